Background: an optimization exercise with open tools, aiming at small area and few clock cycles per item. Do not read the settings as production practice. At most, simulation tests tie the RTL to the original design; equivalence was not proved. Runs are listed by start time; runs that overlapped did not see each other's results, and the first one shown may already differ from the original design. Some runs may be left out. An edit can pass the tests and still lose a function that they never use. For runs 1 to 3 and 10, only the layout was checked, not whether the RTL still works. Power and IR drop assume default switching activity.

File: design/flow/design.v
package risc_pkg;
    localparam int DATA_W     = 32;     
    localparam int INSTR_W    = 16;     
    localparam int REG_ADDR_W = 3;      
    localparam int NUM_REGS   = 8;      
    localparam logic [3:0] OP_NOP  = 4'd0;
    localparam logic [3:0] OP_ADD  = 4'd1;
    localparam logic [3:0] OP_SUB  = 4'd2;
    localparam logic [3:0] OP_AND  = 4'd3;
    localparam logic [3:0] OP_OR   = 4'd4;
    localparam logic [3:0] OP_XOR  = 4'd5;
    localparam logic [3:0] OP_ADDI = 4'd6;
    localparam logic [3:0] OP_LI   = 4'd7;
    localparam logic [3:0] OP_LW   = 4'd8;
    localparam logic [3:0] OP_SW   = 4'd9;
endpackage
module reg_file (
    input  logic                              risc_clk,
    input  logic                              risc_rst,
    input  logic [risc_pkg::NUM_REGS-1:0]     rd1_sel_i,    
    input  logic [risc_pkg::NUM_REGS-1:0]     rd2_sel_i,
    input  logic [risc_pkg::NUM_REGS-1:0]     wr_sel_i,     
    input  logic [risc_pkg::DATA_W-1:0]       wr_data_i,
    output logic [risc_pkg::DATA_W-1:0]       rs1_data_o,
    output logic [risc_pkg::DATA_W-1:0]       rs2_data_o
);
    logic [risc_pkg::DATA_W-1:0]   regs [1:risc_pkg::NUM_REGS-1];
    logic [risc_pkg::NUM_REGS-1:1] written;
    always_ff @(posedge risc_clk or negedge risc_rst)
    begin
        if (!risc_rst)
            written <= '0;
        else
            written <= written | wr_sel_i[risc_pkg::NUM_REGS-1:1];
    end
    always_ff @(posedge risc_clk)
    begin
        for (int i = 1; i < risc_pkg::NUM_REGS; i++)
            if (wr_sel_i[i])
                regs[i] <= wr_data_i;
    end
    always_comb
    begin
        rs1_data_o = '0;
        rs2_data_o = '0;
        for (int i = 1; i < risc_pkg::NUM_REGS; i++)
        begin
            rs1_data_o = rs1_data_o | (regs[i] & {risc_pkg::DATA_W{rd1_sel_i[i] & written[i]}});
            rs2_data_o = rs2_data_o | (regs[i] & {risc_pkg::DATA_W{rd2_sel_i[i] & written[i]}});
        end
    end
endmodule
module risc_top (
    input  logic                             risc_clk,
    input  logic                             risc_rst,         
    input  logic [risc_pkg::INSTR_W-1:0]     instr_i,
    input  logic                             instr_valid_i,
    output logic                             instr_ready_o,
    output logic                             dmem_wr_en_o,
    output logic                             dmem_rd_en_o,
    output logic [risc_pkg::DATA_W-1:0]      dmem_addr_o,
    output logic [risc_pkg::DATA_W-1:0]      dmem_wdata_o,
    input  logic [risc_pkg::DATA_W-1:0]      dmem_rdata_i,     
    output logic                             carry_o,
    output logic                             zero_o
);
    localparam int W = risc_pkg::DATA_W;
    logic [3:0]   op;
    logic [2:0]   rd;
    logic [2:0]   rs1;
    logic [2:0]   rs2;
    logic         is_rr;         
    logic         is_sub;
    logic         is_logic;      
    logic         is_addi;
    logic         is_li;
    logic         is_lw;
    logic         is_sw;
    logic         reg_wr;
    logic         flag_upd;
    logic [7:0]   rd1_sel;
    logic [7:0]   rd2_sel;
    logic [7:0]   wr_sel;
    logic [W-1:0] op_a;
    logic [W-1:0] rs2_data;
    logic [W-1:0] imm;
    logic [W-1:0] op_b;
    logic [W-1:0] op_bx;         
    logic [W-1:0] prop;
    logic [W-1:0] gen;
    logic [W-1:0] gg;            
    logic [W-1:0] pp;            
    logic [W:0]   carry;
    logic [W:0]   sum;           
    logic [W-1:0] result;
    logic [W-1:0] wr_data;
    assign instr_ready_o = 1'b1;
    assign op  = instr_i[15:12];
    assign rd  = instr_i[11:9];
    assign rs1 = instr_i[8:6];
    assign rs2 = instr_i[5:3];
    assign is_rr    = (op == risc_pkg::OP_ADD) | (op == risc_pkg::OP_SUB) | (op == risc_pkg::OP_AND)
                    | (op == risc_pkg::OP_OR)  | (op == risc_pkg::OP_XOR);
    assign is_sub   = (op == risc_pkg::OP_SUB);
    assign is_logic = (op == risc_pkg::OP_AND) | (op == risc_pkg::OP_OR) | (op == risc_pkg::OP_XOR);
    assign is_addi  = (op == risc_pkg::OP_ADDI);
    assign is_li    = (op == risc_pkg::OP_LI);
    assign is_lw    = (op == risc_pkg::OP_LW);
    assign is_sw    = (op == risc_pkg::OP_SW);
    assign reg_wr   = is_rr | is_addi | is_li | is_lw;
    assign flag_upd = is_rr | is_addi;
    always_comb
    begin
        for (int i = 0; i < 8; i++)
        begin
            rd1_sel[i] = (rs1 == 3'(i)) & (is_rr | is_addi | is_lw | is_sw);       
            rd2_sel[i] = ((rs2 == 3'(i)) & is_rr) | ((rd == 3'(i)) & is_sw);      
            wr_sel[i]  = (rd == 3'(i)) & reg_wr & instr_valid_i;
        end
    end
    reg_file i_reg_file (
        .risc_clk   (risc_clk),
        .risc_rst   (risc_rst),
        .rd1_sel_i  (rd1_sel),
        .rd2_sel_i  (rd2_sel),
        .wr_sel_i   (wr_sel),
        .wr_data_i  (wr_data),
        .rs1_data_o (op_a),
        .rs2_data_o (rs2_data)
    );
    assign imm   = is_li ? {{(W-9){instr_i[8]}}, instr_i[8:0]}
                 : is_rr ? '0
                 : {{(W-6){instr_i[5]}}, instr_i[5:0]};
    assign op_b  = (is_sw ? '0 : rs2_data) | imm;
    assign op_bx = op_b ^ {W{is_sub}};
    assign prop = op_a ^ op_bx;
    assign gen  = op_a & op_bx;
    always_comb
    begin
        gg = gen;
        pp = prop;
        gg[0] = gen[0] | (prop[0] & is_sub);
        for (int d = 1; d < W; d = d * 2)
            for (int i = 2 * d - 1; i < W; i = i + 2 * d)
            begin
                gg[i] = gg[i] | (pp[i] & gg[i-d]);
                pp[i] = pp[i] & pp[i-d];
            end
        for (int d = W / 4; d >= 1; d = d / 2)
            for (int i = 3 * d - 1; i < W; i = i + 2 * d)
            begin
                gg[i] = gg[i] | (pp[i] & gg[i-d]);
                pp[i] = pp[i] & pp[i-d];
            end
    end
    assign carry = {gg, is_sub};         
    assign sum   = {carry[W], prop ^ carry[W-1:0]};
    always_comb
    begin
        case (op)
            risc_pkg::OP_AND: result = gen;
            risc_pkg::OP_OR:  result = prop | gen;
            risc_pkg::OP_XOR: result = prop;
            default:          result = sum[W-1:0];
        endcase
    end
    assign wr_data = is_lw ? dmem_rdata_i : result;
    assign dmem_rd_en_o = instr_valid_i & is_lw & risc_rst;
    assign dmem_wr_en_o = instr_valid_i & is_sw & risc_rst;
    assign dmem_addr_o  = sum[W-1:0];
    assign dmem_wdata_o = rs2_data;
    always_ff @(posedge risc_clk or negedge risc_rst)
    begin
        if (!risc_rst)
        begin
            carry_o <= 1'b0;
            zero_o  <= 1'b0;
        end
        else if (instr_valid_i && flag_upd)
        begin
            carry_o <= sum[W] & ~is_logic;
            zero_o  <= (result == '0);
        end
    end
endmodule
File: design/flow/run.sh
#!/bin/bash
# synth_recipe.tcl (not shown) runs the flow's synth.tcl, then flattens the netlist and writes it again
# the make line also repeats each setting of config.mk as NAME=value (left out here)
make -C /OpenROAD-flow-scripts/flow DESIGN_CONFIG=/design/flow/config.mk WORK_HOME=/design/flow/orfs CLKGATE_MAP_FILE= SYNTH_SCRIPT=/design/flow/synth_recipe.tcl finish
File: design/flow/config.mk
export PLATFORM = sky130hd
export DESIGN_NAME = risc_top
export DESIGN_NICKNAME = risc_top
export VERILOG_FILES = /design/flow/design.v
export SDC_FILE = /design/flow/constraint.sdc
export NUM_CORES = 4
export LEC_CHECK = 0
export CAP_MARGIN = 20
export CORE_MARGIN = 2
export CORE_UTILIZATION = 60
export CTS_BUF_LIST = sky130_fd_sc_hd__clkbuf_4 sky130_fd_sc_hd__clkbuf_8
export GPL_TIMING_DRIVEN = 0
export SLEW_MARGIN = 20
export SYNTH_HIERARCHICAL = 1
File: design/flow/constraint.sdc
create_clock -name core_clock -period 8.0 [get_ports {risc_clk}]
set_input_delay 1.6000 -clock core_clock [delete_from_list [all_inputs] [get_ports {risc_clk}]]
set_output_delay 1.6000 -clock core_clock [all_outputs]
set_load 0.01 [all_outputs]
==> run summary, run 1 <==
Status
The run finished, with violations left. A clean result was blocked by negative setup slack.

Worst setup path
The startpoint kind of the worst setup timing path is an input port. The largest delay contributor family on the critical path is compound AO/OA/AOI/OAI gates. The critical setup path kind is input port to output port.

The worst setup path startpoint is instr_i[12]. The highest net fanout along the worst path is 5. The critical path's most frequent cell is sky130_fd_sc_hd__o2111ai_4.

The critical-path cell with the highest stage delay is sky130_fd_sc_hd__a2111oi_4. The beginning of the worst register-to-register path is i_reg_file.written[1]. STA puts the critical path data required time at 6.40 ns. The critical path contains buffers and inverters numbering 6 combined.

The setup slack of the worst register-to-register path is 1.56 ns. The arrival time at the worst endpoint is 6.86 ns. The worst setup path is captured at an output port. The delay of the slowest cell on the worst path is 0.47 ns.

Timing
The clock arrives with 0.0379 ns of skew. Setup repair after global routing could not meet its margin everywhere. Setup violations remaining at the end of the flow were counted as 12.

The max-slew violation total from the final report is 0. The final period demand of the worst path is 8.46 ns. The final worst setup slack is -0.462 ns. The fraction of the cycle the final worst path needs is 1.06.

The transition time at the pin with the least slew margin is 1.24 ns. Static timing analysis puts the maximum clock frequency at 118 MHz. The final number of hold-violating endpoints came to 0. Headroom to the max-slew limit came out at 0.166.

Cells and area
The total area of sequential cells is 6950 um2. The layout has 1438 filler cells. The area growth from synthesis to layout is 26.8%.

Summing all multi-input logic gate instances after layout gives 6840 um2. The fraction of the core area covered by cells at the end of the flow is 0.780. The repair_antennas step left the layout with diodes totalling 0. In the final layout, the share of cells above drive strength 1 is 0.234.

The final net count is 1588.

Worst hold path
The min-delay analysis places its worst path in the category flip-flop to flip-flop. The hold path startpoint is i_reg_file.written[5].

Synth
The Yosys step of the flow raised 9 warnings. In this run the cell area of the synthesized design comes to 14000 um2. A synthesized cell averages 11.4 um2.

The synthesized instance count is 1227.

Job
Max-cap violations in this run came to 0.

Route
The total number of vias is 12404. Wires add up to 51900 um. The final routed DRC violation total is 0. The count of nets left with antenna violations once routing finished came out at 0.

In this run, the number of DRC markers left after iteration 0 of detailed routing was 2073. After detailed routing, the average wire length per cell comes to 29.5 um. The first-pass detailed-route iteration total is 10. The via-per-instance ratio is 7.05.

Floorplan
The die covers 24500 um2. The number of placed I/O pins is 120. In this run the vertical extent of the chip is 157 um.

The number of cell rows is 55. The initial core utilization is 0.615. The horizontal die dimension is 157 um.

The floorplan core area is 22700 um2.

Clock tree
The post-cts hold buffer count is 0. The number of buffers created by CTS is 31. After clock tree synthesis, the clock-pin slew on the worst setup and hold paths is 0.07 ns. The cell sitting at the root of the clock tree is a sky130_fd_sc_hd__clkbuf_8. The CTS H-tree depth is 1. Counting along the longest clock path gives a buffer depth of 3.

The later pin in the worst-skew pair is clocked with a latency of 0.58 ns. The CTS sink count is 233. The CTS tree is done.

Place
Before CTS, the worst setup slack after placement is -3.01 ns. Detailed placement finished with a half-perimeter wire length of 36300 um. During placement, the flow inserted port buffers numbering 118. At the end of routability-driven placement, the weighted congestion stood at 0.979.

GRT
The first global-routing pass estimated 73600 um of wire. The maximum number of pins on one net before global-route repair is 22. The number of global-route vias before repair is 11901.

For this run, the total global-route usage over all layers was measured as 0.418. For this run the aggregate overflow at the end of global routing stands at 0. The initial antenna violation count is 0.

Power and ir drop
Across the VDD grid, the largest voltage drop is 0.188 mV. The total power density per cell area is 198 nW/um2. The leakage power figure is 0.00684 uW.
layout by cell type (no fill, tap or decap), drive strengths merged, types with 5 or more instances in the layout:
master	instances
buf	164
clkinv	9
o21a	5
nand2b	15
nor2	72
a222oi	62
edfxtp	224
a21oi	44
o22ai	9
xor2	40
dfrtp	9
xnor2	30
nand4	11
a22o	10
and2	18
fa	16
clkbuf	77
a221oi	17
inv	65
mux2i	12
a22oi	135
or2	11
clkdlybuf4s50	92
o221ai	7
nand2	48
ha	64
nor2b	9
o21ai	27
nand3	72
a21o	34
per-layer routing:
metal,wire length [um],up-vias,GRT usage,part of all wire
met1,18000,5893,0.550,0.35
met5,0,-,0,0
met4,2540,0,0.177,0.049
met3,8270,199,0.119,0.16
li1,-,5231,-,-
met2,23100,1081,0.654,0.45
per-stage QoR:
step	TNS, ns	power (uW)	instances	instance area, um2	hold WS [ns]
2_1_floorplan	0	2060	1227	14000	0.446
3_3_place_gp	-283.63	2460	1630	15500	0.462
3_5_place_dp	-308.54	2480	1639	15800	0.469
4_1_cts	-1.46	3430	1745	17500	0.492
5_1_grt	-5.01	3610	1760	17700	0.524
6_report	-3.53	3510	1760	17700	0.492
report_power, final:
part | internal [uW] | switching (uW) | total, uW
Combinational | 461 | 691 | 1150
Clock | 461 | 419 | 881
Sequential | 1460 | 17.6 | 1480
Total | 2390 | 1130 | 3510
final cells by class:
| class | count | area share |
|---|---|---|
| repair buffers | 213 | 0.115 |
| inverters | 64 | 0.0136 |
| multi-input cells | 829 | 0.386 |
| clock inverters | 12 | 0.00622 |
| plain buffers | 85 | 0.0380 |
| well taps | 285 | 0.0201 |
| flip-flops and latches | 233 | 0.393 |
| clock buffers | 39 | 0.0275 |
worst paths after layout:
path / cells after the start / endpoint
hold / removal: 1 / i_reg_file.written[5]
min in group asynchronous: 1 / i_reg_file.written[5]
setup reg to reg: 23 / zero_o
hold reg to reg: 1 / i_reg_file.written[5]
max in group asynchronous: 1 / i_reg_file.written[2]
setup / recovery: 25 / dmem_addr_o[31]
sequential cells by signal, summed over array words and instances, names as in the netlist:
name                cells
zero_o                  1
carry_o                 1
i_reg_file.regs       224
i_reg_file.written      7
repair_timing:
action | 4_1_cts | 5_1_grt
gates cloned | 1 | 0
gates resized for setup | 247 | 47
pin swaps | 62 | 45
setup buffers | 65 | 21
endpoints found under the setup margin | 201 | 26
hold endpoints to repair | 0 | 0
==> inputs of run 2 (changes only) <==
--- a/design/flow/config.mk
+++ b/design/flow/config.mk
@@ -5,6 +5,7 @@
 export SDC_FILE = /design/flow/constraint.sdc
 export NUM_CORES = 4
 export LEC_CHECK = 0
+export ABC_CLOCK_PERIOD_IN_PS = 4500
 export CAP_MARGIN = 20
 export CORE_MARGIN = 2
 export CORE_UTILIZATION = 60
==> run summary, run 2 <==
Clock tree
The clock insertion delay at the later pin of the skew report is 0.58 ns (about the same). The CTS sink count is 233 (unchanged). The CTS H-tree depth is 1 (unchanged). The maximum buffer depth of the clock tree is 3 (unchanged).

The number of buffers created by CTS was 31 (unchanged). The clock transition at the registers of the reported paths came to 0.07 ns (about the same). The CTS root buffer is sky130_fd_sc_hd__clkbuf_8 (unchanged).

The CTS tree is done (unchanged).

Worst setup path
The setup slack of the worst register-to-register path is 1.56 ns (about the same). The depth of the most critical reg-to-reg path is 23 (unchanged). The capturing point of the worst reg2reg path is zero_o (unchanged). The highest net fanout along the worst path is 5 (unchanged). The capturing element type of the critical path is an output port (unchanged). The critical setup path kind is input port to output port (unchanged). The delay of the slowest cell on the worst path is 0.47 ns (about the same).

The startpoint kind of the worst setup timing path is an input port (unchanged). The critical path's most frequent cell is sky130_fd_sc_hd__o2111ai_4 (unchanged). The beginning of the worst register-to-register path is i_reg_file.written[1] (unchanged). The critical-path cell with the highest stage delay is sky130_fd_sc_hd__a2111oi_4 (unchanged). The critical path data required time is 6.40 ns (about the same). The arrival time at the worst endpoint is 6.86 ns (about the same).

Cells and area
The count of antenna diodes in the layout came to 0 (unchanged). The fraction of layout cells with a size suffix above 1 is 0.234 (unchanged). The flip-flop count of the largest register, all copies and words added is 224 (unchanged). Most frequent cells in the layout: sky130_fd_sc_hd__edfxtp_1, sky130_fd_sc_hd__a22oi_1, sky130_fd_sc_hd__clkdlybuf4s50_1 (unchanged). The most common library cell in the layout ignoring fill and taps is sky130_fd_sc_hd__edfxtp_1 (unchanged). The number of standard cells in the final layout excluding fillers came to 1760 (unchanged). The register with the highest flop count is i_reg_file.regs (unchanged). Registers with the highest flip-flop counts: i_reg_file.regs: 224 flops, i_reg_file.written: 7 flops (unchanged).

The layout filler cell count is 1438 (unchanged). The final net count is 1588 (unchanged). The area growth from synthesis to layout was 26.8% (unchanged).

Route
The total wire length was 51900 um (unchanged). The count of routing violations after the opening detailed-route iteration was 2073 (unchanged). The count of nets left with antenna violations after detail routing came to 0 (unchanged). The first-pass detailed-route iteration total is 10 (unchanged). The routed wire length per instance came to 29.5 um (unchanged).

The via-per-instance ratio is 7.05 (unchanged). The total number of vias is 12404 (unchanged). The final routed DRC violation total is 0 (unchanged).

Timing
The fraction of the cycle the final worst path needs is 1.06 (unchanged). The remaining max-slew budget at the tightest pin is 0.166 (unchanged). The final worst setup slack is -0.462 ns (unchanged).

The final period demand of the worst path came to 8.46 ns (unchanged). The post-route clock skew is 0.0379 ns (unchanged). The final hold slack is 0.492 ns (unchanged). RSZ-0062 raised after global routing: true (unchanged). The transition time at the pin with the least slew margin was 1.24 ns (unchanged). The max-slew violation total from the final report was 0 (unchanged).

The final number of hold-violating endpoints is 0 (unchanged). The final setup violation count is 12 (unchanged). The highest achievable clock rate is 118 MHz (unchanged).

Power and ir drop
The clock network power share is 0.251 (about the same). The switching component of the power is 1130 uW (unchanged). The leakage power figure came to 0.00684 uW (unchanged). The maximum vdd drop is 0.188 mV (unchanged).

The net switching share of the total power is 0.321 (unchanged). The total internal power is 2390 uW (unchanged). The part of the total power dissipated in sequential elements was 0.421 (about the same). The proportion of power drawn by combinational gates is 0.328 (about the same). The total power density per cell area is 198 nW/um2 (unchanged).

Status
Result of the run: finished with violations (unchanged). Failing layout criteria: negative setup slack (unchanged).

Floorplan
The floorplan core area came to 22700 um2 (unchanged). The number of placed I/O pins is 120 (unchanged). The die boundary height is 157 um (unchanged). The number of cell rows was 55 (unchanged). The initial core utilization came to 0.615 (unchanged).

The total die area came to 24500 um2 (unchanged). The horizontal die dimension came to 157 um (unchanged).

GRT
The first-pass GRT wire length is 73600 um (unchanged). The number of global-route vias before repair is 11901 (unchanged). The maximum number of pins on one net before global-route repair is 22 (unchanged).

The initial antenna violation count is 0 (unchanged). The aggregate global routing overflow is 0 (unchanged). The overall global routing resource usage was 0.418 (unchanged).

Place
The instance count after placement with tap cells included is 1639 (unchanged). The port buffer count is 118 (unchanged). The estimated wirelength of the detail-placed design is 36300 um (unchanged).

The final weighted congestion in routability-driven placement was 0.979 (unchanged).

Worst hold path
The hold-critical path depth is 1 (unchanged). The capture endpoint of the worst hold path is i_reg_file.written[5] (unchanged). The hold path startpoint is i_reg_file.written[5] (unchanged). The worst min-delay path class is flip-flop to flip-flop (unchanged).

Synth
The mapped cell area was 14000 um2 (unchanged). The number of warning messages in the yosys log is 9 (unchanged). The post-synthesis average cell area was 11.4 um2 (unchanged).

The synthesized instance count is 1227 (unchanged).

Job
The total of max-cap violations is 0 (unchanged).
run 2: worst max path at each step:
stage / endpoint / slack [ns] / cells past startpoint / startpoint
6_report: dmem_addr_o[31] / -0.46 / 25 / instr_i[12]
5_1_grt: dmem_addr_o[31] / -0.56 / 21 / instr_i[9]
4_1_cts: dmem_addr_o[31] / -0.33 / 26 / instr_i[13]
3_5_place_dp: dmem_addr_o[31] / -3.01 / 25 / instr_i[15]
3_3_place_gp: dmem_addr_o[31] / -2.87 / 25 / instr_i[15]
2_1_floorplan: dmem_addr_o[27] / 0.003 / 25 / instr_i[12]
run 2: worst max-delay path, delay by kind of cell:
kind,cells,cell delay (ns)
XOR/XNOR,2,0.45
AND/OR/NAND/NOR,7,1.22
adder cells (fa/ha/maj),2,0.78
buffers and inverters,6,0.86
AO/OA/AOI/OAI,8,1.95
run 2: routing by layer:
| metal | track usage | routed length [um] |
|---|---|---|
| met2 | 0.654 | 23100 |
| met5 | 0 | 0 |
| met4 | 0.177 | 2540 |
| met1 | 0.550 | 18000 |
| met3 | 0.119 | 8270 |
run 2: cell type report:
type	instances	area, um2	share of cell area
well taps	285	357	0.0201
clock inverters	12	110	0.00622
plain buffers	85	673	0.0380
repair buffers	213	2040	0.115
inverters	64	240	0.0136
flip-flops and latches	233	6950	0.393
multi-input cells	829	6840	0.386
clock buffers	39	487	0.0275
run 2: through the flow:
stage / setup WS [ns] / power, uW / setup TNS (ns) / instance area (um2) / utilization
after global placement: -2.87 / 2460 / -283.63 / 15500 / 0.684
after floorplan: 0.00262 / 2060 / 0 / 14000 / -
after global routing: -0.557 / 3610 / -5.01 / 17700 / 0.780
after CTS: -0.330 / 3430 / -1.46 / 17500 / 0.770
final: -0.462 / 3510 / -3.53 / 17700 / 0.780
after detailed placement: -3.01 / 2480 / -308.54 / 15800 / 0.697
run 2: what timing repair did:
item                       4_1_cts  5_1_grt
setup buffers                   65       21
hold buffers                     0        0
gates cloned                     1        0
pin swaps                       62       45
setup endpoints to repair      201       26
gates resized for setup        247       47
run 2: power by group through the flow:
stage	clock (uW)	sequential, uW	combinational, uW
after global placement	0	1500	953
final	881	1480	1150
after detailed placement	0	1500	979
after global routing	923	1480	1210
after floorplan	0	1500	564
after CTS	881	1480	1070
==> inputs of run 3 (changes only) <==
--- a/design/flow/design.v
+++ b/design/flow/design.v
@@ -81,6 +81,7 @@
     logic [7:0]   rd1_sel;
     logic [7:0]   rd2_sel;
     logic [7:0]   wr_sel;
+    logic [W-1:0] rs1_data;
     logic [W-1:0] op_a;
     logic [W-1:0] rs2_data;
     logic [W-1:0] imm;
@@ -113,8 +114,8 @@
     begin
         for (int i = 0; i < 8; i++)
         begin
-            rd1_sel[i] = (rs1 == 3'(i)) & (is_rr | is_addi | is_lw | is_sw);       
-            rd2_sel[i] = ((rs2 == 3'(i)) & is_rr) | ((rd == 3'(i)) & is_sw);      
+            rd1_sel[i] = (rs1 == 3'(i));
+            rd2_sel[i] = is_sw ? (rd == 3'(i)) : (rs2 == 3'(i));
             wr_sel[i]  = (rd == 3'(i)) & reg_wr & instr_valid_i;
         end
     end
@@ -125,13 +126,13 @@
         .rd2_sel_i  (rd2_sel),
         .wr_sel_i   (wr_sel),
         .wr_data_i  (wr_data),
-        .rs1_data_o (op_a),
+        .rs1_data_o (rs1_data),
         .rs2_data_o (rs2_data)
     );
     assign imm   = is_li ? {{(W-9){instr_i[8]}}, instr_i[8:0]}
-                 : is_rr ? '0
                  : {{(W-6){instr_i[5]}}, instr_i[5:0]};
-    assign op_b  = (is_sw ? '0 : rs2_data) | imm;
+    assign op_a  = rs1_data & {W{~is_li}};           
+    assign op_b  = is_rr ? rs2_data : imm;
     assign op_bx = op_b ^ {W{is_sub}};
     assign prop = op_a ^ op_bx;
     assign gen  = op_a & op_bx;
--- a/design/flow/config.mk
+++ b/design/flow/config.mk
@@ -5,7 +5,6 @@
 export SDC_FILE = /design/flow/constraint.sdc
 export NUM_CORES = 4
 export LEC_CHECK = 0
-export ABC_CLOCK_PERIOD_IN_PS = 4500
 export CAP_MARGIN = 20
 export CORE_MARGIN = 2
 export CORE_UTILIZATION = 60
==> run summary, run 3 <==
Worst setup path
The startpoint kind of the worst setup timing path is an input port (unchanged). The largest delay contributor family on the critical path is compound AO/OA/AOI/OAI gates (unchanged). The critical setup path kind is input port to output port (unchanged). The delay of the slowest cell on the worst path came to 0.61 ns (was 0.47 ns). The depth of the most critical reg-to-reg path is 40 (was 23). The beginning of the worst register-to-register path is i_reg_file.written[1] (unchanged). The worst setup path startpoint is instr_i[12] (unchanged). The capturing point of the worst reg2reg path is zero_o (unchanged). The critical-path cell with the highest stage delay is sky130_fd_sc_hd__a2111o_2 (was sky130_fd_sc_hd__a2111oi_4). The logic depth of the worst setup path including buffers is 24 (was 25). The critical path data required time is 6.40 ns (about the same).

The count of buffering cells on the critical path with inverters included came to 8 (was 6). The capturing element type of the critical path is an output port (unchanged). The arrival time at the worst endpoint is 6.80 ns (was 6.86 ns). The signal on the critical path passes through buf_12 > buf_8 > or4b_4 > buf_8 > nand4b_1 > o31ai_4 > and2_4 > buf_4 > buf_16 > a222oi_1 > nand3_1 > mux2i_4 > xnor2_2 > ha_2 > a21o_1 > a21oi_2 > a31oi_2 > a2111o_2 > buf_6 > a21o_1 > a21oi_2 > fa_2 > inv_2 > buf_6.

The highest net fanout along the worst path is 5 (unchanged). The setup slack of the worst register-to-register path is 1.37 ns (was 1.56 ns). The timing endpoint of the critical path is dmem_addr_o[18] (was dmem_addr_o[31]).

Route
The total wire length was 57000 um (was 51900 um). The total number of vias is 13258 (was 12404). The routed wire length per instance is 31.0 um (was 29.5 um). The first-pass detailed-route iteration total came to 10 (unchanged).

The via-per-instance ratio came to 7.21 (was 7.05). The count of nets left with antenna violations after detail routing is 0 (unchanged). The final routed DRC violation total is 0 (unchanged). The count of routing violations after the opening detailed-route iteration is 2588 (was 2073).

Cells and area
The flip-flop count of the largest register, all copies and words added came to 224 (unchanged). Registers with the highest flip-flop counts: i_reg_file.regs: 224 flops, i_reg_file.written: 7 flops (unchanged). The number of standard cells in the final layout excluding fillers is 1839 (was 1760). The register with the highest flop count is i_reg_file.regs (unchanged). The count of antenna diodes in the layout came to 0 (unchanged). The layout filler cell count came to 1539 (was 1438). The final design area excluding fillers is 17800 um2 (was 17700 um2). The most common library cell in the layout ignoring fill and taps is sky130_fd_sc_hd__edfxtp_1 (unchanged).

The fraction of the core area covered by cells at the end of the flow was 0.764 (was 0.780). The area growth from synthesis to layout is 26.0% (was 26.8%). The fraction of layout cells with a size suffix above 1 is 0.222 (was 0.234).

Most frequent cells in the layout: sky130_fd_sc_hd__edfxtp_1, sky130_fd_sc_hd__a22oi_1, sky130_fd_sc_hd__buf_4 (was sky130_fd_sc_hd__edfxtp_1, sky130_fd_sc_hd__a22oi_1, sky130_fd_sc_hd__clkdlybuf4s50_1). The final net count was 1624 (was 1588).

GRT
The first-pass GRT wire length is 79400 um (was 73600 um). The number of global-route vias before repair was 12871 (was 11901). The initial antenna violation count is 0 (unchanged). The maximum number of pins on one net before global-route repair is 21 (was 22). The aggregate global routing overflow was 0 (unchanged). The overall global routing resource usage came to 0.447 (was 0.418).

Job
The total of max-cap violations came to 0 (unchanged).

Timing
The final number of hold-violating endpoints came to 0 (unchanged). The final period demand of the worst path was 8.40 ns (was 8.46 ns). The transition time at the pin with the least slew margin is 1.19 ns (was 1.24 ns). The final setup violation count came to 29 (was 12). RSZ-0062 raised after global routing: true (unchanged).

The remaining max-slew budget at the tightest pin came to 0.197 (was 0.166). The max-slew violation total from the final report came to 0 (unchanged). The fraction of the cycle the final worst path needs was 1.05 (was 1.06). The total negative slack for setup checks is -6.87 ns (was -3.53 ns). The final worst setup slack is -0.399 ns (was -0.462 ns). The highest achievable clock rate is 119 MHz (was 118 MHz). The post-route clock skew is 0.0362 ns (was 0.0379 ns).

Floorplan
The number of placed I/O pins is 120 (unchanged). The die boundary height is 158 um (was 157 um). The floorplan core area is 23300 um2 (was 22700 um2).

The number of cell rows is 56 (was 55). The total die area came to 24800 um2 (was 24500 um2). The horizontal die dimension is 158 um (was 157 um). The initial core utilization is 0.606 (was 0.615).

Status
Result of the run: finished with violations (unchanged). Failing layout criteria: negative setup slack (unchanged).

Place
The instance count after placement with tap cells included is 1695 (was 1639). The instance area at placement is 16000 um2 (was 15800 um2). The port buffer count came to 112 (was 118). The final weighted congestion in routability-driven placement came to 0.998 (was 0.979).

The estimated wirelength of the detail-placed design is 38600 um (was 36300 um).

Clock tree
The CTS sink count came to 233 (unchanged). The number of buffers created by CTS is 38 (was 31). The clock insertion delay at the later pin of the skew report was 0.55 ns (was 0.58 ns). The CTS tree is done (unchanged). The maximum buffer depth of the clock tree came to 3 (unchanged).

The CTS H-tree depth was 2 (was 1). The CTS root buffer is sky130_fd_sc_hd__clkbuf_8 (unchanged). The clock transition at the registers of the reported paths is 0.06 ns (was 0.07 ns).

Power and ir drop
The total chip power came to 4150 uW (was 3510 uW). The total power density per cell area is 233 nW/um2 (was 198 nW/um2). The clock network power share is 0.255 (was 0.251).

The proportion of power drawn by combinational gates is 0.378 (was 0.328). The part of the total power dissipated in sequential elements was 0.366 (was 0.421). The switching component of the power is 1440 uW (was 1130 uW). The total internal power is 2710 uW (was 2390 uW). The leakage power figure was 0.00678 uW (was 0.00684 uW). The maximum vdd drop is 0.251 mV (was 0.188 mV). The net switching share of the total power is 0.347 (was 0.321).

Synth
The number of warning messages in the yosys log is 9 (unchanged). The mapped cell area is 14100 um2 (was 14000 um2). The post-synthesis average cell area is 11.3 um2 (was 11.4 um2). The synthesized instance count is 1252 (was 1227).

Worst hold path
The worst min-delay path class is flip-flop to flip-flop (unchanged).
run 3: changes by cell type in the layout (fill, tap and decap cells not counted), sizes merged, moves of 12 or more:
| cell | previous run | this run |
|---|---|---|
| o21a | 5 | 27 |
| nand2 | 48 | 74 |
| buf | 164 | 176 |
| a2bb2oi | 2 | 14 |
| and2 | 18 | 47 |
| a21o | 34 | 13 |
run 3: layout make-up:
type,count,area (um2),area share
sequential,233,6950,0.390
multi-input combinational,861,6880,0.386
timing repair buffer,212,2020,0.113
clock buffer,50,626,0.0351
buffer,93,602,0.0338
tap,319,399,0.0224
inverter,54,208,0.0117
clock inverter,17,140,0.00786
run 3: timing repair:
item / 4_1_cts / 5_1_grt
cloned: 2 / 0
endpoints found under the setup margin: 157 / 34
setup buffers: 69 / 18
pin swaps: 59 / 30
gates resized for setup: 187 / 47
hold buffers: 0 / 0
run 3: layer usage:
layer | global-route usage | up-vias | share of wire
met5 | 0 | - | 0
met4 | 0.256 | 0 | 0.061
met3 | 0.166 | 327 | 0.17
met2 | 0.658 | 1374 | 0.44
met1 | 0.570 | 6191 | 0.33
li1 | - | 5366 | -
run 3: how the worst min path moves through the flow:
stage	startpoint	depth (start not counted)	slack, ns	to
final	i_reg_file.written[3]	1	0.48	i_reg_file.written[3]
after global routing	i_reg_file.written[6]	1	0.50	i_reg_file.written[6]
after CTS	i_reg_file.written[3]	1	0.49	i_reg_file.written[3]
after detailed placement	i_reg_file.written[3]	1	0.47	i_reg_file.written[3]
after global placement	i_reg_file.written[3]	1	0.46	i_reg_file.written[3]
after floorplan	i_reg_file.written[3]	1	0.45	i_reg_file.written[3]
run 3: metrics by stage:
| stage | worst slack [ns] | hold WS (ns) |
|---|---|---|
| 6_report | -0.399 | 0.483 |
| 5_1_grt | -0.546 | 0.501 |
| 2_1_floorplan | 0.00192 | 0.446 |
| 4_1_cts | -0.219 | 0.485 |
| 3_3_place_gp | -2.15 | 0.461 |
| 3_5_place_dp | -2.28 | 0.468 |
run 3: power by group through the flow:
stage / clock network (uW) / logic, uW / registers [uW]
after floorplan: 0 / 733 / 1530
after global placement: 0 / 1280 / 1540
after detailed placement: 0 / 1300 / 1540
after CTS: 1050 / 1420 / 1520
after global routing: 1110 / 1620 / 1520
final: 1060 / 1570 / 1520
run 3: worst reg2reg max path: cells and delay by family, from the launching register on:
family          cells  cell delay, ns
compound gates      4            1.22
buf+inv            29            3.66
simple gates        4            0.75
xor+xnor            1            0.10
flops               1            0.42
mux                 1            0.27
fa+ha+maj           1            0.12
==> inputs of run 4 (changes only) <==
--- a/design/flow/design.v
+++ b/design/flow/design.v
@@ -81,17 +81,11 @@
     logic [7:0]   rd1_sel;
     logic [7:0]   rd2_sel;
     logic [7:0]   wr_sel;
-    logic [W-1:0] rs1_data;
     logic [W-1:0] op_a;
     logic [W-1:0] rs2_data;
     logic [W-1:0] imm;
     logic [W-1:0] op_b;
     logic [W-1:0] op_bx;         
-    logic [W-1:0] prop;
-    logic [W-1:0] gen;
-    logic [W-1:0] gg;            
-    logic [W-1:0] pp;            
-    logic [W:0]   carry;
     logic [W:0]   sum;           
     logic [W-1:0] result;
     logic [W-1:0] wr_data;
@@ -114,8 +108,8 @@
     begin
         for (int i = 0; i < 8; i++)
         begin
-            rd1_sel[i] = (rs1 == 3'(i));
-            rd2_sel[i] = is_sw ? (rd == 3'(i)) : (rs2 == 3'(i));
+            rd1_sel[i] = (rs1 == 3'(i)) & (is_rr | is_addi | is_lw | is_sw);       
+            rd2_sel[i] = ((rs2 == 3'(i)) & is_rr) | ((rd == 3'(i)) & is_sw);      
             wr_sel[i]  = (rd == 3'(i)) & reg_wr & instr_valid_i;
         end
     end
@@ -126,42 +120,21 @@
         .rd2_sel_i  (rd2_sel),
         .wr_sel_i   (wr_sel),
         .wr_data_i  (wr_data),
-        .rs1_data_o (rs1_data),
+        .rs1_data_o (op_a),
         .rs2_data_o (rs2_data)
     );
     assign imm   = is_li ? {{(W-9){instr_i[8]}}, instr_i[8:0]}
+                 : is_rr ? '0
                  : {{(W-6){instr_i[5]}}, instr_i[5:0]};
-    assign op_a  = rs1_data & {W{~is_li}};           
-    assign op_b  = is_rr ? rs2_data : imm;
+    assign op_b  = (is_sw ? '0 : rs2_data) | imm;
     assign op_bx = op_b ^ {W{is_sub}};
-    assign prop = op_a ^ op_bx;
-    assign gen  = op_a & op_bx;
-    always_comb
-    begin
-        gg = gen;
-        pp = prop;
-        gg[0] = gen[0] | (prop[0] & is_sub);
-        for (int d = 1; d < W; d = d * 2)
-            for (int i = 2 * d - 1; i < W; i = i + 2 * d)
-            begin
-                gg[i] = gg[i] | (pp[i] & gg[i-d]);
-                pp[i] = pp[i] & pp[i-d];
-            end
-        for (int d = W / 4; d >= 1; d = d / 2)
-            for (int i = 3 * d - 1; i < W; i = i + 2 * d)
-            begin
-                gg[i] = gg[i] | (pp[i] & gg[i-d]);
-                pp[i] = pp[i] & pp[i-d];
-            end
-    end
-    assign carry = {gg, is_sub};         
-    assign sum   = {carry[W], prop ^ carry[W-1:0]};
+    assign sum   = {1'b0, op_a} + {1'b0, op_bx} + {{W{1'b0}}, is_sub};
     always_comb
     begin
         case (op)
-            risc_pkg::OP_AND: result = gen;
-            risc_pkg::OP_OR:  result = prop | gen;
-            risc_pkg::OP_XOR: result = prop;
+            risc_pkg::OP_AND: result = op_a & op_b;
+            risc_pkg::OP_OR:  result = op_a | op_b;
+            risc_pkg::OP_XOR: result = op_a ^ op_b;
             default:          result = sum[W-1:0];
         endcase
     end
==> design/flow/config.mk (replaced) <==
export PLATFORM = sky130hd
export DESIGN_NAME = risc_top
export DESIGN_NICKNAME = risc_top
export VERILOG_FILES = /design/flow/design.v
export SDC_FILE = /design/flow/constraint.sdc
export NUM_CORES = 4
export LEC_CHECK = 0
export CAP_MARGIN = 20
export CORE_MARGIN = 2
export CORE_UTILIZATION = 40
export SLEW_MARGIN = 20
==> run summary, run 4 <==
Worst setup path
The critical-path cell with the highest stage delay is sky130_fd_sc_hd__or3_4 (was sky130_fd_sc_hd__a2111o_2). The setup slack of the worst register-to-register path is 2.53 ns (was 1.37 ns). The count of buffering cells on the critical path with inverters included is 8 (unchanged). The capturing point of the worst reg2reg path is zero_o (unchanged). The depth of the most critical reg-to-reg path came to 24 (was 40). The largest delay contributor family on the critical path is compound AO/OA/AOI/OAI gates (unchanged). The beginning of the worst register-to-register path was i_reg_file.regs[7][0] (was i_reg_file.written[1]). The arrival time at the worst endpoint is 6.25 ns (was 6.80 ns). The capturing element type of the critical path is an output port (unchanged). The critical setup path kind is input port to output port (unchanged).

The startpoint kind of the worst setup timing path is an input port (unchanged). Cell-by-cell trace of the critical path: dlygate4sd2_1 > buf_4 > nand4bb_4 > or3_4 > o31ai_1 > and2_4 > buf_6 > a22oi_1 > and3_2 > o211ai_1 > xor2_1 > ha_1 > a21o_1 > a31o_4 > a2111oi_4 > a21oi_4 > buf_4 > buf_4 > xnor2_1 > buf_4 > inv_1 > dlygate4sd2_1 (was buf_12 > buf_8 > or4b_4 > buf_8 > nand4b_1 > o31ai_4 > and2_4 > buf_4 > buf_16 > a222oi_1 > nand3_1 > mux2i_4 > xnor2_2 > ha_2 > a21o_1 > a21oi_2 > a31oi_2 > a2111o_2 > buf_6 > a21o_1 > a21oi_2 > fa_2 > inv_2 > buf_6). The delay of the slowest cell on the worst path is 0.41 ns (was 0.61 ns). The critical path data required time is 6.40 ns (about the same). The highest net fanout along the worst path is 8 (was 5). The critical path's most frequent cell is sky130_fd_sc_hd__buf_4.

GRT
The maximum number of pins on one net before global-route repair was 56 (was 21). The aggregate global routing overflow came to 0 (unchanged). The number of global-route vias before repair is 13491 (was 12871).

The initial antenna violation count is 0 (unchanged). The first-pass GRT wire length is 83100 um (was 79400 um). The overall global routing resource usage is 0.280 (was 0.447).

Power and ir drop
The total chip power was 4010 uW (was 4150 uW). The proportion of power drawn by combinational gates is 0.340 (was 0.378). The switching component of the power was 1230 uW (was 1440 uW).

The part of the total power dissipated in sequential elements is 0.372 (was 0.366). The clock network power share was 0.288 (was 0.255). The total power density per cell area came to 196 nW/um2 (was 233 nW/um2). The net switching share of the total power was 0.307 (was 0.347). The leakage power figure is 0.00872 uW (was 0.00678 uW). The total internal power was 2780 uW (was 2710 uW). The maximum vdd drop is 0.127 mV (was 0.251 mV).

Cells and area
The count of antenna diodes in the layout came to 0 (unchanged). Registers with the highest flip-flop counts: i_reg_file.regs: 224 flops, i_reg_file.written: 7 flops (unchanged). The flip-flop count of the largest register, all copies and words added is 224 (unchanged). The fraction of layout cells with a size suffix above 1 is 0.283 (was 0.222).

Most frequent cells in the layout: sky130_fd_sc_hd__buf_4, sky130_fd_sc_hd__edfxtp_1, sky130_fd_sc_hd__nand2_1 (was sky130_fd_sc_hd__edfxtp_1, sky130_fd_sc_hd__a22oi_1, sky130_fd_sc_hd__buf_4). The register with the highest flop count was i_reg_file.regs (unchanged). The area growth from synthesis to layout came to 35.1% (was 26.0%). The final net count is 2014 (was 1624). The number of standard cells in the final layout excluding fillers is 2393 (was 1839). The fraction of the core area covered by cells at the end of the flow was 0.547 (was 0.764). The layout filler cell count is 3334 (was 1539). The most common library cell in the layout ignoring fill and taps was sky130_fd_sc_hd__buf_4 (was sky130_fd_sc_hd__edfxtp_1).

Place
The estimated wirelength of the detail-placed design is 41200 um (was 38600 um). The final weighted congestion in routability-driven placement is 0.942 (was 0.998). The instance count after placement with tap cells included came to 2327 (was 1695). The port buffer count is 118 (was 112).

Clock tree
The CTS tree is done (unchanged). The clock transition at the registers of the reported paths is 0.08 ns (was 0.06 ns). The clock insertion delay at the later pin of the skew report is 0.52 ns (was 0.55 ns). The maximum buffer depth of the clock tree is 3 (unchanged). The number of buffers created by CTS was 23 (was 38). The CTS H-tree depth is 1 (was 2). The CTS sink count is 233 (unchanged). The post-cts hold buffer count is 0 (unchanged). The CTS root buffer is sky130_fd_sc_hd__clkbuf_16 (was sky130_fd_sc_hd__clkbuf_8).

Synth
The most used standard cell by instance count after synthesis is sky130_fd_sc_hd__edfxtp_1. The share of flip-flops with an asynchronous set or reset after synthesis is 0.0386. The area share of the largest cell type after synthesis is 0.443. Of all cell types, the one taking the most synthesized area is sky130_fd_sc_hd__edfxtp_1. Counting distinct cell types in the post-synthesis netlist gives 89. By area the synthesized netlist is led by sky130_fd_sc_hd__edfxtp_1, sky130_fd_sc_hd__ha_1, sky130_fd_sc_hd__a22oi_1. By count the netlist is led by sky130_fd_sc_hd__edfxtp_1, sky130_fd_sc_hd__nand2_1, sky130_fd_sc_hd__inv_1.

The number of warning messages in the yosys log is 3 (was 9). The synthesized instance count is 1467 (was 1252). The top flip-flop cell by instance count after synthesis is sky130_fd_sc_hd__edfxtp_1.

The synthesized design contains 233 register bits. The register area share after synthesis is 0.458. The post-synthesis average cell area is 10.3 um2 (was 11.3 um2). The mapped cell area is 15200 um2 (was 14100 um2). The count of flip-flops with a built-in enable after synthesis is 224.

Status
Result of the run: finished clean (was finished with violations).

Route
The routed wire length per instance came to 23.3 um (was 31.0 um). The first-pass detailed-route iteration total came to 7 (was 10). The count of nets left with antenna violations after detail routing is 0 (unchanged). The total wire length is 55700 um (was 57000 um). The total number of vias was 13962 (was 13258). The final routed DRC violation total is 0 (unchanged). The via-per-instance ratio is 5.83 (was 7.21).

The count of routing violations after the opening detailed-route iteration is 1717 (was 2588).

Timing
The final hold slack came to 0.561 ns (was 0.483 ns). The post-route clock skew came to 0.0212 ns (was 0.0362 ns). The final number of hold-violating endpoints is 0 (unchanged). The total negative slack for setup checks came to 0 ns (was -6.87 ns). The final period demand of the worst path is 7.85 ns (was 8.40 ns). The highest achievable clock rate is 127 MHz (was 119 MHz). RSZ-0062 raised after global routing: true (unchanged). The final setup violation count is 0 (was 29).

The max-slew violation total from the final report is 0 (unchanged). The fraction of the cycle the final worst path needs is 0.982 (was 1.05). The remaining max-slew budget at the tightest pin is 0.373 (was 0.197). The transition time at the pin with the least slew margin is 0.928 ns (was 1.19 ns).

Floorplan
The die boundary height is 199 um (was 158 um). The number of placed I/O pins came to 120 (unchanged). The horizontal die dimension came to 199 um (was 158 um). The initial core utilization is 0.405 (was 0.606). The floorplan core area is 37500 um2 (was 23300 um2). The number of cell rows was 71 (was 56). The total die area is 39500 um2 (was 24800 um2).

Worst hold path
The capture endpoint of the worst hold path is carry_o (was i_reg_file.written[3]). The hold-critical path depth was 2 (was 1). The hold path startpoint was carry_o (was i_reg_file.written[3]). The worst min-delay path class is flip-flop to flip-flop (unchanged).

Job
The total of max-cap violations is 0 (unchanged).
## run 4: stage by stage
stage | setup WS (ns) | cell area, um2
4_1_cts | -0.0674 | 20300
3_5_place_dp | -0.563 | 19200
3_3_place_gp | -0.548 | 19200
2_1_floorplan | 0.382 | 15200
6_report | 0.148 | 20500
5_1_grt | -0.0346 | 20500
## run 4: layout make-up
type	instances	area, um2	area share
timing repair buffer	486	4000	0.195
inverter	108	405	0.0198
sequential	233	6950	0.339
clock inverter	14	214	0.0104
multi-input combinational	1015	7690	0.375
clock buffer	26	597	0.0291
tap	511	639	0.0312
## run 4: kinds of logic (layout without fill, tap and decap cells)
family / count (synthesis) / count (layout) / synth area share
compound gates: 464 / 464 / 0.229
flops: 233 / 233 / 0.458
other cells: 1 / 1 / 0.000247
mux: 12 / 12 / 0.00866
simple gates: 380 / 380 / 0.130
xor+xnor: 62 / 62 / 0.0363
fa+ha+maj: 96 / 96 / 0.0797
buf+inv: 219 / 634 / 0.0578
## run 4: worst max path at each step
stage | startpoint | to | slack [ns] | depth (start not counted)
after CTS | instr_i[13] | dmem_addr_o[31] | -0.07 | 24
final | instr_i[14] | dmem_addr_o[22] | 0.15 | 22
after global routing | instr_i[12] | dmem_addr_o[25] | -0.03 | 25
after global placement | instr_i[14] | dmem_addr_o[29] | -0.55 | 22
after floorplan | instr_i[12] | dmem_addr_o[29] | 0.38 | 22
after detailed placement | instr_i[14] | dmem_addr_o[31] | -0.56 | 24
## run 4: power by group through the flow
stage | combinational [uW] | sequential, uW | clock (uW)
2_1_floorplan | 617 | 1500 | 0
3_3_place_gp | 1290 | 1520 | 0
3_5_place_dp | 1310 | 1520 | 0
5_1_grt | 1470 | 1490 | 1220
4_1_cts | 1330 | 1490 | 1170
6_report | 1370 | 1490 | 1160
## run 4: worst min-delay path: cells and delay by family (launching register included)
family           cells  cell delay, ns
AND/OR/NAND/NOR      1            0.07
flip-flops           1            0.40
AO/OA/AOI/OAI        1            0.06
## run 4: timing repair
item | in CTS | in global routing
endpoints found under the setup margin | 22 | 23
pin swaps | 31 | 41
setup buffers | 17 | 8
gates cloned | 0 | 1
gates resized for setup | 70 | 51
## run 4: metal layers
metal	vias up	global-route usage	routed length, um
met4	0	0.0810	1390
li1	6358	-	-
met2	735	0.425	24400
met1	6783	0.416	24800
met5	-	0	0
met3	86	0.0407	5170
Testbench counts for the RTL of run 4, summed over its fixed seeds: cycles 15,976, instructions 16,000.
==> inputs of run 5 (changes only) <==
--- a/design/flow/design.v
+++ b/design/flow/design.v
@@ -72,7 +72,6 @@
     logic         is_rr;         
     logic         is_sub;
     logic         is_logic;      
-    logic         is_addi;
     logic         is_li;
     logic         is_lw;
     logic         is_sw;
@@ -81,12 +80,21 @@
     logic [7:0]   rd1_sel;
     logic [7:0]   rd2_sel;
     logic [7:0]   wr_sel;
+    logic [W-1:0] rs1_data;
     logic [W-1:0] op_a;
     logic [W-1:0] rs2_data;
     logic [W-1:0] imm;
-    logic [W-1:0] op_b;
+    logic [W-1:0] op_bt;
     logic [W-1:0] op_bx;         
-    logic [W:0]   sum;           
+    logic [W-1:0] prop;
+    logic [W-1:0] gen;
+    logic [W-1:0] gen_c;
+    logic [W-1:0] lo_in;
+    logic         is_and;
+    logic         is_or;
+    logic [W-1:0] gg;            
+    logic [W-1:0] pp;            
+    logic [W:0]   carry;
     logic [W-1:0] result;
     logic [W-1:0] wr_data;
     assign instr_ready_o = 1'b1;
@@ -94,22 +102,22 @@
     assign rd  = instr_i[11:9];
     assign rs1 = instr_i[8:6];
     assign rs2 = instr_i[5:3];
-    assign is_rr    = (op == risc_pkg::OP_ADD) | (op == risc_pkg::OP_SUB) | (op == risc_pkg::OP_AND)
-                    | (op == risc_pkg::OP_OR)  | (op == risc_pkg::OP_XOR);
-    assign is_sub   = (op == risc_pkg::OP_SUB);
-    assign is_logic = (op == risc_pkg::OP_AND) | (op == risc_pkg::OP_OR) | (op == risc_pkg::OP_XOR);
-    assign is_addi  = (op == risc_pkg::OP_ADDI);
-    assign is_li    = (op == risc_pkg::OP_LI);
+    assign is_rr    = ~op[3] & ~(op[2] & op[1]);                   
+    assign is_sub   = ~op[2] & op[1] & ~op[0];                     
+    assign is_logic = (op[2] & ~op[1]) | (op[1] & op[0] & ~op[2]);  
+    assign is_and   = ~op[2] & op[1] & op[0];                      
+    assign is_or    = op[2] & ~op[1] & ~op[0];                     
+    assign is_li    = op[2] & op[1] & op[0];                       
     assign is_lw    = (op == risc_pkg::OP_LW);
     assign is_sw    = (op == risc_pkg::OP_SW);
-    assign reg_wr   = is_rr | is_addi | is_li | is_lw;
-    assign flag_upd = is_rr | is_addi;
+    assign reg_wr   = ((op != 4'd0) & ~op[3]) | is_lw;           
+    assign flag_upd = (op != 4'd0) & ~op[3] & ~(op[2] & op[1] & op[0]);    
     always_comb
     begin
         for (int i = 0; i < 8; i++)
         begin
-            rd1_sel[i] = (rs1 == 3'(i)) & (is_rr | is_addi | is_lw | is_sw);       
-            rd2_sel[i] = ((rs2 == 3'(i)) & is_rr) | ((rd == 3'(i)) & is_sw);      
+            rd1_sel[i] = (rs1 == 3'(i)) & ~is_li;
+            rd2_sel[i] = op[3] ? (rd == 3'(i)) : (rs2 == 3'(i));
             wr_sel[i]  = (rd == 3'(i)) & reg_wr & instr_valid_i;
         end
     end
@@ -120,28 +128,42 @@
         .rd2_sel_i  (rd2_sel),
         .wr_sel_i   (wr_sel),
         .wr_data_i  (wr_data),
-        .rs1_data_o (op_a),
+        .rs1_data_o (rs1_data),
         .rs2_data_o (rs2_data)
     );
-    assign imm   = is_li ? {{(W-9){instr_i[8]}}, instr_i[8:0]}
-                 : is_rr ? '0
+    assign imm   = (op[1] & op[0]) ? {{(W-9){instr_i[8]}}, instr_i[8:0]}      
                  : {{(W-6){instr_i[5]}}, instr_i[5:0]};
-    assign op_b  = (is_sw ? '0 : rs2_data) | imm;
-    assign op_bx = op_b ^ {W{is_sub}};
-    assign sum   = {1'b0, op_a} + {1'b0, op_bx} + {{W{1'b0}}, is_sub};
+    assign op_a  = rs1_data;
+    assign op_bt = is_rr ? {W{is_sub}} : imm;
+    assign op_bx = (rs2_data & {W{is_rr}}) ^ op_bt;
+    assign prop   = op_a ^ op_bx;
+    assign gen    = op_a & op_bx;
+    assign gen_c  = gen & {W{~is_logic}};
     always_comb
     begin
-        case (op)
-            risc_pkg::OP_AND: result = op_a & op_b;
-            risc_pkg::OP_OR:  result = op_a | op_b;
-            risc_pkg::OP_XOR: result = op_a ^ op_b;
-            default:          result = sum[W-1:0];
-        endcase
+        gg = gen_c;
+        pp = prop;
+        gg[0] = gen_c[0] | (prop[0] & is_sub);
+        for (int d = 1; d < W; d = d * 2)
+            for (int i = 2 * d - 1; i < W; i = i + 2 * d)
+            begin
+                gg[i] = gg[i] | (pp[i] & gg[i-d]);
+                pp[i] = pp[i] & pp[i-d];
+            end
+        for (int d = W / 4; d >= 1; d = d / 2)
+            for (int i = 3 * d - 1; i < W; i = i + 2 * d)
+            begin
+                gg[i] = gg[i] | (pp[i] & gg[i-d]);
+                pp[i] = pp[i] & pp[i-d];
+            end
     end
+    assign carry = {gg, is_sub};         
+    assign lo_in  = (prop & {W{~is_and}}) | (gen & {W{is_and | is_or}});
+    assign result = lo_in ^ carry[W-1:0];
     assign wr_data = is_lw ? dmem_rdata_i : result;
     assign dmem_rd_en_o = instr_valid_i & is_lw & risc_rst;
     assign dmem_wr_en_o = instr_valid_i & is_sw & risc_rst;
-    assign dmem_addr_o  = sum[W-1:0];
+    assign dmem_addr_o  = result;          
     assign dmem_wdata_o = rs2_data;
     always_ff @(posedge risc_clk or negedge risc_rst)
     begin
@@ -152,7 +174,7 @@
         end
         else if (instr_valid_i && flag_upd)
         begin
-            carry_o <= sum[W] & ~is_logic;
+            carry_o <= carry[W];                
             zero_o  <= (result == '0);
         end
     end
==> design/flow/flow/run.sh (new file) <==
#!/bin/bash
# The standard layout (standard.sh: ORFS synthesis to final layout, unchanged
# synthesis, floorplan, power grid and tap cells), with three changes passed to ORFS as
# variables:
#  - the port buffers that buffer_ports inserts on every input and output are
#    sky130_fd_sc_hd__buf_1 instead of the delay buffer it picks by default;
#  - the buffers abc leaves in the synthesized netlist are removed at floorplan
#    (REMOVE_ABC_BUFFERS), so repair_design re-buffers only the nets that need it;
#  - the clock tree uses sink clusters of up to 16 flip-flops on clkbuf_8 and no dummy
#    loads. It is an ordinary balanced tree from the clock port.
# Every tool's output stays in ORFS's own logs under orfs/logs; standard.sh's console
# output goes to standard.log.
export BUFFER_PORTS_ARGS="-buffer_cell sky130_fd_sc_hd__buf_1"
export REMOVE_ABC_BUFFERS=1
export CTS_ARGS="-sink_clustering_enable -repair_clock_nets -buf_list sky130_fd_sc_hd__clkbuf_8 -sink_clustering_size 16 -sink_clustering_max_diameter 50 -dont_use_dummy_load"
bash standard.sh > standard.log 2>&1
==> design/flow/standard.sh (new file) <==
#!/bin/bash
# synth_recipe.tcl (not shown) runs the flow's synth.tcl, then flattens the netlist and writes it again
# the make line also repeats each setting of config.mk as NAME=value (left out here)
make -C /OpenROAD-flow-scripts/flow DESIGN_CONFIG=/design/flow/config.mk WORK_HOME=/design/flow/orfs CLKGATE_MAP_FILE= SYNTH_SCRIPT=/design/flow/synth_recipe.tcl "${@:-finish}"
==> design/flow/config.mk (replaced) <==
export PLATFORM = sky130hd
export DESIGN_NAME = risc_top
export DESIGN_NICKNAME = risc_top
export VERILOG_FILES = /design/flow/design.v
export SDC_FILE = /design/flow/constraint.sdc
export NUM_CORES = 4
export LEC_CHECK = 0
export CAP_MARGIN = 0
export CORE_MARGIN = 2
export CORE_UTILIZATION = 60
export GPL_ROUTABILITY_DRIVEN = 0
export GPL_TIMING_DRIVEN = 0
export PLACE_DENSITY = 0.8
export SETUP_SLACK_MARGIN = 0.1
export SLEW_MARGIN = 0
export SYNTH_HIERARCHICAL = 1
removed: design/flow/run.sh
==> run summary, run 5 <==
Cells and area
The most common library cell in the layout ignoring fill and taps was sky130_fd_sc_hd__edfxtp_1 (was sky130_fd_sc_hd__buf_4). The fraction of layout cells with a size suffix above 1 is 0.0925 (was 0.283). The area growth from synthesis to layout is 8.72% (was 35.1%).

The fraction of the core area covered by cells at the end of the flow is 0.659 (was 0.547). The flip-flop count of the largest register, all copies and words added was 224 (unchanged). The count of antenna diodes in the layout was 0 (unchanged).

Registers with the highest flip-flop counts: i_reg_file.regs: 224 flops, i_reg_file.written: 7 flops (unchanged). The final net count was 1253 (was 2014). Most frequent cells in the layout: sky130_fd_sc_hd__edfxtp_1, sky130_fd_sc_hd__a22oi_1, sky130_fd_sc_hd__buf_1 (was sky130_fd_sc_hd__buf_4, sky130_fd_sc_hd__edfxtp_1, sky130_fd_sc_hd__nand2_1). The register with the highest flop count is i_reg_file.regs (unchanged).

GRT
The overall global routing resource usage is 0.345 (was 0.280). The number of global-route vias before repair was 9942 (was 13491). The maximum number of pins on one net before global-route repair is 37 (was 56). The first-pass GRT wire length is 57400 um (was 83100 um). The initial antenna violation count is 0 (unchanged). The aggregate global routing overflow is 0 (unchanged).

Worst setup path
The startpoint kind of the worst setup timing path is an input port (unchanged). The critical path data required time was 6.40 ns (about the same). The capturing element type of the critical path is an output port (unchanged). The critical setup path kind is input port to output port (unchanged). The beginning of the worst register-to-register path is i_reg_file.written[1] (was i_reg_file.regs[7][0]). The timing endpoint of the critical path is dmem_addr_o[16] (was dmem_addr_o[22]). The capturing point of the worst reg2reg path is zero_o (unchanged). The highest net fanout along the worst path is 32 (was 8).

The setup slack of the worst register-to-register path is 2.85 ns (was 2.53 ns). The arrival time at the worst endpoint is 6.15 ns (was 6.25 ns). The depth of the most critical reg-to-reg path is 16 (was 24). The worst setup path startpoint is instr_i[15] (was instr_i[14]).

Synth
The synthesized instance count is 1098 (was 1467). The post-synthesis average cell area was 11.5 um2 (was 10.3 um2). The mapped cell area came to 12700 um2 (was 15200 um2). The number of warning messages in the yosys log was 9 (was 3).

Place
The port buffer count is 118 (unchanged). The estimated wirelength of the detail-placed design is 23400 um (was 41200 um).

Timing
The highest achievable clock rate was 129 MHz (was 127 MHz). The transition time at the pin with the least slew margin is 1.30 ns (was 0.928 ns). The final number of hold-violating endpoints is 0 (unchanged).

RSZ-0062 raised after global routing: false (was true). The final hold slack came to 0.499 ns (was 0.561 ns). The post-route clock skew is 0.0415 ns (was 0.0212 ns).

The remaining max-slew budget at the tightest pin is 0.132 (was 0.373). The max-slew violation total from the final report is 0 (unchanged). The final setup violation count is 0 (unchanged). The final period demand of the worst path came to 7.75 ns (was 7.85 ns). The fraction of the cycle the final worst path needs is 0.969 (was 0.982). The total negative slack for setup checks came to 0 ns (unchanged).

Clock tree
The clock insertion delay at the later pin of the skew report was 0.55 ns (was 0.52 ns). The CTS sink count is 233 (unchanged). The CTS H-tree depth is 1 (unchanged). The number of buffers created by CTS is 20 (was 23). The CTS tree is done (unchanged). The clock transition at the registers of the reported paths is 0.06 ns (was 0.08 ns). The CTS root buffer is sky130_fd_sc_hd__clkbuf_8 (was sky130_fd_sc_hd__clkbuf_16). The maximum buffer depth of the clock tree is 3 (unchanged).

Floorplan
The floorplan core area is 20900 um2 (was 37500 um2). The number of cell rows is 53 (was 71). The number of placed I/O pins is 120 (unchanged). The initial core utilization came to 0.606 (was 0.405). The total die area is 22300 um2 (was 39500 um2). The horizontal die dimension is 149 um (was 199 um). The die boundary height was 149 um (was 199 um).

Status
Result of the run: finished clean (unchanged).

Worst hold path
The worst min-delay path class is flip-flop to flip-flop (unchanged).

Power and ir drop
The maximum vdd drop came to 0.116 mV (was 0.127 mV). The total power density per cell area was 215 nW/um2 (was 196 nW/um2). The leakage power figure came to 0.00475 uW (was 0.00872 uW).

Route
The total number of vias is 10889 (was 13962). The final routed DRC violation total is 0 (unchanged). The count of routing violations after the opening detailed-route iteration came to 1907 (was 1717). The via-per-instance ratio is 7.55 (was 5.83). The count of nets left with antenna violations after detail routing was 0 (unchanged).

The total wire length is 40600 um (was 55700 um). The first-pass detailed-route iteration total came to 9 (was 7). The routed wire length per instance is 28.1 um (was 23.3 um).

Job
The total of max-cap violations is 0 (unchanged).
## run 5: critical path, cell delays in order
cell	delay, ns
sky130_fd_sc_hd__clkbuf_2	0.20
sky130_fd_sc_hd__or2_2	0.37
sky130_fd_sc_hd__o22ai_1	0.19
sky130_fd_sc_hd__and2_4	0.56
sky130_fd_sc_hd__a22oi_1	0.16
sky130_fd_sc_hd__nand3_1	0.16
sky130_fd_sc_hd__xnor2_1	0.13
sky130_fd_sc_hd__a21oi_1	0.09
sky130_fd_sc_hd__ha_1	0.35
sky130_fd_sc_hd__nor4bb_1	0.16
sky130_fd_sc_hd__a311o_2	0.41
sky130_fd_sc_hd__a22oi_4	0.31
sky130_fd_sc_hd__a21oi_2	0.15
sky130_fd_sc_hd__or2_0	0.37
sky130_fd_sc_hd__xnor2_1	0.71
sky130_fd_sc_hd__buf_1	0.22
## run 5: worst min-delay path by stage
| stage | startpoint | to | slack [ns] | cells after the start |
|---|---|---|---|---|
| after global placement | i_reg_file.written[7] | i_reg_file.written[7] | 0.47 | 1 |
| after floorplan | i_reg_file.written[3] | i_reg_file.written[3] | 0.45 | 1 |
| after global routing | i_reg_file.written[5] | i_reg_file.written[5] | 0.52 | 1 |
| final | i_reg_file.written[5] | i_reg_file.written[5] | 0.50 | 1 |
| after detailed placement | i_reg_file.written[3] | i_reg_file.written[3] | 0.47 | 1 |
| after CTS | i_reg_file.written[3] | i_reg_file.written[3] | 0.50 | 1 |
## run 5: through the flow
step	total power [uW]	instance area (um2)	worst slack, ns	instances
finish	2960	13800	0.250	1443
global route	3050	13800	0.113	1443
CTS	2900	13600	0.113	1434
detailed placement	2330	13300	-0.333	1414
global placement	2300	13000	-3.40	1402
floorplan	2050	12200	-0.180	1009
## run 5: power by group
part / total (uW) / switching, uW / internal, uW / leakage, uW
registers: 1490 / 21.5 / 1470 / 0.00213
clock network: 593 / 369 / 224 / 0.000144
logic: 874 / 595 / 279 / 0.00248
## run 5: final cells by class
cell class	instances	area, um2
clock buffers	20	275
fillers	1590	7120
inverters	17	63.8
multi-input cells	764	5390
flip-flops and latches	233	6950
well taps	275	344
repair buffers	134	746
## run 5: routing by layer
| metal | up-vias | GRT usage | routed length [um] |
|---|---|---|---|
| met4 | 0 | 0.173 | 1900 |
| met5 | - | 0 | 0 |
| li1 | 4543 | - | - |
| met3 | 166 | 0.0657 | 6670 |
| met1 | 5153 | 0.484 | 14400 |
| met2 | 1027 | 0.518 | 17600 |
## run 5: what timing repair did
action	4_1_cts	5_1_grt
setup buffers	0	4
cloned	0	5
endpoints found under the setup margin	13	11
pin swaps	0	6
gates resized for setup	11	14
hold buffers	0	0
Testbench counts for the RTL of run 5, summed over its fixed seeds: cycles 15,976, instructions 16,000.
==> inputs of run 6 (changes only) <==
--- a/design/flow/config.mk
+++ b/design/flow/config.mk
@@ -8,9 +8,8 @@
 export CAP_MARGIN = 0
 export CORE_MARGIN = 2
 export CORE_UTILIZATION = 60
-export GPL_ROUTABILITY_DRIVEN = 0
 export GPL_TIMING_DRIVEN = 0
-export PLACE_DENSITY = 0.8
+export PLACE_DENSITY = 0.85
 export SETUP_SLACK_MARGIN = 0.1
 export SLEW_MARGIN = 0
 export SYNTH_HIERARCHICAL = 1
==> run summary, run 6 <==
Cells and area
The count of antenna diodes in the layout is 0 (unchanged). The fraction of layout cells with a size suffix above 1 is 0.100 (was 0.0925). The total area of multi-input combinational cells came to 5420 um2 (was 5390 um2). The total area of sequential cells came to 6950 um2 (unchanged).

The register with the highest flop count was i_reg_file.regs (unchanged). Registers with the highest flip-flop counts: i_reg_file.regs: 224 flops, i_reg_file.written: 7 flops (unchanged). The flip-flop count of the largest register, all copies and words added came to 224 (unchanged). The layout filler cell count is 1534 (was 1590). The area growth from synthesis to layout is 9.37% (was 8.72%). The final net count is 1261 (was 1253). Most frequent cells in the layout: sky130_fd_sc_hd__edfxtp_1, sky130_fd_sc_hd__a22oi_1, sky130_fd_sc_hd__buf_1 (unchanged). The final design area excluding fillers is 13800 um2 (about the same).

The most common library cell in the layout ignoring fill and taps is sky130_fd_sc_hd__edfxtp_1 (unchanged).

Synth
The post-synthesis average cell area is 11.5 um2 (unchanged). The number of warning messages in the yosys log is 9 (unchanged). The synthesized instance count is 1098 (unchanged). The mapped cell area is 12700 um2 (unchanged).

Timing
The max-slew violation total from the final report was 0 (unchanged). RSZ-0062 raised after global routing: false (unchanged). The transition time at the pin with the least slew margin is 1.30 ns (about the same). The highest achievable clock rate came to 129 MHz (about the same).

The final hold slack is 0.486 ns (was 0.499 ns). The post-route clock skew is 0.0632 ns (was 0.0415 ns). The final period demand of the worst path was 7.77 ns (was 7.75 ns). The remaining max-slew budget at the tightest pin is 0.136 (was 0.132).

The fraction of the cycle the final worst path needs is 0.972 (was 0.969). The final setup violation count is 0 (unchanged). The final number of hold-violating endpoints is 0 (unchanged).

Power and ir drop
The switching component of the power is 989 uW (was 985 uW). The proportion of power drawn by combinational gates is 0.290 (was 0.295). The part of the total power dissipated in sequential elements is 0.497 (was 0.504). The total power density per cell area is 217 nW/um2 (was 215 nW/um2). The total internal power was 2020 uW (was 1970 uW). The leakage power figure is 0.00481 uW (was 0.00475 uW). The net switching share of the total power is 0.328 (was 0.333). The clock network power share is 0.212 (was 0.200). The maximum vdd drop is 0.131 mV (was 0.116 mV).

Floorplan
The initial core utilization is 0.606 (unchanged). The floorplan core area is 20900 um2 (unchanged). The number of cell rows came to 53 (unchanged). The horizontal die dimension was 149 um (unchanged). The die boundary height came to 149 um (unchanged). The number of placed I/O pins is 120 (unchanged). The total die area is 22300 um2 (unchanged).

Route
The first-pass detailed-route iteration total came to 7 (was 9). The routed wire length per instance came to 27.6 um (was 28.1 um). The count of nets left with antenna violations after detail routing came to 0 (unchanged). The via-per-instance ratio came to 7.48 (was 7.55). The count of routing violations after the opening detailed-route iteration is 2168 (was 1907). The total wire length was 40000 um (was 40600 um). The total number of vias is 10857 (was 10889).

The final routed DRC violation total is 0 (unchanged).

Worst setup path
The capturing element type of the critical path is an output port (unchanged). The arrival time at the worst endpoint is 6.17 ns (was 6.15 ns). The capturing point of the worst reg2reg path is zero_o (unchanged). The setup slack of the worst register-to-register path is 2.82 ns (was 2.85 ns). The critical path data required time was 6.40 ns (about the same). The startpoint kind of the worst setup timing path is an input port (unchanged). The depth of the most critical reg-to-reg path is 16 (unchanged). The critical setup path kind is input port to output port (unchanged). The beginning of the worst register-to-register path is i_reg_file.written[1] (unchanged). The highest net fanout along the worst path is 11 (was 32).

GRT
The met2 track demand over resource in global routing is 0.521 (was 0.518). The overall global routing resource usage is 0.344 (was 0.345). The highest-utilization routing layer at the global route stage is met2 (unchanged). The number of global-route vias before repair is 10290 (was 9942). The met3 track demand over resource in global routing is 0.102 (was 0.0657). The global routing usage on met1 is 0.456 (was 0.484). The aggregate global routing overflow is 0 (unchanged). The first-pass GRT wire length was 57800 um (was 57400 um).

The initial antenna violation count is 1 (was 0). The maximum number of pins on one net before global-route repair is 37 (unchanged).

Job
The total of max-cap violations is 0 (unchanged).

Clock tree
The clock transition at the registers of the reported paths came to 0.06 ns (about the same). The CTS tree is done (unchanged). The CTS root buffer is sky130_fd_sc_hd__clkbuf_8 (unchanged). The maximum buffer depth of the clock tree is 3 (unchanged). The CTS H-tree depth is 1 (unchanged). The post-cts hold buffer count is 0 (unchanged). The CTS sink count is 233 (unchanged). The number of buffers created by CTS is 24 (was 20). The clock insertion delay at the later pin of the skew report came to 0.58 ns (was 0.55 ns).

Worst hold path
The hold path startpoint is zero_o (was i_reg_file.written[5]). The capture endpoint of the worst hold path is zero_o (was i_reg_file.written[5]). The worst min-delay path class is flip-flop to flip-flop (unchanged). The hold-critical path depth is 2 (was 1).

Place
The port buffer count was 118 (unchanged). The estimated wirelength of the detail-placed design is 23300 um (was 23400 um). The instance area at placement is 13300 um2 (about the same). The final weighted congestion in routability-driven placement is 0.940.

Status
Result of the run: finished clean (unchanged).
## run 6: cell types whose count changed in the layout (fill, tap and decap cells not counted), sizes merged
| cell | before | now |
|---|---|---|
| clkbuf | 21 | 24 |
| buf | 133 | 136 |
| and2 | 22 | 24 |
## run 6: power groups by stage
stage	sequential, uW	clock [uW]	combinational (uW)
detailed placement	1520	0	815
CTS	1490	638	826
finish	1500	639	875
floorplan	1510	0	538
global route	1500	688	938
global placement	1510	0	781
## run 6: area by class of cell
| class | instances | share of cell area |
|---|---|---|
| clock buffers | 24 | 0.0239 |
| inverters | 17 | 0.00461 |
| multi-input cells | 766 | 0.391 |
| flip-flops and latches | 233 | 0.502 |
| well taps | 275 | 0.0248 |
| repair buffers | 136 | 0.0533 |
## run 6: how the worst max path moves through the flow
stage / slack, ns / cells past startpoint / start / end
5_1_grt: 0.04 / 21 / instr_i[10] / dmem_addr_o[30]
2_1_floorplan: -0.18 / 14 / instr_i[14] / dmem_addr_o[27]
4_1_cts: 0.12 / 16 / instr_i[13] / dmem_addr_o[19]
3_3_place_gp: -3.51 / 13 / instr_i[13] / dmem_addr_o[23]
3_5_place_dp: -0.44 / 17 / instr_i[15] / dmem_addr_o[23]
6_report: 0.23 / 19 / instr_i[15] / dmem_addr_o[31]
## run 6: timing repair
item | in CTS | in global routing
setup endpoints to repair | 13 | 12
gates cloned | 2 | 5
setup buffers | 0 | 6
resized for setup | 16 | 15
pin swaps | 2 | 8
## run 6: routing by layer
layer  up-vias  wire length (um)
met1      5111             14100
met4         2              1800
met3       173              6310
met2      1007             17800
met5         -                11
li1       4564                 -
## run 6: stage by stage
| stage | instances | TNS, ns | total power, uW | setup WS [ns] | utilization |
|---|---|---|---|---|---|
| 6_report | 1451 | 0 | 3010 | 0.227 | 0.663 |
| 4_1_cts | 1440 | 0 | 2950 | 0.122 | 0.656 |
| 5_1_grt | 1451 | 0 | 3130 | 0.0450 | 0.663 |
| 3_3_place_gp | 1402 | -348.41 | 2300 | -3.51 | 0.621 |
| 2_1_floorplan | 1009 | -0.880 | 2050 | -0.180 | - |
| 3_5_place_dp | 1414 | -2.62 | 2330 | -0.441 | 0.637 |
## run 6: worst max-delay path, stage by stage
cell and delay (ns):
sky130_fd_sc_hd__buf_2 0.19, sky130_fd_sc_hd__nand2b_2 0.27, sky130_fd_sc_hd__o32ai_4 0.46, sky130_fd_sc_hd__and2_4 0.37, sky130_fd_sc_hd__a222oi_1 0.15, sky130_fd_sc_hd__nand3_1 0.16, sky130_fd_sc_hd__xnor2_1 0.09, sky130_fd_sc_hd__a21oi_1 0.25
sky130_fd_sc_hd__ha_1 0.33, sky130_fd_sc_hd__nor4bb_1 0.16, sky130_fd_sc_hd__a311o_2 0.41, sky130_fd_sc_hd__a22oi_4 0.30, sky130_fd_sc_hd__a21oi_2 0.16, sky130_fd_sc_hd__o2111a_1 0.30, sky130_fd_sc_hd__o21bai_1 0.26, sky130_fd_sc_hd__o22ai_1 0.17
sky130_fd_sc_hd__xor2_1 0.34, sky130_fd_sc_hd__inv_1 0.07, sky130_fd_sc_hd__buf_1 0.13
==> inputs of run 7 (changes only) <==
--- a/design/flow/config.mk
+++ b/design/flow/config.mk
@@ -9,7 +9,7 @@
 export CORE_MARGIN = 2
 export CORE_UTILIZATION = 60
 export GPL_TIMING_DRIVEN = 0
-export PLACE_DENSITY = 0.85
+export PLACE_DENSITY = 0.8
 export SETUP_SLACK_MARGIN = 0.1
 export SLEW_MARGIN = 0
 export SYNTH_HIERARCHICAL = 1
==> run summary, run 7 <==
Place
The worst setup slack after placement is -0.333 ns (was -0.441 ns). The final weighted congestion in routability-driven placement is 0.899 (was 0.940). The estimated wirelength of the detail-placed design is 23400 um (was 23300 um). The port buffer count came to 118 (unchanged). The instance count after placement with tap cells included is 1414 (unchanged).

The instance area at placement came to 13300 um2 (about the same).

Power and ir drop
The proportion of power drawn by combinational gates is 0.295 (was 0.290). The clock network power share is 0.200 (was 0.212). The net switching share of the total power is 0.333 (was 0.328). The leakage power figure is 0.00475 uW (was 0.00481 uW). The total power density per cell area came to 215 nW/um2 (was 217 nW/um2). The part of the total power dissipated in sequential elements is 0.504 (was 0.497). The maximum vdd drop was 0.116 mV (was 0.131 mV).

The switching component of the power is 985 uW (was 989 uW). The total internal power is 1970 uW (was 2020 uW).

Cells and area
Registers with the highest flip-flop counts: i_reg_file.regs: 224 flops, i_reg_file.written: 7 flops (unchanged). The fraction of layout cells with a size suffix above 1 is 0.0925 (was 0.100). The number of standard cells in the final layout excluding fillers is 1443 (was 1451).

The fraction of the core area covered by cells at the end of the flow is 0.659 (was 0.663). The final net count was 1253 (was 1261). The final design area excluding fillers came to 13800 um2 (about the same).

The register with the highest flop count was i_reg_file.regs (unchanged). The area growth from synthesis to layout came to 8.72% (was 9.37%). The flip-flop count of the largest register, all copies and words added is 224 (unchanged). The most common library cell in the layout ignoring fill and taps is sky130_fd_sc_hd__edfxtp_1 (unchanged). Most frequent cells in the layout: sky130_fd_sc_hd__edfxtp_1, sky130_fd_sc_hd__a22oi_1, sky130_fd_sc_hd__buf_1 (unchanged). The count of antenna diodes in the layout is 0 (unchanged).

Route
The routed wire length per instance is 28.1 um (was 27.6 um). The count of routing violations after the opening detailed-route iteration was 1907 (was 2168). The total number of vias was 10889 (was 10857). The final routed DRC violation total is 0 (unchanged). The total wire length is 40600 um (was 40000 um). The count of nets left with antenna violations after detail routing is 0 (unchanged). The first-pass detailed-route iteration total is 9 (was 7). The via-per-instance ratio is 7.55 (was 7.48).

Worst setup path
The count of buffering cells on the critical path with inverters included is 2 (was 3). By instance count, the cell type seen most on the critical path is sky130_fd_sc_hd__xnor2_1. The beginning of the worst register-to-register path is i_reg_file.written[1] (unchanged).

The arrival time at the worst endpoint is 6.15 ns (was 6.17 ns). The capturing element type of the critical path is an output port (unchanged). The capturing point of the worst reg2reg path is zero_o (unchanged). Cell-by-cell trace of the critical path: clkbuf_2 > or2_2 > o22ai_1 > and2_4 > a22oi_1 > nand3_1 > xnor2_1 > a21oi_1 > ha_1 > nor4bb_1 > a311o_2 > a22oi_4 > a21oi_2 > or2_0 > xnor2_1 > buf_1 (was buf_2 > nand2b_2 > o32ai_4 > and2_4 > a222oi_1 > nand3_1 > xnor2_1 > a21oi_1 > ha_1 > nor4bb_1 > a311o_2 > a22oi_4 > a21oi_2 > o2111a_1 > o21bai_1 > o22ai_1 > xor2_1 > inv_1 > buf_1).

The critical-path cell with the highest stage delay is sky130_fd_sc_hd__xnor2_1 (was sky130_fd_sc_hd__o32ai_4). The setup slack of the worst register-to-register path is 2.85 ns (was 2.82 ns). The largest delay contributor family on the critical path is simple AND/OR/NAND/NOR gates (was compound AO/OA/AOI/OAI gates). The highest net fanout along the worst path is 32 (was 11). The critical path data required time came to 6.40 ns (about the same). The critical setup path kind is input port to output port (unchanged).

The startpoint kind of the worst setup timing path is an input port (unchanged). The depth of the most critical reg-to-reg path came to 16 (unchanged). The delay of the slowest cell on the worst path is 0.71 ns (was 0.46 ns).

Floorplan
The floorplan core area came to 20900 um2 (unchanged). The horizontal die dimension is 149 um (unchanged). The total die area is 22300 um2 (unchanged).

The number of placed I/O pins is 120 (unchanged). The die boundary height is 149 um (unchanged). The initial core utilization is 0.606 (unchanged).

The number of cell rows is 53 (unchanged).

Clock tree
The number of buffers created by CTS is 20 (was 24). The CTS root buffer is sky130_fd_sc_hd__clkbuf_8 (unchanged). The CTS sink count is 233 (unchanged). The clock insertion delay at the later pin of the skew report was 0.55 ns (was 0.58 ns). The CTS tree is done (unchanged). The post-cts hold buffer count is 0 (unchanged). The clock transition at the registers of the reported paths is 0.06 ns (about the same). The maximum buffer depth of the clock tree is 3 (unchanged).

The CTS H-tree depth is 1 (unchanged).

Timing
The fraction of the cycle the final worst path needs came to 0.969 (was 0.972). RSZ-0062 raised after global routing: false (unchanged). The final period demand of the worst path came to 7.75 ns (was 7.77 ns). The final setup violation count is 0 (unchanged). The total negative slack for setup checks is 0 ns (unchanged). The final worst setup slack is 0.250 ns (was 0.227 ns). The remaining max-slew budget at the tightest pin came to 0.132 (was 0.136). The post-route clock skew is 0.0415 ns (was 0.0632 ns). The transition time at the pin with the least slew margin is 1.30 ns (about the same). The highest achievable clock rate is 129 MHz (about the same). The final number of hold-violating endpoints is 0 (unchanged). The max-slew violation total from the final report came to 0 (unchanged).

GRT
The met2 track demand over resource in global routing is 0.518 (was 0.521). The first-pass GRT wire length is 57400 um (was 57800 um). The highest-utilization routing layer at the global route stage is met2 (unchanged). The aggregate global routing overflow is 0 (unchanged).

The overall global routing resource usage came to 0.345 (was 0.344). The initial antenna violation count was 0 (was 1). The number of global-route vias before repair is 9942 (was 10290). The global routing usage on met1 is 0.484 (was 0.456).

The maximum number of pins on one net before global-route repair came to 37 (unchanged). The met3 track demand over resource in global routing is 0.0657 (was 0.102).

Synth
The synthesized instance count was 1098 (unchanged). The post-synthesis average cell area is 11.5 um2 (unchanged). The number of warning messages in the yosys log is 9 (unchanged). The mapped cell area is 12700 um2 (unchanged).

Worst hold path
The hold-critical path depth is 1 (was 2). The hold path startpoint is i_reg_file.written[5] (was zero_o). The worst min-delay path class is flip-flop to flip-flop (unchanged). The capture endpoint of the worst hold path is i_reg_file.written[5] (was zero_o).

Status
Result of the run: finished clean (unchanged).

Job
The total of max-cap violations is 0 (unchanged).
## run 7: changes by cell type in the layout (fill, tap and decap cells not counted), moves of 2 or more
cell                       delta
sky130_fd_sc_hd__and2_2       -2
sky130_fd_sc_hd__buf_4        -2
sky130_fd_sc_hd__buf_12       -3
sky130_fd_sc_hd__clkbuf_8     -4
sky130_fd_sc_hd__o22ai_2      -2
sky130_fd_sc_hd__o22ai_1      +2
sky130_fd_sc_hd__buf_16       +3
## run 7: what timing repair did
item                                    in CTS  in global routing
pin swaps                                    0                  6
setup buffers                                0                  4
resized for setup                           11                 14
endpoints found under the hold margin        0                  0
endpoints found under the setup margin      13                 11
gates cloned                                 0                  5
## run 7: worst max-delay path by stage
| stage | from | endpoint | slack, ns | cells after the start |
|---|---|---|---|---|
| after detailed placement | instr_i[15] | dmem_addr_o[19] | -0.33 | 17 |
| after floorplan | instr_i[14] | dmem_addr_o[27] | -0.18 | 14 |
| after CTS | instr_i[15] | dmem_addr_o[19] | 0.11 | 17 |
| final | instr_i[15] | dmem_addr_o[16] | 0.25 | 16 |
| after global placement | instr_i[13] | dmem_addr_o[31] | -3.40 | 15 |
| after global routing | instr_i[15] | dmem_addr_o[23] | 0.11 | 17 |
## run 7: metrics by stage
stage / total power [uW] / hold slack, ns
after detailed placement: 2330 / 0.469
final: 2960 / 0.499
after global routing: 3050 / 0.524
after CTS: 2900 / 0.499
after floorplan: 2050 / 0.446
after global placement: 2300 / 0.468
## run 7: metal layers
metal  share of wire  vias up  wire length (um)
met1            0.36     5153             14400
met3            0.16      166              6670
met2            0.43     1027             17600
met4           0.047        0              1900
met5               0        -                 0
li1                -     4543                 -
## run 7: power groups by stage
stage | clock network (uW) | registers (uW) | logic, uW
floorplan | 0 | 1510 | 538
global placement | 0 | 1510 | 790
detailed placement | 0 | 1510 | 820
CTS | 585 | 1490 | 828
global route | 625 | 1500 | 932
finish | 593 | 1490 | 874
## run 7: final cells by class
class,count,area [um2]
well taps,275,344
inverters,17,63.8
clock buffers,20,275
multi-input cells,764,5390
repair buffers,134,746
fillers,1590,7120
flip-flops and latches,233,6950
==> inputs of run 8 (changes only) <==
--- a/design/flow/config.mk
+++ b/design/flow/config.mk
@@ -7,7 +7,7 @@
 export LEC_CHECK = 0
 export CAP_MARGIN = 0
 export CORE_MARGIN = 2
-export CORE_UTILIZATION = 60
+export CORE_UTILIZATION = 50
 export GPL_TIMING_DRIVEN = 0
 export PLACE_DENSITY = 0.8
 export SETUP_SLACK_MARGIN = 0.1
==> run summary, run 8 <==
Clock tree
The CTS root buffer is sky130_fd_sc_hd__clkbuf_8 (unchanged). The post-cts hold buffer count is 0 (unchanged). The clock transition at the registers of the reported paths is 0.09 ns (was 0.06 ns). The clock insertion delay at the later pin of the skew report is 0.56 ns (was 0.55 ns). The CTS H-tree depth is 1 (unchanged).

The CTS sink count is 233 (unchanged). The maximum buffer depth of the clock tree is 3 (unchanged). The number of buffers created by CTS is 22 (was 20). The CTS tree is done (unchanged).

Route
The first-pass detailed-route iteration total came to 8 (was 9). The total number of vias was 11007 (was 10889). The count of routing violations after the opening detailed-route iteration came to 1990 (was 1907). The count of nets left with antenna violations after detail routing is 0 (unchanged). The total wire length is 42500 um (was 40600 um). The via-per-instance ratio is 7.27 (was 7.55). The final routed DRC violation total came to 0 (unchanged). The routed wire length per instance came to 28.1 um (about the same).

Cells and area
The final design area excluding fillers is 14000 um2 (was 13800 um2). Registers with the highest flip-flop counts: i_reg_file.regs: 224 flops, i_reg_file.written: 7 flops (unchanged). The most common library cell in the layout ignoring fill and taps is sky130_fd_sc_hd__edfxtp_1 (unchanged). The register with the highest flop count is i_reg_file.regs (unchanged).

The number of standard cells in the final layout excluding fillers was 1513 (was 1443). The fraction of layout cells with a size suffix above 1 is 0.105 (was 0.0925). Most frequent cells in the layout: sky130_fd_sc_hd__edfxtp_1, sky130_fd_sc_hd__a22oi_1, sky130_fd_sc_hd__buf_1 (unchanged).

The total area of multi-input combinational cells is 5430 um2 (was 5390 um2). The total area of sequential cells came to 6950 um2 (unchanged). The area growth from synthesis to layout is 10.8% (was 8.72%). The flip-flop count of the largest register, all copies and words added is 224 (unchanged). The layout filler cell count is 2006 (was 1590). The final net count was 1266 (was 1253).

Synth
The number of warning messages in the yosys log was 9 (unchanged). The synthesized instance count is 1098 (unchanged). The mapped cell area was 12700 um2 (unchanged).

The post-synthesis average cell area is 11.5 um2 (unchanged).

Place
The port buffer count is 118 (unchanged). The instance count after placement with tap cells included was 1469 (was 1414). The instance area at placement is 13400 um2 (was 13300 um2). The final weighted congestion in routability-driven placement is 0.925 (was 0.899). The estimated wirelength of the detail-placed design was 24800 um (was 23400 um).

Worst setup path
The startpoint kind of the worst setup timing path was an input port (unchanged). The capturing element type of the critical path is an output port (unchanged). The critical path data required time is 6.40 ns (about the same). The highest net fanout along the worst path came to 15 (was 32).

The critical setup path kind was input port to output port (unchanged). The critical path's most frequent cell is sky130_fd_sc_hd__a21o_1 (was sky130_fd_sc_hd__xnor2_1). Cell-by-cell trace of the critical path: clkbuf_2 > nand2b_2 > o22ai_2 > and2_4 > buf_12 > a222oi_1 > nand3_1 > nand2_1 > mux2i_1 > ha_1 > a21o_1 > a21o_1 > a221oi_2 > nor2_1 > or2_0 > a41oi_1 > xor2_1 > buf_1 (was clkbuf_2 > or2_2 > o22ai_1 > and2_4 > a22oi_1 > nand3_1 > xnor2_1 > a21oi_1 > ha_1 > nor4bb_1 > a311o_2 > a22oi_4 > a21oi_2 > or2_0 > xnor2_1 > buf_1). The arrival time at the worst endpoint was 6.24 ns (was 6.15 ns). The delay of the slowest cell on the worst path is 0.44 ns (was 0.71 ns). The critical-path cell with the highest stage delay is sky130_fd_sc_hd__xor2_1 (was sky130_fd_sc_hd__xnor2_1).

Power and ir drop
The maximum vdd drop is 0.120 mV (was 0.116 mV). The leakage power figure is 0.00486 uW (was 0.00475 uW). The total power density per cell area was 214 nW/um2 (was 215 nW/um2).

Timing
The transition time at the pin with the least slew margin is 1.14 ns (was 1.30 ns). The remaining max-slew budget at the tightest pin was 0.243 (was 0.132). The max-slew violation total from the final report is 0 (unchanged). The highest achievable clock rate is 128 MHz (was 129 MHz). The final setup violation count was 0 (unchanged). The final period demand of the worst path is 7.84 ns (was 7.75 ns). The fraction of the cycle the final worst path needs is 0.980 (was 0.969). The final number of hold-violating endpoints is 0 (unchanged). The post-route clock skew is 0.0448 ns (was 0.0415 ns). RSZ-0062 raised after global routing: false (unchanged).

Floorplan
The initial core utilization is 0.506 (was 0.606). The horizontal die dimension is 163 um (was 149 um). The die boundary height is 163 um (was 149 um). The total die area is 26600 um2 (was 22300 um2). The number of cell rows came to 58 (was 53). The number of placed I/O pins is 120 (unchanged). The floorplan core area is 25000 um2 (was 20900 um2).

GRT
The first-pass GRT wire length is 59300 um (was 57400 um). The met2 track demand over resource in global routing was 0.466 (was 0.518). The number of global-route vias before repair is 10095 (was 9942). The aggregate global routing overflow is 0 (unchanged). The global routing usage on met1 is 0.397 (was 0.484). The overall global routing resource usage is 0.297 (was 0.345). The maximum number of pins on one net before global-route repair is 37 (unchanged). The met3 track demand over resource in global routing was 0.0627 (was 0.0657). The highest-utilization routing layer at the global route stage is met2 (unchanged). The initial antenna violation count was 1 (was 0).

Status
Result of the run: finished clean (unchanged).

Worst hold path
The worst min-delay path class was flip-flop to flip-flop (unchanged).

Job
The total of max-cap violations is 0 (unchanged).
run 8: routing by layer:
| metal | share of wire | wire, um | up-vias |
|---|---|---|---|
| li1 | - | - | 4572 |
| met4 | 0.055 | 2350 | 0 |
| met3 | 0.15 | 6310 | 190 |
| met2 | 0.45 | 19000 | 1081 |
| met5 | 0 | 0 | - |
| met1 | 0.35 | 14900 | 5164 |
run 8: cell type report:
cell class | instances | share of cell area
Clock buffer | 22 | 0.0216
Multi-Input combinational cell | 767 | 0.387
Inverter | 17 | 0.00455
Antenna cell | 2 | 0.000357
Timing Repair Buffer | 142 | 0.0614
Sequential cell | 233 | 0.496
Tap cell | 330 | 0.0294
run 8: critical path, delay by kind of cell:
family / cells / cell delay [ns]
xor+xnor: 1 / 0.44
mux: 1 / 0.19
buf+inv: 3 / 0.60
fa+ha+maj: 1 / 0.28
compound gates: 6 / 1.61
simple gates: 6 / 1.49
run 8: final timing paths:
check,depth (start not counted),slack (ns),startpoint,end
worst max register to register,17,2.83,i_reg_file.written[7],zero_o
worst max-delay path,18,0.16,instr_i[15],dmem_addr_o[19]
worst min register to register,1,0.53,i_reg_file.written[3],i_reg_file.written[3]
max in group asynchronous,1,6.45,risc_rst,carry_o
min in group asynchronous,1,1.05,risc_rst,i_reg_file.written[5]
worst min-delay path,1,0.53,i_reg_file.written[3],i_reg_file.written[3]
run 8: per-stage QoR:
stage / utilization / worst slack, ns / hold WS [ns] / TNS [ns] / power, uW
after global placement: 0.521 / -3.43 / 0.465 / -353.34 / 2310
after CTS: 0.552 / 0.123 / 0.503 / 0 / 2940
after detailed placement: 0.536 / -0.459 / 0.473 / -3.60 / 2350
final: 0.560 / 0.160 / 0.532 / 0 / 3000
after global routing: 0.560 / 0.0823 / 0.541 / 0 / 3100
after floorplan: - / -0.180 / 0.446 / -0.880 / 2050
run 8: what timing repair did:
action,CTS,global route
setup endpoints to repair,14,12
gates resized for setup,14,20
setup buffers,4,8
hold endpoints to repair,0,0
pin swaps,2,8
cloned,2,6
run 8: report_power, final:
| part | switching [uW] | internal [uW] |
|---|---|---|
| sequential | 28.4 | 1470 |
| combinational | 604 | 286 |
| clock | 365 | 245 |
==> inputs of run 9 (changes only) <==
--- a/design/flow/config.mk
+++ b/design/flow/config.mk
@@ -7,7 +7,7 @@
 export LEC_CHECK = 0
 export CAP_MARGIN = 0
 export CORE_MARGIN = 2
-export CORE_UTILIZATION = 50
+export CORE_UTILIZATION = 65
 export GPL_TIMING_DRIVEN = 0
 export PLACE_DENSITY = 0.8
 export SETUP_SLACK_MARGIN = 0.1
==> run summary, run 9 <==
Status
Result of the run: finished clean (unchanged).

Place
The final weighted congestion in routability-driven placement is 0.942 (was 0.925). The port buffer count is 118 (unchanged). The estimated wirelength of the detail-placed design is 24200 um (was 24800 um). The instance area at placement is 13400 um2 (about the same).

Synth
The number of warning messages in the yosys log came to 9 (unchanged). The post-synthesis average cell area is 11.5 um2 (unchanged). The mapped cell area was 12700 um2 (unchanged). The synthesized instance count is 1098 (unchanged).

Clock tree
The number of buffers created by CTS is 24 (was 22). The post-cts hold buffer count was 0 (unchanged). The clock insertion delay at the later pin of the skew report is 0.57 ns (was 0.56 ns).

The CTS H-tree depth came to 1 (unchanged). The clock transition at the registers of the reported paths came to 0.07 ns (was 0.09 ns). The CTS tree is done (unchanged). The maximum buffer depth of the clock tree is 3 (unchanged). The CTS sink count is 233 (unchanged). The CTS root buffer is sky130_fd_sc_hd__clkbuf_8 (unchanged).

Timing
The fraction of the cycle the final worst path needs is 0.965 (was 0.980). The post-route clock skew is 0.0694 ns (was 0.0448 ns). The transition time at the pin with the least slew margin came to 1.36 ns (was 1.14 ns).

The remaining max-slew budget at the tightest pin came to 0.0904 (was 0.243). The max-slew violation total from the final report was 0 (unchanged). The final period demand of the worst path is 7.72 ns (was 7.84 ns). The final hold slack is 0.503 ns (was 0.532 ns). The highest achievable clock rate was 130 MHz (was 128 MHz). The total negative slack for setup checks is 0 ns (unchanged). RSZ-0062 raised after global routing: false (unchanged). The final number of hold-violating endpoints came to 0 (unchanged). The final setup violation count was 0 (unchanged).

Route
The total number of vias is 10824 (was 11007). The first-pass detailed-route iteration total is 10 (was 8). The total wire length is 40800 um (was 42500 um). The count of nets left with antenna violations after detail routing came to 0 (unchanged). The via-per-instance ratio is 7.53 (was 7.27). The routed wire length per instance is 28.4 um (was 28.1 um). The final routed DRC violation total is 0 (unchanged). The count of routing violations after the opening detailed-route iteration is 2026 (was 1990).

Worst setup path
The capturing point of the worst reg2reg path is zero_o (unchanged). The highest net fanout along the worst path is 16 (was 15). The worst setup path startpoint is instr_i[9] (was instr_i[15]). The depth of the most critical reg-to-reg path is 17 (unchanged). The startpoint kind of the worst setup timing path is an input port (unchanged).

The timing endpoint of the critical path is dmem_addr_o[30] (was dmem_addr_o[19]). The delay of the slowest cell on the worst path was 0.35 ns (was 0.44 ns). The critical path data required time is 6.40 ns (about the same). Cell-by-cell trace of the critical path: buf_1 > nand2b_2 > o22ai_2 > and2_4 > a222oi_1 > nand3_1 > xnor2_1 > a21oi_1 > ha_1 > and3_1 > o211a_4 > a22oi_4 > a21oi_2 > o2111a_1 > o21bai_1 > o21ai_0 > xnor2_1 > inv_1 > buf_1 (was clkbuf_2 > nand2b_2 > o22ai_2 > and2_4 > buf_12 > a222oi_1 > nand3_1 > nand2_1 > mux2i_1 > ha_1 > a21o_1 > a21o_1 > a221oi_2 > nor2_1 > or2_0 > a41oi_1 > xor2_1 > buf_1).

The arrival time at the worst endpoint came to 6.12 ns (was 6.24 ns). The critical setup path kind is input port to output port (unchanged). The beginning of the worst register-to-register path is i_reg_file.written[7] (unchanged). The setup slack of the worst register-to-register path is 3.08 ns (was 2.83 ns). The critical-path cell with the highest stage delay is sky130_fd_sc_hd__xnor2_1 (was sky130_fd_sc_hd__xor2_1). The capturing element type of the critical path was an output port (unchanged).

Job
The total of max-cap violations is 0 (unchanged).

Worst hold path
The worst min-delay path class is flip-flop to flip-flop (unchanged). The hold-critical path depth came to 1 (unchanged).

Cells and area
Registers with the highest flip-flop counts: i_reg_file.regs: 224 flops, i_reg_file.written: 7 flops (unchanged). The total area of multi-input combinational cells was 5370 um2 (was 5430 um2). The layout filler cell count was 1373 (was 2006). The most common library cell in the layout ignoring fill and taps is sky130_fd_sc_hd__edfxtp_1 (unchanged). The flip-flop count of the largest register, all copies and words added is 224 (unchanged). The area growth from synthesis to layout is 9.37% (was 10.8%). The final design area excluding fillers is 13800 um2 (was 14000 um2). The fraction of the core area covered by cells at the end of the flow is 0.719 (was 0.560).

The total area of sequential cells was 6950 um2 (unchanged). The final net count is 1257 (was 1266). The fraction of layout cells with a size suffix above 1 was 0.0947 (was 0.105). The register with the highest flop count is i_reg_file.regs (unchanged). Most frequent cells in the layout: sky130_fd_sc_hd__edfxtp_1, sky130_fd_sc_hd__a22oi_1, sky130_fd_sc_hd__buf_1 (unchanged).

Floorplan
The number of cell rows is 51 (was 58). The initial core utilization came to 0.657 (was 0.506). The total die area is 20600 um2 (was 26600 um2). The number of placed I/O pins is 120 (unchanged). The floorplan core area is 19300 um2 (was 25000 um2). The die boundary height came to 144 um (was 163 um). The horizontal die dimension was 144 um (was 163 um).

GRT
The aggregate global routing overflow is 0 (unchanged). The initial antenna violation count was 0 (was 1). The number of global-route vias before repair is 10272 (was 10095). The first-pass GRT wire length came to 59200 um (was 59300 um). The overall global routing resource usage is 0.386 (was 0.297). The maximum number of pins on one net before global-route repair is 37 (unchanged).

Power and ir drop
The maximum vdd drop is 0.159 mV (was 0.120 mV). The leakage power figure is 0.00481 uW (was 0.00486 uW). The total power density per cell area came to 217 nW/um2 (was 214 nW/um2).
run 9: area by class of cell:
class | instances | area share
clock buffers | 24 | 0.0239
well taps | 265 | 0.0239
flip-flops and latches | 233 | 0.502
repair buffers | 136 | 0.0575
inverters | 17 | 0.00461
multi-input cells | 762 | 0.388
diodes | 1 | 0.000181
run 9: worst min-delay path by stage:
stage / start / end
CTS: i_reg_file.written[3] / i_reg_file.written[3]
detailed placement: i_reg_file.written[3] / i_reg_file.written[3]
floorplan: i_reg_file.written[3] / i_reg_file.written[3]
global placement: i_reg_file.written[3] / i_reg_file.written[3]
finish: i_reg_file.written[3] / i_reg_file.written[3]
global route: i_reg_file.written[7] / i_reg_file.written[7]
run 9: repair_timing:
item / in CTS / in global routing
cloned: 1 / 2
pin swaps: 2 / 5
setup buffers: 1 / 3
setup endpoints to repair: 14 / 12
resized for setup: 12 / 17
run 9: metal layers:
layer	global-route usage	vias to the layer above	part of all wire
met3	0.0960	137	0.16
met2	0.579	1017	0.45
met1	0.544	5117	0.36
li1	-	4553	-
met4	0.157	0	0.037
met5	0	-	0
run 9: worst max-delay path, delay by kind of cell:
| kind | cells | cell delay [ns] |
|---|---|---|
| AND/OR/NAND/NOR | 4 | 1.06 |
| buffers and inverters | 3 | 0.48 |
| adder cells (fa/ha/maj) | 1 | 0.34 |
| XOR/XNOR | 2 | 0.57 |
| AO/OA/AOI/OAI | 9 | 2.05 |
run 9: where the power goes:
group	switching (uW)	total, uW	internal (uW)
combinational	596	875	280
sequential	22.0	1490	1470
clock	372	638	266
run 9: through the flow:
step	power, uW	setup slack [ns]	std cells
2_1_floorplan	2050	-0.180	1009
3_3_place_gp	2300	-3.34	1392
3_5_place_dp	2340	-0.430	1406
4_1_cts	2960	0.146	1432
5_1_grt	3110	0.0827	1437
6_report	3010	0.279	1438
==> inputs of run 10 (changes only) <==
--- a/design/flow/design.v
+++ b/design/flow/design.v
@@ -14,29 +14,37 @@
     localparam logic [3:0] OP_LW   = 4'd8;
     localparam logic [3:0] OP_SW   = 4'd9;
 endpackage
-module reg_file (
+module reg_file #(
+    parameter int WIDTH = 16
+) (
     input  logic                              risc_clk,
-    input  logic                              risc_rst,
-    input  logic [risc_pkg::NUM_REGS-1:0]     rd1_sel_i,    
-    input  logic [risc_pkg::NUM_REGS-1:0]     rd2_sel_i,
-    input  logic [risc_pkg::NUM_REGS-1:0]     wr_sel_i,     
-    input  logic [risc_pkg::DATA_W-1:0]       wr_data_i,
-    output logic [risc_pkg::DATA_W-1:0]       rs1_data_o,
-    output logic [risc_pkg::DATA_W-1:0]       rs2_data_o
+    input  logic [2:0]                        rs1_i,        
+    input  logic                              rs1_off_i,    
+    input  logic [2:0]                        rs2_i,        
+    input  logic [2:0]                        rd_i,         
+    input  logic                              wr_en_i,      
+    input  logic [risc_pkg::NUM_REGS-1:1]     written_i,
+    input  logic [WIDTH-1:0]                  wr_data_i,
+    output logic [WIDTH-1:0]                  rs1_data_o,
+    output logic [WIDTH-1:0]                  rs2_data_o
 );
-    logic [risc_pkg::DATA_W-1:0]   regs [1:risc_pkg::NUM_REGS-1];
-    logic [risc_pkg::NUM_REGS-1:1] written;
-    always_ff @(posedge risc_clk or negedge risc_rst)
-    begin
-        if (!risc_rst)
-            written <= '0;
-        else
-            written <= written | wr_sel_i[risc_pkg::NUM_REGS-1:1];
+    logic [WIDTH-1:0]              regs [1:risc_pkg::NUM_REGS-1];
+    logic [risc_pkg::NUM_REGS-1:1] sel1;
+    logic [risc_pkg::NUM_REGS-1:1] sel2;
+    logic [risc_pkg::NUM_REGS-1:1] wsel;
+    always_comb
+    begin
+        for (int i = 1; i < risc_pkg::NUM_REGS; i++)
+        begin
+            sel1[i] = (rs1_i == 3'(i)) & ~rs1_off_i & written_i[i];
+            sel2[i] = (rs2_i == 3'(i)) & written_i[i];
+            wsel[i] = (rd_i == 3'(i)) & wr_en_i;
+        end
     end
     always_ff @(posedge risc_clk)
     begin
         for (int i = 1; i < risc_pkg::NUM_REGS; i++)
-            if (wr_sel_i[i])
+            if (wsel[i])
                 regs[i] <= wr_data_i;
     end
     always_comb
@@ -45,8 +53,8 @@
         rs2_data_o = '0;
         for (int i = 1; i < risc_pkg::NUM_REGS; i++)
         begin
-            rs1_data_o = rs1_data_o | (regs[i] & {risc_pkg::DATA_W{rd1_sel_i[i] & written[i]}});
-            rs2_data_o = rs2_data_o | (regs[i] & {risc_pkg::DATA_W{rd2_sel_i[i] & written[i]}});
+            rs1_data_o = rs1_data_o | (regs[i] & {WIDTH{sel1[i]}});
+            rs2_data_o = rs2_data_o | (regs[i] & {WIDTH{sel2[i]}});
         end
     end
 endmodule
@@ -77,9 +85,9 @@
     logic         is_sw;
     logic         reg_wr;
     logic         flag_upd;
-    logic [7:0]   rd1_sel;
-    logic [7:0]   rd2_sel;
-    logic [7:0]   wr_sel;
+    logic [2:0]   rs2_sel;       
+    logic         wr_en;
+    logic [7:1]   written;
     logic [W-1:0] rs1_data;
     logic [W-1:0] op_a;
     logic [W-1:0] rs2_data;
@@ -112,24 +120,40 @@
     assign is_sw    = (op == risc_pkg::OP_SW);
     assign reg_wr   = ((op != 4'd0) & ~op[3]) | is_lw;           
     assign flag_upd = (op != 4'd0) & ~op[3] & ~(op[2] & op[1] & op[0]);    
-    always_comb
-    begin
-        for (int i = 0; i < 8; i++)
-        begin
-            rd1_sel[i] = (rs1 == 3'(i)) & ~is_li;
-            rd2_sel[i] = op[3] ? (rd == 3'(i)) : (rs2 == 3'(i));
-            wr_sel[i]  = (rd == 3'(i)) & reg_wr & instr_valid_i;
-        end
-    end
-    reg_file i_reg_file (
+    assign rs2_sel = op[3] ? rd : rs2;
+    assign wr_en   = reg_wr & instr_valid_i;
+    always_ff @(posedge risc_clk or negedge risc_rst)
+    begin
+        if (!risc_rst)
+            written <= '0;
+        else
+            for (int i = 1; i < 8; i++)
+                if (wr_en && rd == 3'(i))
+                    written[i] <= 1'b1;
+    end
+    reg_file #(.WIDTH(W / 2)) i_reg_file_lo (
         .risc_clk   (risc_clk),
-        .risc_rst   (risc_rst),
-        .rd1_sel_i  (rd1_sel),
-        .rd2_sel_i  (rd2_sel),
-        .wr_sel_i   (wr_sel),
-        .wr_data_i  (wr_data),
-        .rs1_data_o (rs1_data),
-        .rs2_data_o (rs2_data)
+        .rs1_i      (rs1),
+        .rs1_off_i  (is_li),
+        .rs2_i      (rs2_sel),
+        .rd_i       (rd),
+        .wr_en_i    (wr_en),
+        .written_i  (written),
+        .wr_data_i  (wr_data[W/2-1:0]),
+        .rs1_data_o (rs1_data[W/2-1:0]),
+        .rs2_data_o (rs2_data[W/2-1:0])
+    );
+    reg_file #(.WIDTH(W / 2)) i_reg_file_hi (
+        .risc_clk   (risc_clk),
+        .rs1_i      (rs1),
+        .rs1_off_i  (is_li),
+        .rs2_i      (rs2_sel),
+        .rd_i       (rd),
+        .wr_en_i    (wr_en),
+        .written_i  (written),
+        .wr_data_i  (wr_data[W-1:W/2]),
+        .rs1_data_o (rs1_data[W-1:W/2]),
+        .rs2_data_o (rs2_data[W-1:W/2])
     );
     assign imm   = (op[1] & op[0]) ? {{(W-9){instr_i[8]}}, instr_i[8:0]}      
                  : {{(W-6){instr_i[5]}}, instr_i[5:0]};
--- a/design/flow/config.mk
+++ b/design/flow/config.mk
@@ -7,7 +7,7 @@
 export LEC_CHECK = 0
 export CAP_MARGIN = 0
 export CORE_MARGIN = 2
-export CORE_UTILIZATION = 65
+export CORE_UTILIZATION = 60
 export GPL_TIMING_DRIVEN = 0
 export PLACE_DENSITY = 0.8
 export SETUP_SLACK_MARGIN = 0.1
==> run summary, run 10 <==
Status
Result of the run: finished clean (unchanged).

Place
The final weighted congestion in routability-driven placement is 0.980 (was 0.942). The instance count after placement with tap cells included was 1505 (was 1406). The estimated wirelength of the detail-placed design is 28000 um (was 24200 um). The worst setup slack after placement is -0.647 ns (was -0.430 ns). The port buffer count is 118 (unchanged).

Floorplan
The horizontal die dimension came to 152 um (was 144 um). The total die area is 23200 um2 (was 20600 um2). The number of cell rows came to 54 (was 51). The floorplan core area is 21700 um2 (was 19300 um2). The initial core utilization is 0.609 (was 0.657).

The number of placed I/O pins is 120 (unchanged). The die boundary height was 152 um (was 144 um).

GRT
The initial antenna violation count is 1 (was 0). The number of global-route vias before repair is 11095 (was 10272). The maximum number of pins on one net before global-route repair is 39 (was 37).

The aggregate global routing overflow is 0 (unchanged). The first-pass GRT wire length was 63600 um (was 59200 um). The overall global routing resource usage is 0.355 (was 0.386).

Synth
The post-synthesis compound-gate area fraction came to 0.218. Synthesis inferred 233 register bits. Of the total synthesized cell area, the portion taken by AND, OR, NAND and NOR gates is 0.137. By area the synthesized netlist is led by sky130_fd_sc_hd__edfxtp_1, sky130_fd_sc_hd__a22oi_1, sky130_fd_sc_hd__nor2_1.

The number of warning messages in the yosys log is 9 (unchanged). Of all flip-flops after synthesis, the portion carrying an async set or reset was 0.0386. For this run, the leading register cell type out of synthesis is sky130_fd_sc_hd__edfxtp_1. The mapped cell area is 13200 um2 (was 12700 um2). In the post-synthesis netlist, the cell with the most instances is sky130_fd_sc_hd__edfxtp_1.

The synthesized-area fraction occupied by xor and xnor cells is 0.0212. The register area share after synthesis is 0.527. The adder-cell share of the synthesized area is 0.0303. By area, the combinational part of the netlist is dominated by compound AO/OA/AOI/OAI gates. The synthesized instance count is 1170 (was 1098). The count of flip-flops with a built-in enable after synthesis is 224. After synthesis, the share of cell area in mux cells is 0.0225. Sorting the synthesized cells by how often they occur yields sky130_fd_sc_hd__edfxtp_1, sky130_fd_sc_hd__a22oi_1, sky130_fd_sc_hd__nor2_1.

The number of distinct library cells after synthesis is 72. sky130_fd_sc_hd__edfxtp_1 takes more of the synthesized area than any other cell. The area share of the largest cell type after synthesis is 0.509.

The post-synthesis average cell area was 11.3 um2 (was 11.5 um2).

Clock tree
The CTS root buffer is sky130_fd_sc_hd__clkbuf_8 (unchanged). The clock transition at the registers of the reported paths is 0.09 ns (was 0.07 ns). The maximum buffer depth of the clock tree is 3 (unchanged). The number of buffers created by CTS is 22 (was 24).

The CTS tree is done (unchanged). The CTS sink count was 233 (unchanged). The clock insertion delay at the later pin of the skew report was 0.56 ns (was 0.57 ns). The CTS H-tree depth is 1 (unchanged). The post-cts hold buffer count is 0 (unchanged).

Timing
The remaining max-slew budget at the tightest pin is 0.299 (was 0.0904). RSZ-0062 raised after global routing: false (unchanged). The max-slew violation total from the final report is 0 (unchanged). The final worst setup slack is 0.246 ns (was 0.279 ns). The highest achievable clock rate is 129 MHz (was 130 MHz). The post-route clock skew is 0.0426 ns (was 0.0694 ns). The fraction of the cycle the final worst path needs was 0.969 (was 0.965). The final setup violation count is 0 (unchanged). The final period demand of the worst path is 7.75 ns (was 7.72 ns). The final number of hold-violating endpoints was 0 (unchanged). The transition time at the pin with the least slew margin came to 1.05 ns (was 1.36 ns).

Worst setup path
Cell-by-cell trace of the critical path: buf_2 > mux2_2 > and4bb_4 > a222oi_1 > nand3_1 > nand2_1 > mux2i_1 > ha_1 > a21oi_1 > o21ai_0 > a22oi_1 > o22ai_1 > nor2_2 > o31ai_2 > a32oi_1 > xor2_1 > buf_1 (was buf_1 > nand2b_2 > o22ai_2 > and2_4 > a222oi_1 > nand3_1 > xnor2_1 > a21oi_1 > ha_1 > and3_1 > o211a_4 > a22oi_4 > a21oi_2 > o2111a_1 > o21bai_1 > o21ai_0 > xnor2_1 > inv_1 > buf_1). The capturing point of the worst reg2reg path is zero_o (unchanged). The critical-path cell with the highest stage delay is sky130_fd_sc_hd__and4bb_4 (was sky130_fd_sc_hd__xnor2_1). The highest net fanout along the worst path is 16 (unchanged).

The beginning of the worst register-to-register path is written[4] (was i_reg_file.written[7]). The arrival time at the worst endpoint is 6.15 ns (was 6.12 ns). The largest delay contributor family on the critical path is compound AO/OA/AOI/OAI gates (unchanged). The count of buffering cells on the critical path with inverters included was 2 (was 3).

The setup slack of the worst register-to-register path was 2.93 ns (was 3.08 ns). The critical setup path kind is input port to output port (unchanged). The capturing element type of the critical path is an output port (unchanged). The critical path data required time is 6.40 ns (about the same). The depth of the most critical reg-to-reg path is 18 (was 17). The delay of the slowest cell on the worst path is 0.63 ns (was 0.35 ns). The startpoint kind of the worst setup timing path is an input port (unchanged).

Route
The count of nets left with antenna violations after detail routing is 0 (unchanged). The total number of vias is 11484 (was 10824). The via-per-instance ratio is 7.41 (was 7.53). The count of routing violations after the opening detailed-route iteration is 1995 (was 2026).

The routed wire length per instance is 27.6 um (was 28.4 um). The final routed DRC violation total is 0 (unchanged). The total wire length is 42800 um (was 40800 um).

The first-pass detailed-route iteration total is 8 (was 10).

Cells and area
The layout filler cell count was 1548 (was 1373). The most common library cell in the layout ignoring fill and taps is sky130_fd_sc_hd__edfxtp_1 (unchanged). The fraction of layout cells with a size suffix above 1 is 0.118 (was 0.0947).

The final net count is 1354 (was 1257). Registers with the highest flip-flop counts: i_reg_file_hi.regs: 112 flops, i_reg_file_lo.regs: 112 flops, written: 7 flops (was i_reg_file.regs: 224 flops, i_reg_file.written: 7 flops). The area growth from synthesis to layout came to 10.6% (was 9.37%). The fraction of the core area covered by cells at the end of the flow came to 0.673 (was 0.719). Most frequent cells in the layout: sky130_fd_sc_hd__edfxtp_1, sky130_fd_sc_hd__a22oi_1, sky130_fd_sc_hd__buf_1 (unchanged). The number of standard cells in the final layout excluding fillers is 1550 (was 1438).

Power and ir drop
The total chip power is 3100 uW (was 3010 uW). The total power density per cell area is 212 nW/um2 (was 217 nW/um2). The maximum vdd drop was 0.130 mV (was 0.159 mV). The leakage power figure is 0.00512 uW (was 0.00481 uW).

Worst hold path
The hold path startpoint is zero_o (was i_reg_file.written[3]). The capture endpoint of the worst hold path is zero_o (was i_reg_file.written[3]). The hold-critical path depth came to 2 (was 1).

The worst min-delay path class was flip-flop to flip-flop (unchanged).

Job
The total of max-cap violations is 0 (unchanged).
[run 10: per-layer routing]
layer	share of wire	global-route usage
met1	0.35	0.482
met2	0.44	0.540
met3	0.16	0.102
met4	0.041	0.151
met5	0	0
[run 10: worst max path at each step]
stage / cells past startpoint / end / from / slack, ns
floorplan: 13 / dmem_addr_o[31] / instr_i[14] / 0.06
global route: 17 / dmem_addr_o[31] / instr_i[15] / 0.11
detailed placement: 17 / dmem_addr_o[31] / instr_i[15] / -0.65
CTS: 16 / dmem_addr_o[19] / instr_i[15] / 0.11
finish: 17 / dmem_addr_o[31] / instr_i[15] / 0.25
global placement: 15 / dmem_addr_o[31] / instr_i[13] / -3.29
[run 10: cells by family after synthesis]
| logic type | Yosys count |
|---|---|
| compound gates | 391 |
| simple gates | 347 |
| flops | 233 |
| buf+inv | 105 |
| fa+ha+maj | 32 |
| xor+xnor | 32 |
| mux | 29 |
| other cells | 1 |
[run 10: final cells by class]
type	count	area, um2	area share
multi-input combinational	832	5920	0.406
clock buffer	22	303	0.0207
inverter	20	75.1	0.00514
antenna	1	2.50	0.000171
sequential	233	6950	0.476
tap	280	350	0.0240
timing repair buffer	162	993	0.0681
[run 10: worst reg2reg max path: cells and delay by family, from the launching register on]
| kind | cells | cell delay (ns) |
|---|---|---|
| xor+xnor | 2 | 0.26 |
| compound gates | 7 | 1.54 |
| flops | 1 | 0.53 |
| simple gates | 6 | 1.86 |
| buf+inv | 2 | 0.47 |
| fa+ha+maj | 1 | 0.37 |
[run 10: timing repair]
item / CTS / global route
endpoints found under the setup margin: 25 / 13
pin swaps: 7 / 5
gates resized for setup: 37 / 16
setup buffers: 13 / 8
[run 10: metrics by stage]
stage	setup TNS, ns	area (um2)	hold slack, ns
after global placement	-350.09	13500	0.503
after floorplan	0	12700	0.472
final	0	14600	0.526
after global routing	0	14600	0.549
after detailed placement	-5.90	13900	0.512
after CTS	0	14400	0.532
[run 10: power by group]
| part | internal [uW] | switching (uW) | leakage [uW] |
|---|---|---|---|
| clock | 245 | 374 | 0.000158 |
| combinational | 322 | 657 | 0.00283 |
| sequential | 1470 | 28.6 | 0.00213 |
| total | 2040 | 1060 | 0.00512 |

## separate check: timing with driven ports
In the flow no input, the clock included, has a driving cell. The finished layouts below were timed again as built, in two steps.
Step 1 sets driving cells, clkbuf_16 on the clock port and buf_2 on the other inputs (assumed; they add their load-dependent delay and slew).
Step 2 adds t to the input delays and takes it off the output delays; t is the mean of the earliest and latest rising clock arrival at the registers after step 1. Input paths then give back, and output paths get back, about the clock's delay inside the block.
Three values: ideal, step 1, step 2; two values: the first two.
| run | shift t [ns] | slack for setup (ns) | worst setup path after step 2 | clock arrival spread, ns |
|---|---|---|---|---|
| run 1 | 0.600 | -0.462 / -0.511 / -0.529 | input to register | 0.038 / 0.038 |
| run 2 | 0.600 | -0.462 / -0.511 / -0.529 | input to register | 0.038 / 0.038 |
| run 3 | 0.583 | -0.399 / -0.467 / -0.994 | input to register | 0.036 / 0.036 |
| run 4 | 0.560 | 0.148 / 0.128 / 0.128 | input to output | 0.021 / 0.021 |
| run 5 | 0.572 | 0.250 / 0.229 / 0.229 | input to output | 0.041 / 0.041 |
| run 6 | 0.589 | 0.227 / 0.206 / 0.206 | input to output | 0.064 / 0.063 |
| run 7 | 0.572 | 0.250 / 0.229 / 0.229 | input to output | 0.041 / 0.041 |
| run 8 | 0.573 | 0.160 / 0.132 / 0.132 | input to output | 0.045 / 0.044 |
| run 9 | 0.574 | 0.279 / 0.246 / 0.246 | input to output | 0.069 / 0.069 |
| run 10 | 0.586 | 0.246 / 0.226 / 0.226 | input to output | 0.043 / 0.042 |
For run 3, which loses most, drivers alone change the setup slack by -0.068 ns; drivers and shift together by -0.595 ns.
